Context: an optimization exercise on an open-source flow, tuned for small area, a short achievable clock period and few clock cycles per item. The choices shown serve that exercise and are no tape-out recipe.
Function was checked by simulation only, so behaviour that the tests miss may differ from the original.
The runs stand in the order in which they began. Some may have run side by side, so a run need not build on the results above it, and the first need not be the original design.
Some runs may be left out. An edit can pass the tests and still lose a function that they never use.

[flow/design.v]
package dm_pkg;
   localparam int unsigned CNT_W = 4;
   typedef logic [CNT_W-1:0] dm_cnt_t;
   typedef enum logic [1:0] {
      IDLE = 2'd0,
      WAIT = 2'd1,
      RESP = 2'd2
   } dm_state_t;
   typedef struct packed {
      logic misaligned;     
      logic out_of_range;   
      logic bad_cmd;        
   } dm_err_t;
   function automatic dm_err_t dm_check(input logic [31:0] addr,
                                        input logic        rd,
                                        input logic        wr,
                                        input int unsigned depth);
      dm_err_t e;
      e.misaligned   = (addr[1:0] != 2'b00);
      e.out_of_range = ({2'b00, addr[31:2]} >= depth);
      e.bad_cmd      = (rd == wr);
      dm_check = e;
   endfunction
endpackage
module dm_array #(
   parameter int unsigned DEPTH = 64,
   parameter int unsigned AW    = 6
) (
   input  logic          clk,
   input  logic          i_we,
   input  logic          i_re,
   input  logic [AW-1:0] i_addr,
   input  logic [31:0]   i_wdata,
   output logic [31:0]   o_rdata
);
   logic [31:0] r_mem [DEPTH];
   logic [31:0] r_rdata;
   always_ff @(posedge clk) begin
      if (i_we) begin
         r_mem[i_addr] <= i_wdata;
      end
      if (i_re) begin
         r_rdata <= r_mem[i_addr];
      end
   end
   assign o_rdata = r_rdata;
endmodule
module dm_responder #(
   parameter int unsigned DEPTH       = 64,
   parameter int unsigned WAIT_CYCLES = 2
) (
   input  logic        clk,
   input  logic        rst_n,
   input  logic        req_valid,
   output logic        req_ready,
   input  logic [31:0] req_addr,
   input  logic [31:0] req_wdata,
   input  logic        req_read,
   input  logic        req_write,
   output logic        rsp_valid,
   input  logic        rsp_ready,
   output logic [31:0] rsp_rdata,
   output logic        rsp_err
);
   localparam int unsigned AW        = (DEPTH > 1) ? $clog2(DEPTH) : 1;
   localparam dm_pkg::dm_cnt_t     WAIT_INIT = dm_pkg::dm_cnt_t'(WAIT_CYCLES);
   dm_pkg::dm_state_t r_state;
   dm_pkg::dm_cnt_t r_cnt;
   logic [31:0] r_addr;
   logic [31:0] r_wdata;
   logic        r_read;
   logic        r_write;
   logic        r_req_ready;
   logic        r_rsp_valid;
   logic        r_rsp_err;
   logic        r_load_ok;
   dm_pkg::dm_err_t w_err;
   logic        w_bad;
   logic        w_access;
   logic        w_we;
   logic        w_re;
   logic [31:0] w_rdata;
   assign w_err    = dm_pkg::dm_check(r_addr, r_read, r_write, DEPTH);
   assign w_bad    = |w_err;
   assign w_access = (r_state == dm_pkg::WAIT) && (r_cnt == '0);
   assign w_we     = w_access && r_write && !w_bad;
   assign w_re     = w_access && r_read  && !w_bad;
   dm_array #(
      .DEPTH (DEPTH),
      .AW    (AW)
   ) u_array (
      .clk     (clk),
      .i_we    (w_we),
      .i_re    (w_re),
      .i_addr  (r_addr[AW+1:2]),
      .i_wdata (r_wdata),
      .o_rdata (w_rdata)
   );
   always_ff @(posedge clk or negedge rst_n) begin
      if (!rst_n) begin
         r_state     <= dm_pkg::IDLE;
         r_cnt       <= '0;
         r_addr      <= '0;
         r_wdata     <= '0;
         r_read      <= 1'b0;
         r_write     <= 1'b0;
         r_req_ready <= 1'b1;
         r_rsp_valid <= 1'b0;
         r_rsp_err   <= 1'b0;
         r_load_ok   <= 1'b0;
      end else begin
         case (r_state)
            dm_pkg::IDLE: begin
               if (req_valid && r_req_ready) begin
                  r_addr      <= req_addr;
                  r_wdata     <= req_wdata;
                  r_read      <= req_read;
                  r_write     <= req_write;
                  r_cnt       <= WAIT_INIT;
                  r_req_ready <= 1'b0;
                  r_state     <= dm_pkg::WAIT;
               end
            end
            dm_pkg::WAIT: begin
               if (r_cnt != '0) begin
                  r_cnt <= r_cnt - 1'b1;
               end else begin
                  r_rsp_valid <= 1'b1;
                  r_rsp_err   <= w_bad;
                  r_load_ok   <= r_read && !w_bad;
                  r_state     <= dm_pkg::RESP;
               end
            end
            dm_pkg::RESP: begin
               if (rsp_ready) begin
                  r_rsp_valid <= 1'b0;
                  r_rsp_err   <= 1'b0;
                  r_load_ok   <= 1'b0;
                  r_req_ready <= 1'b1;
                  r_state     <= dm_pkg::IDLE;
               end
            end
            default: begin
               r_state     <= dm_pkg::IDLE;
               r_req_ready <= 1'b1;
            end
         endcase
      end
   end
   assign req_ready = r_req_ready;
   assign rsp_valid = r_rsp_valid;
   assign rsp_err   = r_rsp_err;
   assign rsp_rdata = r_load_ok ? w_rdata : '0;
endmodule
[flow/run.sh]
#!/bin/bash
# synth_recipe.tcl (not shown) runs the flow's synth.tcl, then flattens the netlist and writes it again
# the make line also repeats each setting of config.mk as NAME=value (left out here)
make -C /OpenROAD-flow-scripts/flow DESIGN_CONFIG=/design/flow/config.mk WORK_HOME=/design/flow/orfs CLKGATE_MAP_FILE= SYNTH_SCRIPT=/design/flow/synth_recipe.tcl finish
[flow/config.mk]
export PLATFORM = sky130hd
export DESIGN_NAME = dm_responder
export DESIGN_NICKNAME = dm_responder
export VERILOG_FILES = /design/flow/design.v
export SDC_FILE = /design/flow/constraint.sdc
export NUM_CORES = 4
export LEC_CHECK = 0
export CAP_MARGIN = 20
export CORE_MARGIN = 2
export CORE_UTILIZATION = 40
export PLACE_DENSITY = 0.6
export SLEW_MARGIN = 20
[flow/constraint.sdc]
create_clock -name core_clock -period 4.5 [get_ports {clk}]
set_input_delay 0.9000 -clock core_clock [delete_from_list [all_inputs] [get_ports {clk}]]
set_output_delay 0.9000 -clock core_clock [all_outputs]
set_load 0.01 [all_outputs]
==> results by group, run 1 <==
Timing
  • Worst-margin pin slew: 1.22 ns
  • Final setup violation count: 0
  • Final worst path period need: 4.23 ns
  • Clk_skew: 0.0437 ns
  • Final number of max-transition violations: 0
  • Final period utilization: 0.940
  • Setup TNS: 0 ns
  • Worst slew margin: 0.176
  • Min Hold Slack: 0.118 ns
  • F_max: 236 MHz
  • RSZ-0062 raised after global routing: no
  • Final hold vios: 0

Global route
  • Initial antenna violation count: 21
  • Total global-route track usage: 0.226
  • Pin count of the biggest net entering global routing: 105
  • First-pass GRT wire length: 344000 um
  • Vias in the first global route: 46379
  • GRT overflow: 0

Worst setup path
  • Crit Path Category: register to register
  • Worst path top cell family by delay: simple AND/OR/NAND/NOR gates
  • WP depth: 10
  • CP max-delay cell: nor4_1
  • CP Cell Sequence: buf_4 -> nor2b_4 -> buf_12 -> buf_4 -> a22oi_1 -> o22ai_1 -> nor4_1 -> buf_4 -> nand3_1 -> or3_1
  • Crit path max fanout: 47
  • Reg2Reg Depth: 10
  • Most frequent CP cell: buf_4
  • Critical path arrival: 4.83 ns
  • CP bufs+invs: 4
  • Worst EP required: 5.10 ns
  • Crit end category: register
  • Worst path max stage delay: 1.05 ns
  • Startpoint Class: register

Clocking
  • Hold buffers post-CTS: 0
  • Clock network latency to the later pin of the worst-skew pair: 0.86 ns
  • CTS tree: built
  • CTS H-tree depth: 4
  • Clk root buf: clkbuf_16
  • Cts repair resizes: 0
  • CTS clock-pin slew for the worst setup and hold paths: 0.06 ns
  • Clock Tree Buf Depth: 3
  • Post-CTS Setup Inserts: 0
  • Cts bufs inserted: 215
  • # clock sinks: 2156

Run
  • Max Cap Viol: 0

Yosys
  • Post-Syn Instances: 4836
  • Seq cells post-synth: 2156
  • Ranking of synthesized cells by area: edfxtp_1 (76%), a22oi_1 (4.3%), a221oi_1 (2.8%), dfrtp_1 (2.3%), mux2i_1 (2.2%)
  • Syn_area_per_cell: 16.9 sq um
  • Ys flop type: edfxtp_1
  • Largest area contributor in the netlist: edfxtp_1
  • Synthesized area: 82000 sq um
  • Cell with the most instances after synthesis: edfxtp_1
  • Yosys warns: 2
  • Post-synthesis cell type count: 65
  • Share of the synthesized area in the top cell type: 0.762
  • Synth top cells by count: edfxtp_1 (2080), a22oi_1 (469), a221oi_1 (263), nor2_1 (224), a21oi_1 (209)
  • Sequential cell area fraction in the yosys report: 0.785
  • Post-synthesis async set-or-reset flop share: 0.0353
  • EDFF count, synth: 2080

Placed design
  • Placed cell count: 7560
  • Placed inst area: 88200 sq um
  • # port buffers: 104
  • Gp weighted congestion: 0.847
  • HPWL Detailed: 142000 um

Floorplan
  • Chip height: 457 um
  • # rows: 166
  • Die Area: 209000 sq um
  • Core Area: 204000 sq um
  • Initial Util: 0.401
  • Die Span X: 457 um
  • # IOs: 105

Hold path
  • HP Class: input port to async pin

Route
  • DR iter-0 viols: 6877
  • Vias per cell: 6.10
  • Routed wire length: 242000 um
  • Antenna-violating nets left: 0
  • Total iterations of the first detailed-routing run: 8
  • Vias: 48563
  • # DRC: 0
  • Drt wl/cell: 30.4 um

Final layout
  • Final instance area: 95000 sq um
  • Final #Nets: 5161
  • Layout cell share with drive strength beyond 1: 0.160
  • Area grow syn2layout: 16.0%
  • Non-Filler Instances: 7957

Run status
  • Run status: no timing/DRC/antenna violations
[worst paths after layout]
check	from	slack [ns]	end
setup / recovery	r_addr[2]	0.27	u_array.r_rdata[7]
hold / removal	rst_n	0.12	r_wdata[2]
setup reg to reg	r_addr[2]	0.27	u_array.r_rdata[7]
hold reg to reg	r_rsp_valid	0.50	r_rsp_valid
max in group asynchronous	rst_n	3.78	r_addr[2]
min in group core_clock	r_rsp_valid	0.50	r_rsp_valid
[cell type report]
class | instances | area [sq um]
Inverter | 6 | 27.5
Fill cell | 17116 | 109000
Clock inverter | 126 | 1100
Multi-Input combinational cell | 2314 | 16500
Timing Repair Buffer | 396 | 3860
Tap cell | 2688 | 3360
Antenna cell | 3 | 7.51
Sequential cell | 2156 | 64400
Clock buffer | 268 | 5710
[cell families after synthesis]
| family | after synthesis | synth area share |
|---|---|---|
| AOI/OAI and AO/OA | 1384 | 0.118 |
| xor gates and xnor gates | 3 | 0.000321 |
| DFF | 2156 | 0.785 |
| and+or+nand+nor | 622 | 0.0362 |
| buffers and inverters | 366 | 0.0200 |
| muxes | 303 | 0.0398 |
| adders and majority gates | 2 | 0.000305 |
[registers in the layout, indices dropped and copies added, names as in the netlist]
signal,flops
r_addr,32
r_cnt,4
r_load_ok,1
r_read,1
r_req_ready,1
r_rsp_err,1
r_rsp_valid,1
r_state,2
r_wdata,32
r_write,1
u_array.r_mem,2048
u_array.r_rdata,32
[cell usage in the layout, fill, tap and decap left out, drive strengths merged, types with 50 or more instances in the layout]
| cell type | instances |
|---|---|
| nor2 | 224 |
| a221oi | 263 |
| dfrtp | 75 |
| nor3 | 69 |
| nand2 | 104 |
| buf | 293 |
| clkdlybuf4s50 | 103 |
| edfxtp | 2080 |
| and2 | 50 |
| a21oi | 209 |
| o21ai | 163 |
| mux2i | 181 |
| a22oi | 469 |
| o22ai | 155 |
| mux2 | 115 |
| clkinv | 104 |
| nand3 | 51 |
| clkbuf | 268 |
[per-layer routing]
layer	track usage	vias up	routed length, um
met3	0.0461	374	25400
met1	0.328	25063	100000
li1	-	20320	-
met2	0.347	2798	110000
met4	0.0594	8	5920
met5	0	-	52
[stage by stage]
stage	setup slack [ns]	utilization
after floorplan	0.884	-
after global placement	0.255	0.432
after detailed placement	0.447	0.432
after CTS	0.441	0.465
after global routing	0.294	0.465
final	0.270	0.465
Testbench counts, summed over its fixed seeds: cycles 16,000, items 3,200.
Power of run 1 is not shown: the default activity estimate is doubtful for this run.
==> run 2: changes to the inputs <==
==> flow/design.v (replaced) <==
package dm_pkg;
   localparam int unsigned CNT_W = 4;
   typedef logic [CNT_W-1:0] dm_cnt_t;
   typedef enum logic [1:0] {
      IDLE = 2'd0,
      WAIT = 2'd1,
      RESP = 2'd2
   } dm_state_t;
   typedef struct packed {
      logic misaligned;     
      logic out_of_range;   
      logic bad_cmd;        
   } dm_err_t;
   function automatic dm_err_t dm_check(input logic [31:0] addr,
                                        input logic        rd,
                                        input logic        wr,
                                        input int unsigned depth);
      dm_err_t e;
      e.misaligned   = (addr[1:0] != 2'b00);
      e.out_of_range = ({2'b00, addr[31:2]} >= depth);
      e.bad_cmd      = (rd == wr);
      dm_check = e;
   endfunction
endpackage
module dm_array #(
   parameter int unsigned DEPTH = 64,
   parameter int unsigned AW    = 6
) (
   input  logic          clk,
   input  logic          i_we,
   input  logic [AW-1:0] i_waddr,
   input  logic [31:0]   i_wdata,
   input  logic [AW-1:0] i_raddr,
   output logic [31:0]   o_rdata
);
   logic [31:0] r_mem [DEPTH];
   always_ff @(posedge clk) begin
      if (i_we) begin
         r_mem[i_waddr] <= i_wdata;
      end
   end
   assign o_rdata = r_mem[i_raddr];
endmodule
module dm_responder #(
   parameter int unsigned DEPTH = 64
) (
   input  logic        clk,
   input  logic        rst_n,
   input  logic        req_valid,
   output logic        req_ready,
   input  logic [31:0] req_addr,
   input  logic [31:0] req_wdata,
   input  logic        req_read,
   input  logic        req_write,
   output logic        rsp_valid,
   input  logic        rsp_ready,
   output logic [31:0] rsp_rdata,
   output logic        rsp_err
);
   localparam int unsigned AW = (DEPTH > 1) ? $clog2(DEPTH) : 1;
   logic          r_s1_valid;
   logic          r_s1_load;     
   logic          r_s1_store;    
   logic          r_s1_err;
   logic [AW-1:0] r_s1_word;
   logic [31:0]   r_s1_wdata;
   logic          r_rsp_valid;
   logic          r_rsp_err;
   logic [31:0]   r_rsp_rdata;
   dm_pkg::dm_err_t w_err;
   logic          w_bad;
   logic          w_acc;
   logic          w_s2_free;
   logic          w_s1_free;
   logic [31:0]   w_rdata;
   assign w_err     = dm_pkg::dm_check(req_addr, req_read, req_write, DEPTH);
   assign w_bad     = |w_err;
   assign w_s2_free = !r_rsp_valid || rsp_ready;
   assign w_s1_free = !r_s1_valid || w_s2_free;
   assign w_acc     = req_valid && w_s1_free;
   dm_array #(
      .DEPTH (DEPTH),
      .AW    (AW)
   ) u_array (
      .clk     (clk),
      .i_we    (r_s1_store),
      .i_waddr (r_s1_word),
      .i_wdata (r_s1_wdata),
      .i_raddr (r_s1_word),
      .o_rdata (w_rdata)
   );
   always_ff @(posedge clk or negedge rst_n) begin
      if (!rst_n) begin
         r_s1_valid  <= 1'b0;
         r_s1_load   <= 1'b0;
         r_s1_store  <= 1'b0;
         r_rsp_valid <= 1'b0;
      end else begin
         if (w_s1_free) begin
            r_s1_valid <= req_valid;
            r_s1_load  <= req_valid && req_read  && !w_bad;
            r_s1_store <= req_valid && req_write && !w_bad;
         end
         if (w_s2_free) begin
            r_rsp_valid <= r_s1_valid;
         end
      end
   end
   always_ff @(posedge clk) begin
      if (w_acc) begin
         r_s1_err   <= w_bad;
         r_s1_word  <= req_addr[AW+1:2];
         r_s1_wdata <= req_wdata;
      end
      if (w_s2_free) begin
         r_rsp_err   <= r_s1_err;
         r_rsp_rdata <= r_s1_load ? w_rdata : '0;
      end
   end
   assign req_ready = w_s1_free;
   assign rsp_valid = r_rsp_valid;
   assign rsp_err   = r_rsp_err;
   assign rsp_rdata = r_rsp_rdata;
endmodule
==> results by group, run 2 <==
Run status
  • Run status: no timing/DRC/antenna violations (unchanged)

Global route
  • Vias in the first global route: 40933 (was 46379)
  • Total global-route track usage: 0.209 (was 0.226)
  • GRT overflow: 0 (unchanged)
  • First-pass GRT wire length: 304000 um (was 344000 um)
  • Pin count of the biggest net entering global routing: 111 (was 105)
  • Initial antenna violation count: 5 (was 21)

Yosys
  • Ranking of synthesized cells by area: edfxtp_1 (80%), mux4_2 (7.1%), a221oi_1 (3.9%), mux2i_1 (1.8%), o22ai_1 (0.97%) (was edfxtp_1 (76%), a22oi_1 (4.3%), a221oi_1 (2.8%), dfrtp_1 (2.3%), mux2i_1 (2.2%))
  • Post-Syn Instances: 3821 (was 4836)
  • Synth top cells by count: edfxtp_1 (2120), a221oi_1 (358), mux4_2 (252), nor2_1 (166), mux2i_1 (142) (was edfxtp_1 (2080), a22oi_1 (469), a221oi_1 (263), nor2_1 (224), a21oi_1 (209))
  • EDFF count, synth: 2120 (was 2080)
  • Post-synthesis async set-or-reset flop share: 0.00188 (was 0.0353)
  • Yosys warns: 2 (unchanged)
  • Cell with the most instances after synthesis: edfxtp_1 (unchanged)
  • Sequential cell area fraction in the yosys report: 0.803 (was 0.785)
  • Seq cells post-synth: 2124 (was 2156)
  • Synthesized area: 79400 sq um (was 82000 sq um)
  • Syn_area_per_cell: 20.8 sq um (was 16.9 sq um)
  • Largest area contributor in the netlist: edfxtp_1 (unchanged)
  • Ys flop type: edfxtp_1 (unchanged)
  • Share of the synthesized area in the top cell type: 0.801 (was 0.762)
  • Post-synthesis cell type count: 52 (was 65)

Route
  • DR iter-0 viols: 5095 (was 6877)
  • # DRC: 0 (unchanged)
  • Routed wire length: 215000 um (was 242000 um)
  • Vias: 41104 (was 48563)
  • Total iterations of the first detailed-routing run: 6 (was 8)
  • Vias per cell: 5.95 (was 6.10)
  • Antenna-violating nets left: 0 (unchanged)
  • Drt wl/cell: 31.1 um (was 30.4 um)

Final layout
  • Max reg flops: 2048 (unchanged)
  • Final #Nets: 4160 (was 5161)
  • Layout cell share with drive strength beyond 1: 0.199 (was 0.160)
  • Area grow syn2layout: 15.9% (was 16.0%)
  • Most flops, register: u_array.r_mem (unchanged)
  • Commonest non-fill, non-tap cell in the layout: edfxtp_1 (unchanged)
  • Largest regs: u_array.r_mem x2048, r_rsp_rdata x32, r_s1_wdata x32
  • Most frequent cells in the layout: edfxtp_1 (2120), a221oi_1 (358), mux4_2 (252) (was edfxtp_1 (2080), a22oi_1 (469), a221oi_1 (263))

Clocking
  • Cts bufs inserted: 209 (was 215)
  • Clock network latency to the later pin of the worst-skew pair: 0.84 ns (was 0.86 ns)
  • Clk root buf: clkbuf_16 (unchanged)
  • CTS H-tree depth: 4 (unchanged)
  • Cts repair resizes: 0 (unchanged)
  • CTS tree: built (unchanged)
  • Clock Tree Buf Depth: 3 (unchanged)
  • Hold buffers post-CTS: 0 (unchanged)
  • Post-CTS Setup Inserts: 0 (unchanged)
  • CTS clock-pin slew for the worst setup and hold paths: 0.06 ns (about the same)
  • # clock sinks: 2124 (was 2156)

Placed design
  • HPWL Detailed: 122000 um (was 142000 um)
  • Gp weighted congestion: 0.860 (was 0.847)
  • # port buffers: 104 (unchanged)

Timing
  • Final period utilization: 0.778 (was 0.940)
  • RSZ-0062 raised after global routing: no (unchanged)
  • Worst-margin pin slew: 1.08 ns (was 1.22 ns)
  • Clk_skew: 0.0394 ns (was 0.0437 ns)
  • F_max: 286 MHz (was 236 MHz)
  • Final number of max-transition violations: 0 (unchanged)
  • Worst slew margin: 0.271 (was 0.176)
  • Setup TNS: 0 ns (unchanged)
  • Final setup violation count: 0 (unchanged)
  • Final worst path period need: 3.50 ns (was 4.23 ns)
  • Final hold vios: 0 (unchanged)

Floorplan
  • Die Span X: 450 um (was 457 um)
  • # IOs: 105 (unchanged)
  • Die Area: 202000 sq um (was 209000 sq um)
  • Chip height: 450 um (was 457 um)
  • # rows: 163 (was 166)
  • Initial Util: 0.402 (was 0.401)
  • Core Area: 197000 sq um (was 204000 sq um)

Worst setup path
  • Startpoint Class: register (unchanged)
  • Crit path max fanout: 36 (was 47)
  • CP Cell Sequence: buf_12 -> buf_12 -> buf_4 -> mux4_2 -> mux2i_1 -> o22ai_1 -> nor2_1 -> a41oi_1 (was buf_4 -> nor2b_4 -> buf_12 -> buf_4 -> a22oi_1 -> o22ai_1 -> nor4_1 -> buf_4 -> nand3_1 -> or3_1)
  • Crit end category: register (unchanged)
  • Most frequent CP cell: buf_12 (was buf_4)
  • CP max-delay cell: mux4_2 (was nor4_1)
  • Worst EP required: 5.03 ns (was 5.10 ns)
  • Critical path arrival: 4.03 ns (was 4.83 ns)
  • Crit Path Category: register to register (unchanged)
  • Worst path top cell family by delay: buffers and inverters (was simple AND/OR/NAND/NOR gates)
  • CP bufs+invs: 3 (was 4)
  • Worst path max stage delay: 0.52 ns (was 1.05 ns)

Run
  • Max Cap Viol: 0 (unchanged)

Hold path
  • HP Class: input port to async pin (unchanged)
run 2: changes by cell type after synthesis, sizes merged, moves of 95 or more:
cell    before  now
a22oi      469  102
mux4         7  252
a21oi      209    1
mux2       115    7
o21ai      163   67
a221oi     263  358
run 2: area by class of cell:
type,instances,area [sq um]
Clock inverter,124,1340
Antenna cell,2,5.00
Multi-Input combinational cell,1426,14900
Clock buffer,263,5430
Inverter,5,26.3
Tap cell,2640,3300
Timing Repair Buffer,324,3310
Sequential cell,2124,63800
Fill cell,16274,105000
run 2: cell families (layout without fill, tap and decap cells):
group / count (synthesis) / count (layout) / share of synthesized area
buffers and inverters: 271 / 716 / 0.0165
and+or+nand+nor: 256 / 256 / 0.0139
xor gates and xnor gates: 1 / 1 / 0.000110
other: 0 / 2 / 0
DFF: 2124 / 2124 / 0.803
AOI/OAI and AO/OA: 768 / 768 / 0.0764
muxes: 401 / 401 / 0.0903
run 2: worst paths after layout:
kind,slack (ns),startpoint,cells after the start,end
max,1.0,r_s1_word[0],8,r_rsp_rdata[13]
min,0.26,rst_n,1,r_rsp_valid
max reg2reg,1.0,r_s1_word[0],8,r_rsp_rdata[13]
min reg2reg,0.42,r_s1_err,0,r_rsp_err
max in group asynchronous,4.07,rst_n,1,r_s1_load
min in group core_clock,0.42,r_s1_err,0,r_rsp_err
run 2: per-stage QoR:
stage / cell area, sq um / util / setup WS (ns) / hold slack, ns / cells
finish: 92100 / 0.466 / 0.999 / 0.264 / 6908
global route: 92100 / 0.466 / 0.899 / 0.252 / 6907
floorplan: 79400 / - / 0.937 / 0.400 / 3821
detailed placement: 85300 / 0.432 / 0.970 / 0.408 / 6517
CTS: 92000 / 0.466 / 0.962 / 0.228 / 6904
global placement: 85300 / 0.432 / 1.02 / 0.406 / 6516
run 2: layer usage:
metal / part of all wire / GRT usage
met1: 0.40 / 0.283
met2: 0.49 / 0.344
met3: 0.077 / 0.0382
met4: 0.028 / 0.0610
met5: 0.00013 / 0
Testbench counts for the RTL of run 2, summed over its fixed seeds: cycles 3,216, items 3,200.
Power of run 2 is not shown: the default activity estimate is doubtful for this run.
==> run 3: changes to the inputs <==
--- a/flow/design.v
+++ b/flow/design.v
@@ -58,66 +58,43 @@
    output logic        rsp_err
 );
    localparam int unsigned AW = (DEPTH > 1) ? $clog2(DEPTH) : 1;
-   logic          r_s1_valid;
-   logic          r_s1_load;     
-   logic          r_s1_store;    
-   logic          r_s1_err;
-   logic [AW-1:0] r_s1_word;
-   logic [31:0]   r_s1_wdata;
    logic          r_rsp_valid;
    logic          r_rsp_err;
    logic [31:0]   r_rsp_rdata;
    dm_pkg::dm_err_t w_err;
    logic          w_bad;
+   logic          w_free;
    logic          w_acc;
-   logic          w_s2_free;
-   logic          w_s1_free;
    logic [31:0]   w_rdata;
-   assign w_err     = dm_pkg::dm_check(req_addr, req_read, req_write, DEPTH);
-   assign w_bad     = |w_err;
-   assign w_s2_free = !r_rsp_valid || rsp_ready;
-   assign w_s1_free = !r_s1_valid || w_s2_free;
-   assign w_acc     = req_valid && w_s1_free;
+   assign w_err  = dm_pkg::dm_check(req_addr, req_read, req_write, DEPTH);
+   assign w_bad  = |w_err;
+   assign w_free = !r_rsp_valid || rsp_ready;
+   assign w_acc  = req_valid && w_free;
    dm_array #(
       .DEPTH (DEPTH),
       .AW    (AW)
    ) u_array (
       .clk     (clk),
-      .i_we    (r_s1_store),
-      .i_waddr (r_s1_word),
-      .i_wdata (r_s1_wdata),
-      .i_raddr (r_s1_word),
+      .i_we    (w_acc && req_write && !w_bad),
+      .i_waddr (req_addr[AW+1:2]),
+      .i_wdata (req_wdata),
+      .i_raddr (req_addr[AW+1:2]),
       .o_rdata (w_rdata)
    );
    always_ff @(posedge clk or negedge rst_n) begin
       if (!rst_n) begin
-         r_s1_valid  <= 1'b0;
-         r_s1_load   <= 1'b0;
-         r_s1_store  <= 1'b0;
          r_rsp_valid <= 1'b0;
-      end else begin
-         if (w_s1_free) begin
-            r_s1_valid <= req_valid;
-            r_s1_load  <= req_valid && req_read  && !w_bad;
-            r_s1_store <= req_valid && req_write && !w_bad;
-         end
-         if (w_s2_free) begin
-            r_rsp_valid <= r_s1_valid;
-         end
+      end else if (w_free) begin
+         r_rsp_valid <= req_valid;
       end
    end
    always_ff @(posedge clk) begin
-      if (w_acc) begin
-         r_s1_err   <= w_bad;
-         r_s1_word  <= req_addr[AW+1:2];
-         r_s1_wdata <= req_wdata;
-      end
-      if (w_s2_free) begin
-         r_rsp_err   <= r_s1_err;
-         r_rsp_rdata <= r_s1_load ? w_rdata : '0;
+      if (w_free) begin
+         r_rsp_err   <= w_bad;
+         r_rsp_rdata <= (req_read && !w_bad) ? w_rdata : '0;
       end
    end
-   assign req_ready = w_s1_free;
+   assign req_ready = w_free;
    assign rsp_valid = r_rsp_valid;
    assign rsp_err   = r_rsp_err;
    assign rsp_rdata = r_rsp_rdata;
--- a/flow/config.mk
+++ b/flow/config.mk
@@ -7,6 +7,7 @@
 export LEC_CHECK = 0
 export CAP_MARGIN = 20
 export CORE_MARGIN = 2
-export CORE_UTILIZATION = 40
-export PLACE_DENSITY = 0.6
+export CORE_UTILIZATION = 60
+export PLACE_DENSITY = 0.7
+export SETUP_SLACK_MARGIN = 1.8
 export SLEW_MARGIN = 20
==> results by group, run 3 <==
Yosys
  • Largest area contributor in the netlist: edfxtp_1 (unchanged)
  • Post-synthesis simple-gate area fraction: 0.0282 (was 0.0139)
  • Post-synthesis adder-cell area fraction: 0 (unchanged)
  • Post-Syn Instances: 4472 (was 3821)
  • Post-synthesis cell type count: 71 (was 52)
  • Cell with the most instances after synthesis: edfxtp_1 (unchanged)
  • Multiplexer area fraction after synthesis: 0.0436 (was 0.0903)
  • Post-synthesis compound-gate area fraction: 0.118 (was 0.0764)
  • Largest family of logic cells by synthesized area: compound AO/OA/AOI/OAI gates (was multiplexers)
  • Synthesized area: 79400 sq um (about the same)
  • Ranking of synthesized cells by area: edfxtp_1 (79%), a221oi_1 (3.6%), a22oi_1 (2.6%), mux2i_1 (1.9%), mux2_2 (1.4%) (was edfxtp_1 (80%), mux4_2 (7.1%), a221oi_1 (3.9%), mux2i_1 (1.8%), o22ai_1 (0.97%))
  • Yosys warns: 2 (unchanged)
  • Syn_area_per_cell: 17.8 sq um (was 20.8 sq um)
  • Share of the synthesized area in the top cell type: 0.787 (was 0.801)
  • EDFF count, synth: 2081 (was 2120)
  • Ys flop type: edfxtp_1 (unchanged)
  • Synth top cells by count: edfxtp_1 (2081), a221oi_1 (327), a22oi_1 (272), nor2_1 (203), a21oi_1 (182) (was edfxtp_1 (2120), a221oi_1 (358), mux4_2 (252), nor2_1 (166), mux2i_1 (142))
  • Sequential cell area fraction in the yosys report: 0.787 (was 0.803)
  • Post-synthesis async set-or-reset flop share: 0.000480 (was 0.00188)
  • Seq cells post-synth: 2082 (was 2124)
  • Xor/xnor share of the synthesized area: 0.000110 (about the same)

Timing
  • Worst slew margin: 0.232 (was 0.271)
  • Worst-margin pin slew: 1.15 ns (was 1.08 ns)
  • Final number of max-transition violations: 0 (unchanged)
  • Final setup violation count: 0 (unchanged)
  • Final hold vios: 0 (unchanged)
  • Clk_skew: 0.0309 ns (was 0.0394 ns)
  • RSZ-0062 raised after global routing: yes (was no)
  • Setup TNS: 0 ns (unchanged)
  • F_max: 349 MHz (was 286 MHz)
  • Final worst path period need: 2.86 ns (was 3.50 ns)
  • Final period utilization: 0.636 (was 0.778)

Final layout
  • Final #Nets: 4840 (was 4160)
  • Layout cell share with drive strength beyond 1: 0.186 (was 0.199)
  • Max reg flops: 2048 (unchanged)
  • Most frequent cells in the layout: edfxtp_1 (2081), a221oi_1 (322), a22oi_1 (269) (was edfxtp_1 (2120), a221oi_1 (358), mux4_2 (252))
  • Final instance area: 91700 sq um (was 92100 sq um)
  • Commonest non-fill, non-tap cell in the layout: edfxtp_1 (unchanged)
  • Most flops, register: u_array.r_mem (unchanged)
  • Largest regs: u_array.r_mem x2048, r_rsp_rdata x32 (was u_array.r_mem x2048, r_rsp_rdata x32, r_s1_wdata x32)
  • Area grow syn2layout: 15.4% (was 15.9%)
  • Non-Filler Instances: 6689 (was 6908)

Worst setup path
  • Worst path top cell family by delay: compound AO/OA/AOI/OAI gates (was buffers and inverters)
  • Crit end category: register (unchanged)
  • Crit Path Category: input port to register (was register to register)
  • Critical path arrival: 3.40 ns (was 4.03 ns)
  • CP Cell Sequence: dlygate4sd2_1 -> buf_4 -> nand3b_1 -> buf_12 -> o22ai_1 -> o21ai_0 -> o211a_1 -> a31oi_1 (was buf_12 -> buf_12 -> buf_4 -> mux4_2 -> mux2i_1 -> o22ai_1 -> nor2_1 -> a41oi_1)
  • CP max-delay cell: o21ai_0 (was mux4_2)
  • Worst path max stage delay: 0.51 ns (was 0.52 ns)
  • Startpoint Class: input port (was register)
  • CP bufs+invs: 3 (unchanged)
  • Crit path max fanout: 42 (was 36)
  • Worst EP required: 5.03 ns (about the same)

Floorplan
  • Die Area: 135000 sq um (was 202000 sq um)
  • Initial Util: 0.604 (was 0.402)
  • Die Span X: 368 um (was 450 um)
  • Core Area: 131000 sq um (was 197000 sq um)
  • # rows: 133 (was 163)
  • Chip height: 368 um (was 450 um)
  • # IOs: 105 (unchanged)

Global route
  • Total global-route track usage: 0.340 (was 0.209)
  • Vias in the first global route: 44829 (was 40933)
  • Initial antenna violation count: 18 (was 5)
  • GRT overflow: 0 (unchanged)
  • First-pass GRT wire length: 329000 um (was 304000 um)
  • Pin count of the biggest net entering global routing: 88 (was 111)

Clocking
  • Clk root buf: clkbuf_16 (unchanged)
  • CTS clock-pin slew for the worst setup and hold paths: 0.06 ns (about the same)
  • CTS tree: built (unchanged)
  • Clock network latency to the later pin of the worst-skew pair: 0.85 ns (was 0.84 ns)
  • # clock sinks: 2082 (was 2124)
  • Hold buffers post-CTS: 0 (unchanged)
  • Clock Tree Buf Depth: 3 (unchanged)
  • CTS H-tree depth: 4 (unchanged)
  • Cts bufs inserted: 198 (was 209)

Placed design
  • HPWL Detailed: 138000 um (was 122000 um)
  • # port buffers: 104 (unchanged)
  • Placed inst area: 84200 sq um (was 85300 sq um)
  • Placed cell count: 6279 (was 6517)
  • Gp weighted congestion: 0.896 (was 0.860)

Route
  • Routed wire length: 234000 um (was 215000 um)
  • DR iter-0 viols: 9096 (was 5095)
  • Total iterations of the first detailed-routing run: 7 (was 6)
  • Drt wl/cell: 35.0 um (was 31.1 um)
  • # DRC: 0 (unchanged)
  • Vias: 47949 (was 41104)
  • Vias per cell: 7.17 (was 5.95)
  • Antenna-violating nets left: 0 (unchanged)

Run status
  • Run status: no timing/DRC/antenna violations (unchanged)

Run
  • Max Cap Viol: 0 (unchanged)

Hold path
  • HP Class: input port to async pin (unchanged)
==> run 3: final timing paths <==
kind	start	end	slack (ns)	depth (start not counted)
min reg2reg	u_array.r_mem[42][27]	r_rsp_rdata[27]	0.78	4
max	req_addr[6]	r_rsp_rdata[3]	1.64	8
min	rst_n	r_rsp_valid	0.20	1
max reg2reg	u_array.r_mem[38][10]	r_rsp_rdata[10]	1.97	5
min in group core_clock	req_wdata[27]	u_array.r_mem[50][27]	0.51	1
max in group asynchronous	rst_n	r_rsp_valid	4.20	1
==> run 3: repair_timing <==
action | CTS | global route
cloned | 9 | 4
pin swaps | 13 | 14
setup buffers | 25 | 8
resized for setup | 112 | 54
setup endpoints to repair | 2107 | 190
==> run 3: per-layer routing <==
metal | wire length [um] | vias up | track usage
met5 | 156 | - | 0
met4 | 8520 | 24 | 0.110
met3 | 32000 | 536 | 0.0887
met2 | 106000 | 3754 | 0.510
met1 | 87300 | 24346 | 0.493
li1 | - | 19289 | -
==> run 3: kinds of logic after synthesis <==
family	Yosys count
AOI/OAI and AO/OA	1267
xor gates and xnor gates	1
buffers and inverters	346
DFF	2082
muxes	287
and+or+nand+nor	489
==> run 3: area by class of cell <==
cell class,instances,area (sq um)
diodes,4,10.0
clock buffers,251,5200
clock inverters,109,1040
fillers,8198,39800
inverters,5,28.8
multi-input cells,2045,16000
flip-flops and latches,2082,62500
well taps,1755,2200
repair buffers,438,4710
==> run 3: per-stage QoR <==
stage / setup slack (ns) / util / hold WS, ns
floorplan: 1.50 / - / 0.604
global placement: 0.420 / 0.641 / 0.682
detailed placement: 0.448 / 0.641 / 0.698
CTS: 1.75 / 0.694 / 0.169
global route: 1.71 / 0.697 / 0.190
finish: 1.64 / 0.697 / 0.204
Testbench counts for the RTL of run 3, summed over its fixed seeds: cycles 3,208, items 3,200.
Power of run 3 is not shown: the default activity estimate is doubtful for this run.
==> run 4: changes to the inputs <==
--- a/flow/config.mk
+++ b/flow/config.mk
@@ -8,6 +8,9 @@
 export CAP_MARGIN = 20
 export CORE_MARGIN = 2
 export CORE_UTILIZATION = 60
+export CTS_BUF_LIST = sky130_fd_sc_hd__clkbuf_16
+export CTS_CLUSTER_DIAMETER = 60
+export CTS_CLUSTER_SIZE = 40
 export PLACE_DENSITY = 0.7
-export SETUP_SLACK_MARGIN = 1.8
+export SETUP_SLACK_MARGIN = 2.0
 export SLEW_MARGIN = 20
==> results by group, run 4 <==
Timing
  • Final hold vios: 0 (unchanged)
  • Clk_skew: 0.0279 ns (was 0.0309 ns)
  • F_max: 359 MHz (was 349 MHz)
  • Setup TNS: 0 ns (unchanged)
  • Final worst path period need: 2.78 ns (was 2.86 ns)
  • RSZ-0062 raised after global routing: yes (unchanged)
  • Final setup violation count: 0 (unchanged)
  • Worst-margin pin slew: 1.17 ns (was 1.15 ns)
  • Worst slew margin: 0.217 (was 0.232)
  • Final period utilization: 0.619 (was 0.636)
  • Final number of max-transition violations: 0 (unchanged)

Floorplan
  • Chip height: 368 um (unchanged)
  • Die Area: 135000 sq um (unchanged)
  • # rows: 133 (unchanged)
  • Core Area: 131000 sq um (unchanged)
  • Die Span X: 368 um (unchanged)
  • Initial Util: 0.604 (unchanged)
  • # IOs: 105 (unchanged)

Clocking
  • Clock Tree Buf Depth: 3 (unchanged)
  • Hold buffers post-CTS: 0 (unchanged)
  • Clk root buf: clkbuf_16 (unchanged)
  • CTS clock-pin slew for the worst setup and hold paths: 0.07 ns (was 0.06 ns)
  • Cts bufs inserted: 134 (was 198)
  • CTS tree: built (unchanged)
  • CTS H-tree depth: 4 (unchanged)
  • Clock network latency to the later pin of the worst-skew pair: 0.81 ns (was 0.85 ns)
  • # clock sinks: 2082 (unchanged)

Final layout
  • Register area: 62500 sq um (unchanged)
  • Layout cell share with drive strength beyond 1: 0.233 (was 0.186)
  • Final core occ: 0.717 (was 0.697)
  • Max reg flops: 2048 (unchanged)
  • Final instance area: 94300 sq um (was 91700 sq um)
  • Commonest non-fill, non-tap cell in the layout: edfxtp_1 (unchanged)
  • Final #Nets: 4923 (was 4840)
  • Most flops, register: u_array.r_mem (unchanged)
  • Area grow syn2layout: 18.7% (was 15.4%)
  • Largest regs: u_array.r_mem x2048, r_rsp_rdata x32 (unchanged)
  • Number of fill cells: 7698 (was 8198)
  • Most frequent cells in the layout: edfxtp_1 (2081), a221oi_1 (279), a22oi_1 (260) (was edfxtp_1 (2081), a221oi_1 (322), a22oi_1 (269))
  • Multi-input combinational cell area: 16800 sq um (was 16000 sq um)

Worst setup path
  • Worst path top cell family by delay: buffers and inverters (was compound AO/OA/AOI/OAI gates)
  • CP max-delay cell: a2111oi_2 (was o21ai_0)
  • Critical path arrival: 3.28 ns (was 3.40 ns)
  • CP Cell Sequence: clkdlybuf4s15_2 -> buf_12 -> buf_4 -> nand3_4 -> buf_4 -> nor3_1 -> buf_4 -> a2111oi_2 -> a31oi_2 (was dlygate4sd2_1 -> buf_4 -> nand3b_1 -> buf_12 -> o22ai_1 -> o21ai_0 -> o211a_1 -> a31oi_1)
  • Crit Path Category: input port to register (unchanged)
  • Startpoint Class: input port (unchanged)
  • Crit end category: register (unchanged)
  • Most frequent CP cell: buf_4
  • Worst path max stage delay: 0.52 ns (was 0.51 ns)
  • CP bufs+invs: 5 (was 3)
  • Crit path max fanout: 15 (was 42)
  • Worst EP required: 5.00 ns (was 5.03 ns)

Global route
  • Vias in the first global route: 45394 (was 44829)
  • Total global-route track usage: 0.365 (was 0.340)
  • GRT overflow: 0 (unchanged)
  • Pin count of the biggest net entering global routing: 92 (was 88)
  • Initial antenna violation count: 10 (was 18)
  • First-pass GRT wire length: 347000 um (was 329000 um)

Placed design
  • HPWL Detailed: 142000 um (was 138000 um)
  • Gp weighted congestion: 0.961 (was 0.896)
  • Placed inst area: 84500 sq um (was 84200 sq um)
  • # port buffers: 104 (unchanged)

Yosys
  • Ys flop type: edfxtp_1 (unchanged)
  • Post-synthesis async set-or-reset flop share: 0.000480 (unchanged)
  • Seq cells post-synth: 2082 (unchanged)
  • Yosys warns: 2 (unchanged)
  • EDFF count, synth: 2081 (unchanged)
  • Largest area contributor in the netlist: edfxtp_1 (unchanged)
  • Sequential cell area fraction in the yosys report: 0.787 (unchanged)
  • Ranking of synthesized cells by area: edfxtp_1 (79%), a221oi_1 (3.6%), a22oi_1 (2.6%), mux2i_1 (1.9%), mux2_2 (1.4%) (unchanged)
  • Syn_area_per_cell: 17.8 sq um (unchanged)
  • Post-synthesis cell type count: 71 (unchanged)
  • Post-Syn Instances: 4472 (unchanged)
  • Cell with the most instances after synthesis: edfxtp_1 (unchanged)
  • Synthesized area: 79400 sq um (unchanged)
  • Share of the synthesized area in the top cell type: 0.787 (unchanged)
  • Synth top cells by count: edfxtp_1 (2081), a221oi_1 (327), a22oi_1 (272), nor2_1 (203), a21oi_1 (182) (unchanged)

Route
  • Antenna-violating nets left: 0 (unchanged)
  • Total iterations of the first detailed-routing run: 14 (was 7)
  • # DRC: 0 (unchanged)
  • DR iter-0 viols: 10645 (was 9096)
  • Vias per cell: 7.46 (was 7.17)
  • Routed wire length: 261000 um (was 234000 um)
  • Drt wl/cell: 38.9 um (was 35.0 um)
  • Vias: 50155 (was 47949)

Hold path
  • HP Class: input port to async pin (unchanged)

Run
  • Max Cap Viol: 0 (unchanged)

Run status
  • Run status: no timing/DRC/antenna violations (unchanged)
## run 4: layout make-up
type                       instances  share of cell area
sequential                      2082               0.663
tap                             1755              0.0233
multi-input combinational       2050               0.179
timing repair buffer             580              0.0843
inverter                           5            0.000531
clock buffer                     141              0.0374
clock inverter                    99              0.0127
antenna                            8            0.000212
## run 4: layer usage
metal | wire, um | share of wire | GRT usage
met5 | 42 | 0.00016 | 0
met1 | 89400 | 0.34 | 0.506
met4 | 18400 | 0.070 | 0.196
met2 | 116000 | 0.45 | 0.547
met3 | 37200 | 0.14 | 0.0808
## run 4: timing repair
| item | in CTS | in global routing |
|---|---|---|
| endpoints found under the setup margin | 2114 | 1380 |
| resized for setup | 449 | 139 |
| setup buffers | 74 | 37 |
| gates cloned | 44 | 41 |
| pin swaps | 48 | 34 |
## run 4: cell families after synthesis
logic type,Yosys count,share of synthesized area
and+or+nand+nor,489,0.0282
DFF,2082,0.787
xor gates and xnor gates,1,0.000110
muxes,287,0.0436
buffers and inverters,346,0.0231
AOI/OAI and AO/OA,1267,0.118
## run 4: worst paths after layout
| kind | start | endpoint | slack [ns] | cells past startpoint |
|---|---|---|---|---|
| max in group asynchronous | rst_n | r_rsp_valid | 4.17 | 1 |
| worst max-delay path | req_addr[7] | r_rsp_rdata[5] | 1.72 | 9 |
| min in group core_clock | req_wdata[17] | u_array.r_mem[3][17] | 0.51 | 1 |
| worst min-delay path | rst_n | r_rsp_valid | 0.23 | 1 |
| worst max register to register | r_rsp_valid | u_array.r_mem[13][20] | 1.90 | 11 |
| worst min register to register | u_array.r_mem[42][25] | r_rsp_rdata[25] | 0.75 | 4 |
## run 4: metrics by stage
step / setup WS (ns) / instances / hold slack, ns
6_report: 1.72 / 6720 / 0.230
5_1_grt: 1.79 / 6713 / 0.222
4_1_cts: 1.96 / 6634 / 0.191
3_5_place_dp: 0.330 / 6276 / 0.726
3_3_place_gp: 0.333 / 6276 / 0.707
2_1_floorplan: 1.50 / 4472 / 0.604
Power of run 4 is not shown: the default activity estimate is doubtful for this run.
==> run 5: changes to the inputs <==
--- a/flow/design.v
+++ b/flow/design.v
@@ -22,6 +22,25 @@
       dm_check = e;
    endfunction
 endpackage
+module dm_aoi3 (
+   input  logic [2:0] i_d,
+   input  logic [2:0] i_sel,
+   output logic       o_n
+);
+   assign o_n = !(|(i_d & i_sel));
+endmodule
+module dm_nand4 (
+   input  logic [3:0] i_a,
+   output logic       o_y
+);
+   assign o_y = !(&i_a);
+endmodule
+module dm_nor3 (
+   input  logic [2:0] i_a,
+   output logic       o_y
+);
+   assign o_y = !(|i_a);
+endmodule
 module dm_array #(
    parameter int unsigned DEPTH = 64,
    parameter int unsigned AW    = 6
@@ -33,13 +52,44 @@
    input  logic [AW-1:0] i_raddr,
    output logic [31:0]   o_rdata
 );
-   logic [31:0] r_mem [DEPTH];
+   localparam int unsigned NG = 22;    
+   logic [31:0]     r_mem [DEPTH];
+   logic [3*NG-1:0] w_rsel;
    always_ff @(posedge clk) begin
       if (i_we) begin
          r_mem[i_waddr] <= i_wdata;
       end
    end
-   assign o_rdata = r_mem[i_raddr];
+   always_comb begin
+      for (int i = 0; i < 3*NG; i++) w_rsel[i] = (i < DEPTH) && (i_raddr == AW'(i));
+   end
+   for (genvar b = 0; b < 32; b++) begin : g_bit
+      logic [NG-1:0] w_grp_n;    
+      logic [5:0]    w_or;       
+      logic [1:0]    w_or_n;     
+      for (genvar g = 0; g < NG; g++) begin : g_grp
+         logic [2:0] w_d;
+         for (genvar k = 0; k < 3; k++) begin : g_k
+            if (3*g + k < DEPTH) begin : g_word
+               assign w_d[k] = r_mem[3*g+k][b];
+            end else begin : g_pad
+               assign w_d[k] = 1'b0;
+            end
+         end
+         dm_aoi3 u_aoi (
+            .i_d   (w_d),
+            .i_sel (w_rsel[3*g +: 3]),
+            .o_n   (w_grp_n[g])
+         );
+      end
+      for (genvar q = 0; q < 5; q++) begin : g_nand
+         dm_nand4 u_nand (.i_a (w_grp_n[4*q +: 4]), .o_y (w_or[q]));
+      end
+      assign w_or[5] = !(w_grp_n[20] && w_grp_n[21]);
+      dm_nor3 u_nor0 (.i_a (w_or[2:0]), .o_y (w_or_n[0]));
+      dm_nor3 u_nor1 (.i_a (w_or[5:3]), .o_y (w_or_n[1]));
+      assign o_rdata[b] = !(w_or_n[0] && w_or_n[1]);
+   end
 endmodule
 module dm_responder #(
    parameter int unsigned DEPTH = 64
--- a/flow/config.mk
+++ b/flow/config.mk
@@ -14,3 +14,5 @@
 export PLACE_DENSITY = 0.7
 export SETUP_SLACK_MARGIN = 2.0
 export SLEW_MARGIN = 20
+export SYNTH_HIERARCHICAL = 1
+export SYNTH_MINIMUM_KEEP_SIZE = 0
==> results by group, run 5 <==
Clocking
  • Clk root buf: clkbuf_16 (unchanged)
  • # clock sinks: 2082 (unchanged)
  • Clock network latency to the later pin of the worst-skew pair: 0.79 ns (was 0.81 ns)
  • CTS tree: built (unchanged)
  • Cts bufs inserted: 119 (was 134)
  • CTS H-tree depth: 3 (was 4)
  • Clock Tree Buf Depth: 3 (unchanged)
  • CTS clock-pin slew for the worst setup and hold paths: 0.10 ns (was 0.07 ns)

Floorplan
  • # rows: 128 (was 133)
  • Die Span X: 353 um (was 368 um)
  • # IOs: 105 (unchanged)
  • Chip height: 353 um (was 368 um)
  • Die Area: 125000 sq um (was 135000 sq um)
  • Core Area: 121000 sq um (was 131000 sq um)
  • Initial Util: 0.602 (was 0.604)

Final layout
  • Multi-input combinational cell area: 12400 sq um (was 16800 sq um)
  • Largest regs: u_array.r_mem x2048, r_rsp_rdata x32 (unchanged)
  • Register area: 62500 sq um (unchanged)
  • Final #Nets: 4348 (was 4923)
  • Number of fill cells: 6401 (was 7698)
  • Most frequent cells in the layout: edfxtp_1 (2081), a222oi_1 (704), buf_4 (265) (was edfxtp_1 (2081), a221oi_1 (279), a22oi_1 (260))
  • Commonest non-fill, non-tap cell in the layout: edfxtp_1 (unchanged)
  • Final core occ: 0.748 (was 0.717)
  • Layout cell share with drive strength beyond 1: 0.262 (was 0.233)
  • Most flops, register: u_array.r_mem (unchanged)
  • Max reg flops: 2048 (unchanged)
  • Area grow syn2layout: 24.2% (was 18.7%)

Yosys
  • Syn_area_per_cell: 21.7 sq um (was 17.8 sq um)
  • Share of the synthesized area in the top cell type: 0.856 (was 0.787)
  • Post-synthesis cell type count: 29 (was 71)
  • Synthesized area: 73000 sq um (was 79400 sq um)
  • Synth top cells by count: edfxtp_1 (2081), a222oi_1 (704), nand4_1 (164), nor2_1 (123), nand2_1 (97) (was edfxtp_1 (2081), a221oi_1 (327), a22oi_1 (272), nor2_1 (203), a21oi_1 (182))
  • Post-Syn Instances: 3360 (was 4472)
  • Sequential cell area fraction in the yosys report: 0.856 (was 0.787)
  • Ys flop type: edfxtp_1 (unchanged)
  • Largest area contributor in the netlist: edfxtp_1 (unchanged)
  • Yosys warns: 8 (was 2)
  • Post-synthesis async set-or-reset flop share: 0.000480 (unchanged)
  • EDFF count, synth: 2081 (unchanged)
  • Ranking of synthesized cells by area: edfxtp_1 (86%), a222oi_1 (9.6%), nand4_1 (1.4%), nor3_2 (1.3%), nor2_1 (0.63%) (was edfxtp_1 (79%), a221oi_1 (3.6%), a22oi_1 (2.6%), mux2i_1 (1.9%), mux2_2 (1.4%))
  • Cell with the most instances after synthesis: edfxtp_1 (unchanged)
  • Seq cells post-synth: 2082 (unchanged)

Route
  • Vias: 46520 (was 50155)
  • Total iterations of the first detailed-routing run: 15 (was 14)
  • Antenna-violating nets left: 0 (unchanged)
  • # DRC: 0 (unchanged)
  • Routed wire length: 252000 um (was 261000 um)
  • DR iter-0 viols: 13567 (was 10645)
  • Vias per cell: 7.74 (was 7.46)
  • Drt wl/cell: 41.9 um (was 38.9 um)

Timing
  • Final period utilization: 0.693 (was 0.619)
  • RSZ-0062 raised after global routing: yes (unchanged)
  • Worst slew margin: 0.184 (was 0.217)
  • Final setup violation count: 0 (unchanged)
  • Final number of max-transition violations: 0 (unchanged)
  • Final worst path period need: 3.12 ns (was 2.78 ns)
  • F_max: 321 MHz (was 359 MHz)
  • Worst-margin pin slew: 1.22 ns (was 1.17 ns)
  • Final hold vios: 0 (unchanged)
  • Clk_skew: 0.0482 ns (was 0.0279 ns)

Placed design
  • HPWL Detailed: 122000 um (was 142000 um)
  • Gp weighted congestion: 0.888 (was 0.961)
  • # port buffers: 104 (unchanged)

Global route
  • Vias in the first global route: 41280 (was 45394)
  • First-pass GRT wire length: 316000 um (was 347000 um)
  • Pin count of the biggest net entering global routing: 56 (was 92)
  • Initial antenna violation count: 7 (was 10)
  • Total global-route track usage: 0.363 (was 0.365)
  • GRT overflow: 0 (unchanged)

Worst setup path
  • Worst EP required: 4.97 ns (was 5.00 ns)
  • Crit end category: register (unchanged)
  • Startpoint Class: input port (unchanged)
  • Crit path max fanout: 7 (was 15)
  • Internal reg-to-reg setup slack: 1.91 ns (was 1.90 ns)
  • Crit Path Category: input port to register (unchanged)
  • Critical path arrival: 3.59 ns (was 3.28 ns)

Run status
  • Run status: no timing/DRC/antenna violations (unchanged)

Run
  • Max Cap Viol: 0 (unchanged)

Hold path
  • HP Class: input port to async pin (unchanged)
==> run 5: worst paths after layout <==
kind                                  startpoint  cells after the start             endpoint
max                                  req_addr[4]                     13      r_rsp_rdata[12]
min                                        rst_n                      1          r_rsp_valid
max reg2reg                          r_rsp_valid                     10  u_array.r_mem[0][6]
min reg2reg                u_array.r_mem[61][31]                      6      r_rsp_rdata[31]
max in group asynchronous                  rst_n                      1          r_rsp_valid
min in group core_clock                req_valid                      2          r_rsp_valid
==> run 5: timing repair <==
action,CTS,global route
gates cloned,42,72
resized for setup,333,98
pin swaps,121,112
setup buffers,123,86
hold buffers,0,0
setup endpoints to repair,2115,982
==> run 5: cell families after synthesis <==
| group | synth area share |
|---|---|
| simple gates | 0.0451 |
| xor+xnor | 0.000120 |
| compound gates | 0.0965 |
| buf+inv | 0.00224 |
| other cells | 0.0000513 |
| flops | 0.856 |
==> run 5: through the flow <==
| stage | worst slack, ns | hold slack (ns) | cells | TNS [ns] | cell area (sq um) |
|---|---|---|---|---|---|
| final | 1.38 | 0.262 | 6014 | 0 | 90700 |
| after global routing | 1.40 | 0.259 | 6010 | 0 | 90700 |
| after CTS | 1.69 | 0.243 | 5852 | 0 | 87700 |
| after global placement | -0.0651 | 0.799 | 5459 | -0.0651 | 80400 |
| after detailed placement | -0.0591 | 0.823 | 5459 | -0.0591 | 80500 |
| after floorplan | 0.469 | 0.604 | 3487 | 0 | 73900 |
==> run 5: modules after synthesis (local to each module, per instance), excerpt <==
| module | flip-flops and latches | times used | cells inside |
|---|---|---|---|
| dm_nand4 | 0 | 160 | 1 |
| dm_responder | 34 | 1 | 123 |
| dm_aoi3 | 0 | 704 | 1 |
| dm_nor3 | 0 | 64 | 1 |
==> run 5: routing by layer <==
layer	GRT usage	vias to the layer above	share of wire
met5	0	-	0.00015
met4	0.148	6	0.059
met3	0.117	812	0.19
met2	0.528	5088	0.43
met1	0.516	23145	0.32
li1	-	17469	-
==> run 5: final cells by class <==
type	count	share of cell area
Sequential cell	2082	0.689
Tap cell	1625	0.0224
Clock inverter	108	0.0173
Clock buffer	120	0.0331
Timing Repair Buffer	684	0.101
Antenna cell	4	0.000110
Multi-Input combinational cell	1391	0.137
==> run 5: worst max-delay path, stage by stage <==
cell and delay (ns):
buf_12 0.12, buf_12 0.14, buf_6 0.12, nand4b_1 0.12, buf_4 0.17, nor2_4 0.08, bufbuf_16 0.29, a222oi_1 0.35
nand4_1 0.48, nor3_4 0.56, nand2_1 0.11, nand2_1 0.09, nor3_2 0.05
Testbench counts for the RTL of run 5, summed over its fixed seeds: cycles 3,208, items 3,200.
Power of run 5 is not shown: the default activity estimate is doubtful for this run.
==> run 6: changes to the inputs <==
==> flow/design.v (replaced) <==
package dm_pkg;
   localparam int unsigned CNT_W = 4;
   typedef logic [CNT_W-1:0] dm_cnt_t;
   typedef enum logic [1:0] {
      IDLE = 2'd0,
      WAIT = 2'd1,
      RESP = 2'd2
   } dm_state_t;
   typedef struct packed {
      logic misaligned;     
      logic out_of_range;   
      logic bad_cmd;        
   } dm_err_t;
   function automatic dm_err_t dm_check(input logic [31:0] addr,
                                        input logic        rd,
                                        input logic        wr,
                                        input int unsigned depth);
      dm_err_t e;
      e.misaligned   = (addr[1:0] != 2'b00);
      e.out_of_range = ({2'b00, addr[31:2]} >= depth);
      e.bad_cmd      = (rd == wr);
      dm_check = e;
   endfunction
endpackage
module dm_array (
   input  logic        clk,
   input  logic [7:0]  i_wrow,
   input  logic [7:0]  i_rrow,
   input  logic [7:0]  i_col,
   input  logic [31:0] i_wdata,
   output logic [31:0] o_rdata
);
   logic [31:0] r_mem [64];
   logic [31:0] w_row_data [8];
   always_ff @(posedge clk) begin
      for (int w = 0; w < 64; w++) begin
         if (i_wrow[w/8] && i_col[w%8]) r_mem[w] <= i_wdata;
      end
   end
   always_comb begin
      o_rdata = '0;
      for (int r = 0; r < 8; r++) begin
         w_row_data[r] = '0;
         for (int c = 0; c < 8; c++) w_row_data[r] = w_row_data[r] | (r_mem[8*r+c] & {32{i_col[c]}});
         o_rdata = o_rdata | (w_row_data[r] & {32{i_rrow[r]}});
      end
   end
endmodule
module dm_responder #(
   parameter int unsigned DEPTH = 64
) (
   input  logic        clk,
   input  logic        rst_n,
   input  logic        req_valid,
   output logic        req_ready,
   input  logic [31:0] req_addr,
   input  logic [31:0] req_wdata,
   input  logic        req_read,
   input  logic        req_write,
   output logic        rsp_valid,
   input  logic        rsp_ready,
   output logic [31:0] rsp_rdata,
   output logic        rsp_err
);
   logic        r_s1_valid;
   logic [7:0]  r_s1_wrow;      
   logic [7:0]  r_s1_rrow;      
   logic [7:0]  r_s1_col;       
   logic        r_s1_err;
   logic [31:0] r_s1_wdata;
   logic        r_rsp_valid;
   logic        r_rsp_err;
   logic [31:0] r_rsp_rdata;
   dm_pkg::dm_err_t w_err;
   logic        w_bad;
   logic        w_s2_free;
   logic        w_s1_free;
   logic [7:0]  w_row;
   logic [7:0]  w_col;
   logic [31:0] w_rdata;
   assign w_err     = dm_pkg::dm_check(req_addr, req_read, req_write, DEPTH);
   assign w_bad     = |w_err;
   assign w_s2_free = !r_rsp_valid || rsp_ready;
   assign w_s1_free = !r_s1_valid || w_s2_free;
   always_comb begin
      for (int i = 0; i < 8; i++) begin
         w_row[i] = (req_addr[7:5] == 3'(i));
         w_col[i] = (req_addr[4:2] == 3'(i));
      end
   end
   dm_array u_array (
      .clk     (clk),
      .i_wrow  (r_s1_wrow),
      .i_rrow  (r_s1_rrow),
      .i_col   (r_s1_col),
      .i_wdata (r_s1_wdata),
      .o_rdata (w_rdata)
   );
   always_ff @(posedge clk or negedge rst_n) begin
      if (!rst_n) begin
         r_s1_valid  <= 1'b0;
         r_s1_wrow   <= '0;
         r_rsp_valid <= 1'b0;
      end else begin
         if (w_s1_free) begin
            r_s1_valid <= req_valid;
            r_s1_wrow  <= (req_valid && req_write && !w_bad) ? w_row : '0;
         end
         if (w_s2_free) begin
            r_rsp_valid <= r_s1_valid;
         end
      end
   end
   always_ff @(posedge clk) begin
      if (w_s1_free) begin
         r_s1_rrow  <= (req_read && !w_bad) ? w_row : '0;
         r_s1_col   <= w_col;
         r_s1_err   <= w_bad;
         r_s1_wdata <= req_wdata;
      end
      if (w_s2_free) begin
         r_rsp_err   <= r_s1_err;
         r_rsp_rdata <= w_rdata;
      end
   end
   assign req_ready = w_s1_free;
   assign rsp_valid = r_rsp_valid;
   assign rsp_err   = r_rsp_err;
   assign rsp_rdata = r_rsp_rdata;
endmodule
--- a/flow/config.mk
+++ b/flow/config.mk
@@ -14,5 +14,3 @@
 export PLACE_DENSITY = 0.7
 export SETUP_SLACK_MARGIN = 2.0
 export SLEW_MARGIN = 20
-export SYNTH_HIERARCHICAL = 1
-export SYNTH_MINIMUM_KEEP_SIZE = 0
==> results by group, run 6 <==
Final layout
  • Largest regs: u_array.r_mem x2048, r_rsp_rdata x32, r_s1_wdata x32 (was u_array.r_mem x2048, r_rsp_rdata x32)
  • Area grow syn2layout: 12.4% (was 24.2%)
  • Final #Nets: 4217 (was 4348)
  • Layout cell share with drive strength beyond 1: 0.132 (was 0.262)
  • Most frequent cells in the layout: edfxtp_1 (2130), a22oi_1 (1091), nand4_1 (290) (was edfxtp_1 (2081), a222oi_1 (704), buf_4 (265))
  • Final instance area: 85900 sq um (was 90700 sq um)
  • Final core occ: 0.681 (was 0.748)
  • Max reg flops: 2048 (unchanged)
  • Commonest non-fill, non-tap cell in the layout: edfxtp_1 (unchanged)
  • Most flops, register: u_array.r_mem (unchanged)

Yosys
  • Sequential cell area fraction in the yosys report: 0.840 (was 0.856)
  • EDFF count, synth: 2130 (was 2081)
  • Post-Syn Instances: 3958 (was 3360)
  • Largest area contributor in the netlist: edfxtp_1 (unchanged)
  • Yosys warns: 4 (was 8)
  • Share of the synthesized area in the top cell type: 0.837 (was 0.856)
  • Synth top cells by count: edfxtp_1 (2130), a22oi_1 (1152), nand4_1 (290), clkbuf_1 (239), and2_1 (64) (was edfxtp_1 (2081), a222oi_1 (704), nand4_1 (164), nor2_1 (123), nand2_1 (97))
  • Post-synthesis cell type count: 28 (was 29)
  • Synthesized area: 76400 sq um (was 73000 sq um)
  • Ranking of synthesized cells by area: edfxtp_1 (84%), a22oi_1 (11%), nand4_1 (2.4%), clkbuf_1 (1.2%), and2_1 (0.52%) (was edfxtp_1 (86%), a222oi_1 (9.6%), nand4_1 (1.4%), nor3_2 (1.3%), nor2_1 (0.63%))
  • Ys flop type: edfxtp_1 (unchanged)
  • Syn_area_per_cell: 19.3 sq um (was 21.7 sq um)
  • Seq cells post-synth: 2140 (was 2082)
  • Post-synthesis async set-or-reset flop share: 0.00467 (was 0.000480)
  • Cell with the most instances after synthesis: edfxtp_1 (unchanged)

Worst setup path
  • Worst EP required: 3.60 ns (was 4.97 ns)
  • Startpoint Class: register (was input port)
  • Internal reg-to-reg setup slack: 1.90 ns (was 1.91 ns)
  • Crit end category: output port (was register)
  • CP max-delay cell: edfxtp_1 (was nor3_4)
  • Worst path max stage delay: 0.71 ns (was 0.56 ns)
  • CP Cell Sequence: buf_2 (was buf_12 -> buf_12 -> buf_6 -> nand4b_1 -> buf_4 -> nor2_4 -> bufbuf_16 -> a222oi_1 -> nand4_1 -> nor3_4 -> nand2_1 -> nand2_1 -> nor3_2)
  • Worst setup path end: rsp_rdata[13] (was r_rsp_rdata[12])
  • Critical path arrival: 1.70 ns (was 3.59 ns)
  • RR Endpoint: r_rsp_rdata[13] (was u_array.r_mem[0][6])
  • Reg2Reg Depth: 6 (was 10)
  • CP bufs+invs: 1 (was 5)
  • Worst path top cell family by delay: flip-flops (was simple AND/OR/NAND/NOR gates)
  • Crit Path Category: register to output port (was input port to register)
  • Critical Path Start: r_rsp_rdata[13] (was req_addr[4])
  • WP depth: 1 (was 13)
  • R2r startpoint: r_s1_col[5] (was r_rsp_valid)
  • Crit path max fanout: 2 (was 7)

Timing
  • Final setup violation count: 0 (unchanged)
  • Final period utilization: 0.579 (was 0.693)
  • Setup TNS: 0 ns (unchanged)
  • F_max: 384 MHz (was 321 MHz)
  • Clk_skew: 0.0383 ns (was 0.0482 ns)
  • Worst-margin pin slew: 1.24 ns (was 1.22 ns)
  • Final number of max-transition violations: 0 (unchanged)
  • Worst slew margin: 0.176 (was 0.184)
  • Final worst path period need: 2.60 ns (was 3.12 ns)
  • RSZ-0062 raised after global routing: yes (unchanged)
  • Final hold vios: 0 (unchanged)

Floorplan
  • Initial Util: 0.606 (was 0.602)
  • # IOs: 105 (unchanged)
  • # rows: 130 (was 128)
  • Die Area: 130000 sq um (was 125000 sq um)
  • Core Area: 126000 sq um (was 121000 sq um)
  • Die Span X: 361 um (was 353 um)
  • Chip height: 361 um (was 353 um)

Route
  • DR iter-0 viols: 7236 (was 13567)
  • Routed wl met3: 29900 um (was 47200 um)
  • Antenna-violating nets left: 0 (unchanged)
  • Highest routed layer: met5 (unchanged)
  • Met2 WL post-DR: 98200 um (was 109000 um)
  • Drt wl/cell: 36.3 um (was 41.9 um)
  • M1 WL: 79600 um (was 80300 um)
  • # DRC: 0 (unchanged)
  • Routed wire length: 214000 um (was 252000 um)
  • Vias: 43053 (was 46520)
  • Vias per cell: 7.29 (was 7.74)
  • Total iterations of the first detailed-routing run: 6 (was 15)

Run status
  • Run status: no timing/DRC/antenna violations (unchanged)

Placed design
  • Gp weighted congestion: 0.817 (was 0.888)
  • Placed inst area: 80100 sq um (was 80500 sq um)
  • # port buffers: 104 (unchanged)
  • HPWL Detailed: 112000 um (was 122000 um)

Clocking
  • CTS tree: built (unchanged)
  • CTS clock-pin slew for the worst setup and hold paths: 0.10 ns (about the same)
  • Clk root buf: clkbuf_16 (unchanged)
  • Cts bufs inserted: 132 (was 119)
  • CTS H-tree depth: 4 (was 3)
  • # clock sinks: 2140 (was 2082)
  • Clock Tree Buf Depth: 3 (unchanged)
  • Clock network latency to the later pin of the worst-skew pair: 0.78 ns (was 0.79 ns)

Global route
  • Vias in the first global route: 40958 (was 41280)
  • GRT overflow: 0 (unchanged)
  • First-pass GRT wire length: 297000 um (was 316000 um)
  • Initial antenna violation count: 14 (was 7)
  • Total global-route track usage: 0.323 (was 0.363)
  • Pin count of the biggest net entering global routing: 83 (was 56)

Hold path
  • HP Class: input port to async pin (unchanged)

Run
  • Max Cap Viol: 0 (unchanged)
[run 6: cell types whose count changed after synthesis, moves of 19 or more]
| cell | delta |
|---|---|
| buf_1 | +19 |
| a22oi_1 | +1152 |
| edfxtp_1 | +49 |
| nor2_1 | -119 |
| nand4_1 | +126 |
| nor3_2 | -94 |
| nand2_1 | -92 |
| and2_1 | +64 |
| a222oi_1 | -704 |
| clkbuf_1 | +217 |
[run 6: cells by family (layout without fill, tap and decap cells)]
logic type             Yosys count  count (layout)  synth area share
other                            0               4                 0
buffers and inverters          261             553            0.0128
flip-flops                    2140            2140             0.840
AO/OA/AOI/OAI                 1160            1160             0.114
AND/OR/NAND/NOR                396             396            0.0325
XOR/XNOR                         1               1          0.000115
[run 6: layout make-up]
cell class	instances	area (sq um)
multi-input combinational	1557	11600
clock inverter	100	1080
inverter	3	15.0
timing repair buffer	313	3430
clock buffer	137	3430
sequential	2140	64200
tap	1650	2060
antenna	4	10.0
fill	7814	40200
[run 6: how the worst min path moves through the flow]
stage             start           end  slack (ns)  depth (start not counted)
4_1_cts           rst_n    r_s1_valid        0.40                          1
6_report          rst_n  r_s1_wrow[5]        0.41                          1
3_5_place_dp   r_s1_err     r_rsp_err        0.44                          0
5_1_grt           rst_n  r_s1_wrow[6]        0.43                          1
2_1_floorplan  r_s1_err     r_rsp_err        0.40                          0
3_3_place_gp   r_s1_err     r_rsp_err        0.45                          0
[run 6: repair_timing]
item,CTS,global route
gates cloned,4,8
hold buffers,0,0
gates resized for setup,123,54
pin swaps,3,18
setup buffers,31,10
endpoints found under the setup margin,1471,135
[run 6: metal layers]
layer,vias up,global-route usage
li1,17307,-
met1,22013,0.473
met2,3341,0.486
met3,374,0.0762
met4,18,0.106
met5,-,0
[run 6: through the flow]
stage / hold WS (ns) / instances / setup WS (ns)
6_report: 0.411 / 5904 / 1.90
5_1_grt: 0.433 / 5900 / 1.89
4_1_cts: 0.403 / 5876 / 1.88
3_5_place_dp: 0.436 / 5604 / 1.21
3_3_place_gp: 0.450 / 5600 / 1.26
2_1_floorplan: 0.400 / 3958 / 1.45
Testbench counts for the RTL of run 6, summed over its fixed seeds: cycles 3,216, items 3,200.
Power of run 6 is not shown: the default activity estimate is doubtful for this run.
==> run 7: changes to the inputs <==
--- a/flow/design.v
+++ b/flow/design.v
@@ -69,19 +69,24 @@
    logic        r_s1_err;
    logic [31:0] r_s1_wdata;
    logic        r_rsp_valid;
+   logic        r_full;         
    logic        r_rsp_err;
    logic [31:0] r_rsp_rdata;
    dm_pkg::dm_err_t w_err;
    logic        w_bad;
    logic        w_s2_free;
    logic        w_s1_free;
+   logic        w_s1_valid_nx;
+   logic        w_rsp_valid_nx;
    logic [7:0]  w_row;
    logic [7:0]  w_col;
    logic [31:0] w_rdata;
    assign w_err     = dm_pkg::dm_check(req_addr, req_read, req_write, DEPTH);
    assign w_bad     = |w_err;
    assign w_s2_free = !r_rsp_valid || rsp_ready;
-   assign w_s1_free = !r_s1_valid || w_s2_free;
+   assign w_s1_free = !r_full || rsp_ready;
+   assign w_s1_valid_nx  = w_s1_free ? req_valid  : r_s1_valid;
+   assign w_rsp_valid_nx = w_s2_free ? r_s1_valid : r_rsp_valid;
    always_comb begin
       for (int i = 0; i < 8; i++) begin
          w_row[i] = (req_addr[7:5] == 3'(i));
@@ -101,7 +106,9 @@
          r_s1_valid  <= 1'b0;
          r_s1_wrow   <= '0;
          r_rsp_valid <= 1'b0;
+         r_full      <= 1'b0;
       end else begin
+         r_full <= w_s1_valid_nx && w_rsp_valid_nx;
          if (w_s1_free) begin
             r_s1_valid <= req_valid;
             r_s1_wrow  <= (req_valid && req_write && !w_bad) ? w_row : '0;
--- a/flow/config.mk
+++ b/flow/config.mk
@@ -9,8 +9,8 @@
 export CORE_MARGIN = 2
 export CORE_UTILIZATION = 60
 export CTS_BUF_LIST = sky130_fd_sc_hd__clkbuf_16
-export CTS_CLUSTER_DIAMETER = 60
-export CTS_CLUSTER_SIZE = 40
+export CTS_CLUSTER_DIAMETER = 50
+export CTS_CLUSTER_SIZE = 30
 export PLACE_DENSITY = 0.7
 export SETUP_SLACK_MARGIN = 2.0
-export SLEW_MARGIN = 20
+export SLEW_MARGIN = 70
==> results by group, run 7 <==
Timing
  • Final worst path period need: 2.54 ns (was 2.60 ns)
  • Final setup violation count: 0 (unchanged)
  • Clk_skew: 0.0367 ns (was 0.0383 ns)
  • Worst slew margin: 0.672 (was 0.176)
  • Final period utilization: 0.564 (was 0.579)
  • Setup TNS: 0 ns (unchanged)
  • Final hold vios: 0 (unchanged)
  • Worst-margin pin slew: 0.492 ns (was 1.24 ns)
  • F_max: 394 MHz (was 384 MHz)
  • RSZ-0062 raised after global routing: yes (unchanged)
  • Final number of max-transition violations: 0 (unchanged)

Floorplan
  • # IOs: 105 (unchanged)
  • Initial Util: 0.607 (was 0.606)
  • Core Area: 126000 sq um (unchanged)
  • Die Span X: 361 um (about the same)
  • # rows: 130 (unchanged)
  • Die Area: 130000 sq um (about the same)
  • Chip height: 361 um (about the same)

Yosys
  • Cell with the most instances after synthesis: edfxtp_1 (unchanged)
  • Post-synthesis async set-or-reset flop share: 0.00514 (was 0.00467)
  • Post-Syn Instances: 3968 (was 3958)
  • Sequential cell area fraction in the yosys report: 0.840 (about the same)
  • Ys flop type: edfxtp_1 (unchanged)
  • Synthesized area: 76500 sq um (was 76400 sq um)
  • Ranking of synthesized cells by area: edfxtp_1 (84%), a22oi_1 (11%), nand4_1 (2.4%), clkbuf_1 (1.1%), and2_1 (0.53%) (was edfxtp_1 (84%), a22oi_1 (11%), nand4_1 (2.4%), clkbuf_1 (1.2%), and2_1 (0.52%))
  • Share of the synthesized area in the top cell type: 0.836 (was 0.837)
  • Syn_area_per_cell: 19.3 sq um (about the same)
  • Synth top cells by count: edfxtp_1 (2130), a22oi_1 (1152), nand4_1 (289), clkbuf_1 (231), and2_1 (65) (was edfxtp_1 (2130), a22oi_1 (1152), nand4_1 (290), clkbuf_1 (239), and2_1 (64))
  • Post-synthesis cell type count: 26 (was 28)
  • Yosys warns: 4 (unchanged)
  • Seq cells post-synth: 2141 (was 2140)
  • Largest area contributor in the netlist: edfxtp_1 (unchanged)
  • EDFF count, synth: 2130 (unchanged)

Global route
  • Pin count of the biggest net entering global routing: 69 (was 83)
  • Initial antenna violation count: 9 (was 14)
  • Total global-route track usage: 0.307 (was 0.323)
  • GRT overflow: 0 (unchanged)
  • Vias in the first global route: 41136 (was 40958)
  • First-pass GRT wire length: 289000 um (was 297000 um)

Hold path
  • HP Class: input port to async pin (unchanged)

Route
  • Antenna-violating nets left: 0 (unchanged)
  • DR iter-0 viols: 6937 (was 7236)
  • Vias: 42930 (was 43053)
  • # DRC: 0 (unchanged)
  • Routed wire length: 203000 um (was 214000 um)
  • Drt wl/cell: 33.6 um (was 36.3 um)
  • Vias per cell: 7.10 (was 7.29)
  • Total iterations of the first detailed-routing run: 6 (unchanged)

Final layout
  • Max reg flops: 2048 (unchanged)
  • Most flops, register: u_array.r_mem (unchanged)
  • Commonest non-fill, non-tap cell in the layout: edfxtp_1 (unchanged)
  • Layout cell share with drive strength beyond 1: 0.163 (was 0.132)
  • Most frequent cells in the layout: edfxtp_1 (2130), a22oi_1 (1107), nand4_1 (289) (was edfxtp_1 (2130), a22oi_1 (1091), nand4_1 (290))
  • Largest regs: u_array.r_mem x2048, r_rsp_rdata x32, r_s1_wdata x32 (unchanged)
  • Non-Filler Instances: 6047 (was 5904)
  • Area grow syn2layout: 16.7% (was 12.4%)
  • Final #Nets: 4342 (was 4217)

Placed design
  • Placed cell count: 5726 (was 5604)
  • # port buffers: 104 (unchanged)
  • Gp weighted congestion: 0.800 (was 0.817)
  • HPWL Detailed: 115000 um (was 112000 um)

Run
  • Max Cap Viol: 0 (unchanged)

Clocking
  • Clock Tree Buf Depth: 3 (unchanged)
  • Clk root buf: clkbuf_16 (unchanged)
  • CTS tree: built (unchanged)
  • CTS clock-pin slew for the worst setup and hold paths: 0.09 ns (was 0.10 ns)
  • CTS H-tree depth: 4 (unchanged)
  • Cts bufs inserted: 148 (was 132)
  • # clock sinks: 2141 (was 2140)
  • Clock network latency to the later pin of the worst-skew pair: 0.81 ns (was 0.78 ns)

Worst setup path
  • RR Endpoint: r_rsp_rdata[16] (was r_rsp_rdata[13])
  • Internal reg-to-reg setup slack: 1.96 ns (was 1.90 ns)
  • CP max-delay cell: edfxtp_1 (unchanged)
  • Startpoint Class: register (unchanged)
  • Crit Path Category: register to register (was register to output port)
  • Worst path max stage delay: 0.51 ns (was 0.71 ns)
  • Reg2Reg Depth: 8 (was 6)
  • Most frequent CP cell: buf_16
  • Critical path arrival: 3.08 ns (was 1.70 ns)
  • Worst EP required: 5.04 ns (was 3.60 ns)
  • R2r startpoint: r_s1_col[1] (was r_s1_col[5])
  • CP Cell Sequence: buf_12 -> buf_16 -> buf_16 -> buf_16 -> a22oi_2 -> nand4_1 -> a22oi_2 -> nand4_1 (was buf_2)
  • Crit path max fanout: 38 (was 2)
  • Crit end category: register (was output port)

Run status
  • Run status: no timing/DRC/antenna violations (unchanged)
==> run 7: worst max-delay path, delay by kind of cell (launching register included) <==
family                 cells  cell delay, ns
AO/OA/AOI/OAI              2            0.60
flip-flops                 1            0.51
buffers and inverters      4            0.76
AND/OR/NAND/NOR            2            0.30
==> run 7: per-stage QoR <==
| stage | setup WS (ns) | utilization | hold WS, ns | instance area, sq um |
|---|---|---|---|---|
| 2_1_floorplan | 1.75 | - | 0.400 | 76500 |
| 3_3_place_gp | 1.27 | 0.634 | 0.464 | 79900 |
| 3_5_place_dp | 1.32 | 0.659 | 0.468 | 83100 |
| 4_1_cts | 1.89 | 0.703 | 0.444 | 88600 |
| 5_1_grt | 1.92 | 0.708 | 0.484 | 89200 |
| 6_report | 1.96 | 0.708 | 0.488 | 89200 |
==> run 7: worst max-delay path by stage <==
stage          slack (ns)        start  depth (start not counted)              end
2_1_floorplan        1.75    rsp_ready                          3        req_ready
3_3_place_gp         1.27    rsp_ready                          5        req_ready
3_5_place_dp         1.32    rsp_ready                          5        req_ready
4_1_cts              1.89       r_full                          4        req_ready
5_1_grt              1.92       r_full                          4        req_ready
6_report             1.96  r_s1_col[1]                          8  r_rsp_rdata[16]
==> run 7: final cells by class <==
cell class / count / area [sq um]
Clock buffer: 152 / 3800
Multi-Input combinational cell: 1565 / 11600
Sequential cell: 2141 / 64200
Tap cell: 1650 / 2060
Inverter: 4 / 18.8
Fill cell: 7407 / 36800
Antenna cell: 1 / 2.50
Clock inverter: 122 / 1580
Timing Repair Buffer: 412 / 5870
==> run 7: routing by layer <==
layer  global-route usage  routed length (um)  up-vias
met2                0.473               95500     3008
met1                0.444               76700    22002
li1                     -                   -    17593
met3               0.0802               26200      313
met5                    0                  88        -
met4               0.0811                4450       14
==> run 7: repair_timing <==
item | CTS | global route
hold buffers | 1 | 0
resized for setup | 111 | 20
setup buffers | 4 | 3
hold endpoints to repair | 11 | 0
cloned | 2 | 2
setup endpoints to repair | 43 | 22
pin swaps | 3 | 3
==> run 7: kinds of logic after synthesis <==
kind of cell | share of synthesized area
flops | 0.840
compound gates | 0.114
simple gates | 0.0330
buf+inv | 0.0130
xor+xnor | 0.000115
Testbench counts for the RTL of run 7, summed over its fixed seeds: cycles 3,216, items 3,200.
Power of run 7 is not shown: the default activity estimate is doubtful for this run.
==> run 8: changes to the inputs <==
--- a/flow/config.mk
+++ b/flow/config.mk
@@ -12,5 +12,5 @@
 export CTS_CLUSTER_DIAMETER = 50
 export CTS_CLUSTER_SIZE = 30
 export PLACE_DENSITY = 0.7
-export SETUP_SLACK_MARGIN = 2.0
+export SETUP_SLACK_MARGIN = 2.2
 export SLEW_MARGIN = 70
==> results by group, run 8 <==
Final layout
  • Final #Nets: 4414 (was 4342)
  • Final instance area: 91300 sq um (was 89200 sq um)
  • Most frequent cells in the layout: edfxtp_1 (2130), a22oi_1 (1020), nand4_1 (289) (was edfxtp_1 (2130), a22oi_1 (1107), nand4_1 (289))
  • Layout cell share with drive strength beyond 1: 0.198 (was 0.163)
  • Area grow syn2layout: 19.4% (was 16.7%)
  • Number of fill cells: 7031 (was 7407)
  • Max reg flops: 2048 (unchanged)
  • Most flops, register: u_array.r_mem (unchanged)
  • Largest regs: u_array.r_mem x2048, r_rsp_rdata x32, r_s1_wdata x32 (unchanged)
  • Commonest non-fill, non-tap cell in the layout: edfxtp_1 (unchanged)
  • Non-Filler Instances: 6122 (was 6047)

Timing
  • F_max: 399 MHz (was 394 MHz)
  • Worst-margin pin slew: 0.525 ns (was 0.492 ns)
  • Final number of max-transition violations: 0 (unchanged)
  • Final period utilization: 0.558 (was 0.564)
  • Setup TNS: 0 ns (unchanged)
  • Final hold vios: 0 (unchanged)
  • Worst slew margin: 0.650 (was 0.672)
  • Clk_skew: 0.0419 ns (was 0.0367 ns)
  • Final Worst Setup Slack: 1.99 ns (was 1.96 ns)
  • Final setup violation count: 0 (unchanged)
  • Final worst path period need: 2.51 ns (was 2.54 ns)
  • RSZ-0062 raised after global routing: yes (unchanged)

Route
  • Met2 WL post-DR: 102000 um (was 95500 um)
  • Highest routed layer: met5 (unchanged)
  • Routed wl met3: 29300 um (was 26200 um)
  • Vias per cell: 7.25 (was 7.10)
  • Antenna-violating nets left: 1 (was 0)
  • M1 WL: 78500 um (was 76700 um)
  • Vias: 44397 (was 42930)
  • DR iter-0 viols: 8184 (was 6937)
  • Routed wire length: 216000 um (was 203000 um)
  • Drt wl/cell: 35.3 um (was 33.6 um)
  • Total iterations of the first detailed-routing run: 7 (was 6)
  • # DRC: 0 (unchanged)

Clocking
  • Clock Tree Buf Depth: 3 (unchanged)
  • Cts bufs inserted: 147 (was 148)
  • CTS H-tree depth: 4 (unchanged)
  • Clk root buf: clkbuf_16 (unchanged)
  • # clock sinks: 2141 (unchanged)
  • CTS clock-pin slew for the worst setup and hold paths: 0.09 ns (about the same)
  • CTS tree: built (unchanged)
  • Clock network latency to the later pin of the worst-skew pair: 0.80 ns (was 0.81 ns)

Yosys
  • Seq cells post-synth: 2141 (unchanged)
  • Share of the synthesized area in the top cell type: 0.836 (unchanged)
  • Synthesized area: 76500 sq um (unchanged)
  • Ranking of synthesized cells by area: edfxtp_1 (84%), a22oi_1 (11%), nand4_1 (2.4%), clkbuf_1 (1.1%), and2_1 (0.53%) (unchanged)
  • Post-synthesis cell type count: 26 (unchanged)
  • Post-Syn Instances: 3968 (unchanged)
  • Largest area contributor in the netlist: edfxtp_1 (unchanged)
  • Cell with the most instances after synthesis: edfxtp_1 (unchanged)
  • Ys flop type: edfxtp_1 (unchanged)
  • Post-synthesis async set-or-reset flop share: 0.00514 (unchanged)
  • Sequential cell area fraction in the yosys report: 0.840 (unchanged)
  • Syn_area_per_cell: 19.3 sq um (unchanged)
  • Synth top cells by count: edfxtp_1 (2130), a22oi_1 (1152), nand4_1 (289), clkbuf_1 (231), and2_1 (65) (unchanged)
  • EDFF count, synth: 2130 (unchanged)
  • Yosys warns: 4 (unchanged)

Floorplan
  • Chip height: 361 um (unchanged)
  • Core Area: 126000 sq um (unchanged)
  • # rows: 130 (unchanged)
  • Die Span X: 361 um (unchanged)
  • Initial Util: 0.607 (unchanged)
  • Die Area: 130000 sq um (unchanged)
  • # IOs: 105 (unchanged)

Placed design
  • HPWL Detailed: 116000 um (was 115000 um)
  • Placed cell count: 5724 (was 5726)
  • Gp weighted congestion: 0.815 (was 0.800)
  • Setup Slack @ Placement: 1.28 ns (was 1.32 ns)
  • # port buffers: 104 (unchanged)
  • Placed inst area: 83600 sq um (was 83100 sq um)

Worst setup path
  • Crit end category: output port (was register)
  • R2r startpoint: r_s1_col[5] (was r_s1_col[1])
  • Crit Path Category: input port to output port (was register to register)
  • Reg2Reg Depth: 8 (unchanged)
  • Internal reg-to-reg setup slack: 2.02 ns (was 1.96 ns)
  • RR Endpoint: r_rsp_rdata[5] (was r_rsp_rdata[16])
  • Worst EP required: 3.60 ns (was 5.04 ns)
  • Startpoint Class: input port (was register)
  • Crit path max fanout: 2 (was 38)
  • Critical path arrival: 1.61 ns (was 3.08 ns)

Global route
  • Pin count of the biggest net entering global routing: 72 (was 69)
  • Total global-route track usage: 0.317 (was 0.307)
  • Vias in the first global route: 41887 (was 41136)
  • Initial antenna violation count: 6 (was 9)
  • First-pass GRT wire length: 297000 um (was 289000 um)
  • GRT overflow: 0 (unchanged)

Hold path
  • HP Class: input port to async pin (unchanged)

Run status
  • Run status: failed layout checks (was no timing/DRC/antenna violations)
  • Failed Checks: antenna rules

Run
  • Max Cap Viol: 0 (unchanged)
[run 8: per-layer routing]
metal | up-vias | GRT usage
li1 | 17800 | -
met1 | 22672 | 0.450
met2 | 3473 | 0.496
met3 | 442 | 0.0816
met4 | 10 | 0.0871
met5 | - | 0
[run 8: cell families (layout without fill, tap and decap cells)]
kind of cell              count (synthesis)  in the layout  share of synthesized area
DFF                                    2141           2141                      0.840
AOI/OAI and AO/OA                      1160           1160                      0.114
and+or+nand+nor                         404            404                     0.0330
buffers and inverters                   262            760                     0.0130
xor gates and xnor gates                  1              1                   0.000115
other                                     0              6                          0
[run 8: how the worst max path moves through the flow]
stage	from	to	slack (ns)	depth (start not counted)
5_1_grt	r_full	req_ready	1.95	3
6_report	rsp_ready	req_ready	1.99	4
2_1_floorplan	rsp_ready	req_ready	1.75	3
3_5_place_dp	rsp_ready	req_ready	1.28	4
4_1_cts	r_full	req_ready	1.95	3
3_3_place_gp	rsp_ready	req_ready	1.13	4
[run 8: worst max-delay path, stage by stage]
cell	delay [ns]
dlygate4sd2_1	0.27
nor2b_4	0.19
clkinvlp_4	0.12
buf_6	0.13
[run 8: area by class of cell]
| cell class | instances | area, sq um | share of cell area |
|---|---|---|---|
| repair buffers | 485 | 7780 | 0.0853 |
| well taps | 1650 | 2060 | 0.0226 |
| inverters | 4 | 18.8 | 0.000206 |
| multi-input cells | 1565 | 12100 | 0.132 |
| clock inverters | 121 | 1340 | 0.0147 |
| flip-flops and latches | 2141 | 64200 | 0.704 |
| clock buffers | 150 | 3750 | 0.0411 |
| diodes | 6 | 15.0 | 0.000164 |
[run 8: what timing repair did]
| item | CTS | global route |
|---|---|---|
| gates resized for setup | 196 | 129 |
| endpoints found under the hold margin | 11 | 0 |
| pin swaps | 28 | 70 |
| cloned | 17 | 21 |
| hold buffers | 1 | 0 |
| setup buffers | 24 | 22 |
| setup endpoints to repair | 105 | 92 |
[run 8: metrics by stage]
stage | util | hold WS (ns)
floorplan | - | 0.400
global placement | 0.633 | 0.465
detailed placement | 0.663 | 0.480
CTS | 0.710 | 0.470
global route | 0.724 | 0.500
finish | 0.724 | 0.493
Power of run 8 is not shown: the default activity estimate is doubtful for this run.
==> run 9: changes to the inputs <==
--- a/flow/design.v
+++ b/flow/design.v
@@ -69,24 +69,19 @@
    logic        r_s1_err;
    logic [31:0] r_s1_wdata;
    logic        r_rsp_valid;
-   logic        r_full;         
    logic        r_rsp_err;
    logic [31:0] r_rsp_rdata;
    dm_pkg::dm_err_t w_err;
    logic        w_bad;
    logic        w_s2_free;
    logic        w_s1_free;
-   logic        w_s1_valid_nx;
-   logic        w_rsp_valid_nx;
    logic [7:0]  w_row;
    logic [7:0]  w_col;
    logic [31:0] w_rdata;
    assign w_err     = dm_pkg::dm_check(req_addr, req_read, req_write, DEPTH);
    assign w_bad     = |w_err;
    assign w_s2_free = !r_rsp_valid || rsp_ready;
-   assign w_s1_free = !r_full || rsp_ready;
-   assign w_s1_valid_nx  = w_s1_free ? req_valid  : r_s1_valid;
-   assign w_rsp_valid_nx = w_s2_free ? r_s1_valid : r_rsp_valid;
+   assign w_s1_free = !r_s1_valid || w_s2_free;
    always_comb begin
       for (int i = 0; i < 8; i++) begin
          w_row[i] = (req_addr[7:5] == 3'(i));
@@ -106,9 +101,7 @@
          r_s1_valid  <= 1'b0;
          r_s1_wrow   <= '0;
          r_rsp_valid <= 1'b0;
-         r_full      <= 1'b0;
       end else begin
-         r_full <= w_s1_valid_nx && w_rsp_valid_nx;
          if (w_s1_free) begin
             r_s1_valid <= req_valid;
             r_s1_wrow  <= (req_valid && req_write && !w_bad) ? w_row : '0;
--- a/flow/config.mk
+++ b/flow/config.mk
@@ -9,8 +9,8 @@
 export CORE_MARGIN = 2
 export CORE_UTILIZATION = 60
 export CTS_BUF_LIST = sky130_fd_sc_hd__clkbuf_16
-export CTS_CLUSTER_DIAMETER = 50
-export CTS_CLUSTER_SIZE = 30
+export CTS_CLUSTER_DIAMETER = 60
+export CTS_CLUSTER_SIZE = 40
 export PLACE_DENSITY = 0.7
-export SETUP_SLACK_MARGIN = 2.2
-export SLEW_MARGIN = 70
+export SETUP_SLACK_MARGIN = 2.0
+export SLEW_MARGIN = 40
==> results by group, run 9 <==
Route
  • Antenna-violating nets left: 0 (was 1)
  • DR iter-0 viols: 7363 (was 8184)
  • Drt wl/cell: 36.3 um (was 35.3 um)
  • Vias per cell: 7.29 (was 7.25)
  • # DRC: 0 (unchanged)
  • Total iterations of the first detailed-routing run: 8 (was 7)
  • Vias: 43032 (was 44397)
  • Routed wire length: 215000 um (was 216000 um)

Timing
  • Worst-margin pin slew: 0.885 ns (was 0.525 ns)
  • F_max: 383 MHz (was 399 MHz)
  • Final number of max-transition violations: 0 (unchanged)
  • Final worst path period need: 2.61 ns (was 2.51 ns)
  • Worst slew margin: 0.410 (was 0.650)
  • Final period utilization: 0.580 (was 0.558)
  • RSZ-0062 raised after global routing: yes (unchanged)
  • Min Hold Slack: 0.417 ns (was 0.493 ns)
  • Clk_skew: 0.0337 ns (was 0.0419 ns)
  • Setup TNS: 0 ns (unchanged)
  • Final hold vios: 0 (unchanged)
  • Final setup violation count: 0 (unchanged)

Floorplan
  • Die Area: 130000 sq um (about the same)
  • Die Span X: 361 um (about the same)
  • # IOs: 105 (unchanged)
  • Initial Util: 0.606 (was 0.607)
  • Chip height: 361 um (about the same)
  • Core Area: 126000 sq um (unchanged)
  • # rows: 130 (unchanged)

Yosys
  • Post-Syn Instances: 3958 (was 3968)
  • Yosys warns: 4 (unchanged)
  • Share of the synthesized area in the top cell type: 0.837 (was 0.836)
  • Synth top cells by count: edfxtp_1 (2130), a22oi_1 (1152), nand4_1 (290), clkbuf_1 (239), and2_1 (64) (was edfxtp_1 (2130), a22oi_1 (1152), nand4_1 (289), clkbuf_1 (231), and2_1 (65))
  • Synthesized area: 76400 sq um (was 76500 sq um)
  • Largest area contributor in the netlist: edfxtp_1 (unchanged)
  • EDFF count, synth: 2130 (unchanged)
  • Ranking of synthesized cells by area: edfxtp_1 (84%), a22oi_1 (11%), nand4_1 (2.4%), clkbuf_1 (1.2%), and2_1 (0.52%) (was edfxtp_1 (84%), a22oi_1 (11%), nand4_1 (2.4%), clkbuf_1 (1.1%), and2_1 (0.53%))
  • Cell with the most instances after synthesis: edfxtp_1 (unchanged)
  • Ys flop type: edfxtp_1 (unchanged)
  • Syn_area_per_cell: 19.3 sq um (about the same)
  • Seq cells post-synth: 2140 (was 2141)
  • Sequential cell area fraction in the yosys report: 0.840 (about the same)
  • Post-synthesis cell type count: 28 (was 26)
  • Post-synthesis async set-or-reset flop share: 0.00467 (was 0.00514)

Clocking
  • CTS clock-pin slew for the worst setup and hold paths: 0.10 ns (was 0.09 ns)
  • Hold buffers post-CTS: 0 (was 1)
  • Cts bufs inserted: 131 (was 147)
  • Clock Tree Buf Depth: 3 (unchanged)
  • # clock sinks: 2140 (was 2141)
  • CTS H-tree depth: 4 (unchanged)
  • CTS tree: built (unchanged)
  • Clk root buf: clkbuf_16 (unchanged)
  • Clock network latency to the later pin of the worst-skew pair: 0.78 ns (was 0.80 ns)

Worst setup path
  • Crit Path Category: register to output port (was input port to output port)
  • Crit end category: output port (unchanged)
  • Worst path max stage delay: 0.70 ns (was 0.27 ns)
  • Critical path arrival: 1.71 ns (was 1.61 ns)
  • Internal reg-to-reg setup slack: 1.92 ns (was 2.02 ns)
  • Worst EP required: 3.60 ns (about the same)
  • Worst path top cell family by delay: flip-flops (was buffers and inverters)
  • CP max-delay cell: edfxtp_1 (was dlygate4sd2_1)
  • Crit path max fanout: 1 (was 2)
  • RR Endpoint: r_rsp_rdata[13] (was r_rsp_rdata[5])
  • R2r startpoint: r_s1_col[7] (was r_s1_col[5])
  • CP bufs+invs: 1 (was 3)
  • Startpoint Class: register (was input port)
  • CP Cell Sequence: buf_2 (was dlygate4sd2_1 -> nor2b_4 -> clkinvlp_4 -> buf_6)
  • Reg2Reg Depth: 6 (was 8)

Global route
  • Total global-route track usage: 0.326 (was 0.317)
  • Vias in the first global route: 40867 (was 41887)
  • Pin count of the biggest net entering global routing: 83 (was 72)
  • First-pass GRT wire length: 299000 um (was 297000 um)
  • Initial antenna violation count: 14 (was 6)
  • GRT overflow: 0 (unchanged)

Final layout
  • Most flops, register: u_array.r_mem (unchanged)
  • Final #Nets: 4220 (was 4414)
  • Area grow syn2layout: 12.3% (was 19.4%)
  • Commonest non-fill, non-tap cell in the layout: edfxtp_1 (unchanged)
  • Largest regs: u_array.r_mem x2048, r_rsp_rdata x32, r_s1_wdata x32 (unchanged)
  • Most frequent cells in the layout: edfxtp_1 (2130), a22oi_1 (1096), nand4_1 (290) (was edfxtp_1 (2130), a22oi_1 (1020), nand4_1 (289))
  • Layout cell share with drive strength beyond 1: 0.133 (was 0.198)
  • Max reg flops: 2048 (unchanged)

Run
  • Max Cap Viol: 0 (unchanged)

Placed design
  • # port buffers: 104 (unchanged)
  • HPWL Detailed: 112000 um (was 116000 um)
  • Gp weighted congestion: 0.817 (was 0.815)

Run status
  • Run status: no timing/DRC/antenna violations (was failed layout checks)

Hold path
  • HP Class: input port to async pin (unchanged)
run 9: cell types whose count changed after synthesis, sizes merged, moves of 3 or more:
cell    change
nand2      -12
buf         -8
clkbuf      +8
o31ai       -7
and4        -6
nor3        +5
a22o        +4
nor2b       -3
run 9: cell type report:
type                            count  area [sq um]
Antenna cell                        2          5.00
Clock buffer                      137          3430
Clock inverter                    100          1130
Fill cell                        7862         40300
Inverter                            3          15.0
Multi-Input combinational cell   1557         11600
Sequential cell                  2140         64200
Tap cell                         1650          2060
Timing Repair Buffer              317          3280
run 9: per-stage QoR:
stage          cells   util  setup slack [ns]  area [sq um]
3_3_place_gp    5600  0.635              1.26         80000
2_1_floorplan   3958      -              1.45         76400
3_5_place_dp    5627  0.638              1.28         80400
4_1_cts         5893  0.678              1.88         85500
5_1_grt         5904  0.680              1.87         85800
6_report        5906  0.680              1.89         85800
run 9: what timing repair did:
action                     4_1_cts  5_1_grt
cloned                           6        2
pin swaps                        6       15
setup buffers                   23        7
setup endpoints to repair      418       54
gates resized for setup        122       32
run 9: cells by family after synthesis:
logic type | synth area share
buf+inv | 0.0128
compound gates | 0.114
simple gates | 0.0325
flops | 0.840
xor+xnor | 0.000115
run 9: how the worst max path moves through the flow:
stage	endpoint	slack [ns]	from	cells past startpoint
finish	rsp_rdata[13]	1.89	r_rsp_rdata[13]	1
global route	rsp_rdata[13]	1.87	r_rsp_rdata[13]	1
CTS	rsp_rdata[13]	1.88	r_rsp_rdata[13]	1
detailed placement	req_ready	1.28	rsp_ready	5
global placement	r_rsp_rdata[13]	1.26	r_s1_col[0]	6
floorplan	req_ready	1.45	rsp_ready	3
run 9: layer usage:
| metal | GRT usage | wire length (um) | vias up |
|---|---|---|---|
| met5 | 0 | 140 | - |
| met4 | 0.106 | 6960 | 20 |
| met3 | 0.0859 | 29700 | 400 |
| met2 | 0.487 | 97000 | 3297 |
| met1 | 0.476 | 80600 | 22008 |
| li1 | - | - | 17307 |
Testbench counts for the RTL of run 9, summed over its fixed seeds: cycles 3,216, items 3,200.
Power of run 9 is not shown: the default activity estimate is doubtful for this run.
==> run 10: changes to the inputs <==
--- a/flow/config.mk
+++ b/flow/config.mk
@@ -12,5 +12,5 @@
 export CTS_CLUSTER_DIAMETER = 60
 export CTS_CLUSTER_SIZE = 40
 export PLACE_DENSITY = 0.7
-export SETUP_SLACK_MARGIN = 2.0
-export SLEW_MARGIN = 40
+export SETUP_SLACK_MARGIN = 2.2
+export SLEW_MARGIN = 20
==> results by group, run 10 <==
Run
  • Max Cap Viol: 0 (unchanged)

Route
  • Vias: 44400 (was 43032)
  • Drt wl/cell: 38.0 um (was 36.3 um)
  • Antenna-violating nets left: 0 (unchanged)
  • Vias per cell: 7.40 (was 7.29)
  • Routed wire length: 228000 um (was 215000 um)
  • Total iterations of the first detailed-routing run: 6 (was 8)
  • DR iter-0 viols: 7813 (was 7363)
  • # DRC: 0 (unchanged)

Floorplan
  • Core Area: 126000 sq um (unchanged)
  • Chip height: 361 um (unchanged)
  • Die Span X: 361 um (unchanged)
  • # rows: 130 (unchanged)
  • # IOs: 105 (unchanged)
  • Die Area: 130000 sq um (unchanged)
  • Initial Util: 0.606 (unchanged)

Final layout
  • Commonest non-fill, non-tap cell in the layout: edfxtp_1 (unchanged)
  • Final instance area: 88500 sq um (was 85800 sq um)
  • Final #Nets: 4303 (was 4220)
  • Area grow syn2layout: 15.8% (was 12.3%)
  • Most flops, register: u_array.r_mem (unchanged)
  • Largest regs: u_array.r_mem x2048, r_rsp_rdata x32, r_s1_wdata x32 (unchanged)
  • Max reg flops: 2048 (unchanged)
  • Layout cell share with drive strength beyond 1: 0.195 (was 0.133)
  • Non-Filler Instances: 5996 (was 5906)
  • Most frequent cells in the layout: edfxtp_1 (2130), a22oi_1 (917), nand4_1 (290) (was edfxtp_1 (2130), a22oi_1 (1096), nand4_1 (290))

Placed design
  • HPWL Detailed: 112000 um (about the same)
  • Gp weighted congestion: 0.817 (unchanged)
  • Placed inst area: 80100 sq um (was 80400 sq um)
  • # port buffers: 104 (unchanged)
  • Placed cell count: 5604 (was 5627)

Worst setup path
  • Internal reg-to-reg setup slack: 1.97 ns (was 1.92 ns)
  • Crit end category: output port (unchanged)
  • CP max-delay cell: edfxtp_1 (unchanged)
  • Worst setup path end: rsp_rdata[13] (unchanged)
  • Worst path top cell family by delay: flip-flops (unchanged)
  • R2r startpoint: r_s1_col[0] (was r_s1_col[7])
  • Crit path max fanout: 2 (was 1)
  • Crit Path Category: register to output port (unchanged)
  • Reg2Reg Depth: 7 (was 6)
  • WP depth: 1 (unchanged)
  • Critical path arrival: 1.79 ns (was 1.71 ns)
  • Worst path max stage delay: 0.77 ns (was 0.70 ns)
  • Startpoint Class: register (unchanged)
  • Critical Path Start: r_rsp_rdata[13] (unchanged)
  • RR Endpoint: r_rsp_rdata[13] (unchanged)
  • CP Cell Sequence: buf_2 (unchanged)
  • CP bufs+invs: 1 (unchanged)
  • Worst EP required: 3.60 ns (about the same)

Timing
  • Final hold vios: 0 (unchanged)
  • Worst slew margin: 0.216 (was 0.410)
  • Final setup violation count: 0 (unchanged)
  • F_max: 371 MHz (was 383 MHz)
  • Final period utilization: 0.598 (was 0.580)
  • Setup TNS: 0 ns (unchanged)
  • Clk_skew: 0.0423 ns (was 0.0337 ns)
  • Final worst path period need: 2.69 ns (was 2.61 ns)
  • Worst-margin pin slew: 1.18 ns (was 0.885 ns)
  • RSZ-0062 raised after global routing: yes (unchanged)
  • Min Hold Slack: 0.422 ns (was 0.417 ns)
  • Final number of max-transition violations: 0 (unchanged)

Clocking
  • CTS clock-pin slew for the worst setup and hold paths: 0.10 ns (about the same)
  • CTS H-tree depth: 4 (unchanged)
  • # clock sinks: 2140 (unchanged)
  • CTS tree: built (unchanged)
  • Clock Tree Buf Depth: 3 (unchanged)
  • Cts bufs inserted: 132 (was 131)
  • Clk root buf: clkbuf_16 (unchanged)
  • Clock network latency to the later pin of the worst-skew pair: 0.80 ns (was 0.78 ns)
  • Hold buffers post-CTS: 0 (unchanged)

Global route
  • Initial antenna violation count: 15 (was 14)
  • GRT overflow: 0 (unchanged)
  • Vias in the first global route: 41427 (was 40867)
  • Pin count of the biggest net entering global routing: 83 (unchanged)
  • Total global-route track usage: 0.336 (was 0.326)
  • First-pass GRT wire length: 308000 um (was 299000 um)

Yosys
  • Seq cells post-synth: 2140 (unchanged)
  • Post-Syn Instances: 3958 (unchanged)
  • Ranking of synthesized cells by area: edfxtp_1 (84%), a22oi_1 (11%), nand4_1 (2.4%), clkbuf_1 (1.2%), and2_1 (0.52%) (unchanged)
  • Yosys warns: 4 (unchanged)
  • Ys flop type: edfxtp_1 (unchanged)
  • Share of the synthesized area in the top cell type: 0.837 (unchanged)
  • Post-synthesis async set-or-reset flop share: 0.00467 (unchanged)
  • Largest area contributor in the netlist: edfxtp_1 (unchanged)
  • Sequential cell area fraction in the yosys report: 0.840 (unchanged)
  • EDFF count, synth: 2130 (unchanged)
  • Syn_area_per_cell: 19.3 sq um (unchanged)
  • Synth top cells by count: edfxtp_1 (2130), a22oi_1 (1152), nand4_1 (290), clkbuf_1 (239), and2_1 (64) (unchanged)
  • Synthesized area: 76400 sq um (unchanged)
  • Post-synthesis cell type count: 28 (unchanged)
  • Cell with the most instances after synthesis: edfxtp_1 (unchanged)

Run status
  • Run status: no timing/DRC/antenna violations (unchanged)

Hold path
  • HP Class: input port to async pin (unchanged)
==> run 10: changes by cell type in the layout (fill, tap and decap cells not counted), sizes merged, moves of 3 or more <==
| cell | previous run | this run |
|---|---|---|
| buf | 211 | 302 |
| dlygate4sd2 | 22 | 1 |
| clkbuf | 143 | 153 |
| diode | 2 | 10 |
| inv | 40 | 47 |
| bufbuf | 5 | 11 |
| clkdlybuf4s15 | 5 | 1 |
| clkinvlp | 11 | 8 |
==> run 10: worst min-delay path by stage <==
stage / start / endpoint / slack [ns]
after floorplan: r_s1_err / r_rsp_err / 0.40
after global placement: r_s1_err / r_rsp_err / 0.45
after detailed placement: r_s1_err / r_rsp_err / 0.44
after CTS: rst_n / r_s1_valid / 0.40
after global routing: rst_n / r_s1_wrow[6] / 0.44
final: rst_n / r_s1_wrow[5] / 0.42
==> run 10: cell families after synthesis <==
group | synth area share
and+or+nand+nor | 0.0325
buffers and inverters | 0.0128
xor gates and xnor gates | 0.000115
AOI/OAI and AO/OA | 0.114
DFF | 0.840
==> run 10: per-layer routing <==
layer,share of wire,global-route usage
met5,0.0012,0
met4,0.039,0.128
met3,0.15,0.0938
met2,0.45,0.497
met1,0.36,0.484
==> run 10: cell type report <==
type                       count  area, sq um
sequential                  2140        64200
timing repair buffer         399         5110
clock inverter               100         1080
tap                         1650         2060
fill                        7390        37600
clock buffer                 137         3430
inverter                       3         15.0
multi-input combinational   1557        12500
antenna                       10         25.0
==> run 10: timing repair <==
item                                     CTS  global route
setup buffers                             54            42
cloned                                    24            21
pin swaps                                 37           188
resized for setup                        331           234
endpoints found under the setup margin  1828           480
==> run 10: per-stage QoR <==
step | util | setup slack, ns
2_1_floorplan | - | 1.45
3_3_place_gp | 0.635 | 1.26
3_5_place_dp | 0.635 | 1.21
4_1_cts | 0.686 | 1.88
5_1_grt | 0.702 | 1.91
6_report | 0.702 | 1.81
Power of run 10 is not shown: the default activity estimate is doubtful for this run.
==> run 11: changes to the inputs <==
--- a/flow/design.v
+++ b/flow/design.v
@@ -69,19 +69,24 @@
    logic        r_s1_err;
    logic [31:0] r_s1_wdata;
    logic        r_rsp_valid;
+   logic        r_full;         
    logic        r_rsp_err;
    logic [31:0] r_rsp_rdata;
    dm_pkg::dm_err_t w_err;
    logic        w_bad;
    logic        w_s2_free;
    logic        w_s1_free;
+   logic        w_s1_valid_nx;
+   logic        w_rsp_valid_nx;
    logic [7:0]  w_row;
    logic [7:0]  w_col;
    logic [31:0] w_rdata;
    assign w_err     = dm_pkg::dm_check(req_addr, req_read, req_write, DEPTH);
    assign w_bad     = |w_err;
    assign w_s2_free = !r_rsp_valid || rsp_ready;
-   assign w_s1_free = !r_s1_valid || w_s2_free;
+   assign w_s1_free = !r_full || rsp_ready;
+   assign w_s1_valid_nx  = w_s1_free ? req_valid  : r_s1_valid;
+   assign w_rsp_valid_nx = w_s2_free ? r_s1_valid : r_rsp_valid;
    always_comb begin
       for (int i = 0; i < 8; i++) begin
          w_row[i] = (req_addr[7:5] == 3'(i));
@@ -101,7 +106,9 @@
          r_s1_valid  <= 1'b0;
          r_s1_wrow   <= '0;
          r_rsp_valid <= 1'b0;
+         r_full      <= 1'b0;
       end else begin
+         r_full <= w_s1_valid_nx && w_rsp_valid_nx;
          if (w_s1_free) begin
             r_s1_valid <= req_valid;
             r_s1_wrow  <= (req_valid && req_write && !w_bad) ? w_row : '0;
--- a/flow/config.mk
+++ b/flow/config.mk
@@ -12,5 +12,5 @@
 export CTS_CLUSTER_DIAMETER = 60
 export CTS_CLUSTER_SIZE = 40
 export PLACE_DENSITY = 0.7
-export SETUP_SLACK_MARGIN = 2.2
+export SETUP_SLACK_MARGIN = 2.0
 export SLEW_MARGIN = 20
==> results by group, run 11 <==
Run status
  • Run status: no timing/DRC/antenna violations (unchanged)

Route
  • Highest routed layer: met5 (unchanged)
  • Routed wire length: 197000 um (was 228000 um)
  • Drt wl/cell: 33.8 um (was 38.0 um)
  • # DRC: 0 (unchanged)
  • DR iter-0 viols: 6520 (was 7813)
  • Vias per cell: 7.16 (was 7.40)
  • Total iterations of the first detailed-routing run: 6 (unchanged)
  • M1 WL: 77300 um (was 82200 um)
  • Met2 WL post-DR: 92300 um (was 103000 um)
  • Routed wl met3: 23500 um (was 33900 um)
  • Antenna-violating nets left: 0 (unchanged)
  • Vias: 41794 (was 44400)

Placed design
  • HPWL Detailed: 104000 um (was 112000 um)
  • # port buffers: 104 (unchanged)
  • Setup Slack @ Placement: 1.32 ns (was 1.21 ns)
  • Placed cell count: 5595 (was 5604)
  • Gp weighted congestion: 0.800 (was 0.817)

Floorplan
  • # rows: 130 (unchanged)
  • Core Area: 126000 sq um (unchanged)
  • Die Area: 130000 sq um (about the same)
  • Chip height: 361 um (about the same)
  • # IOs: 105 (unchanged)
  • Die Span X: 361 um (about the same)
  • Initial Util: 0.607 (was 0.606)

Final layout
  • Number of fill cells: 7988 (was 7390)
  • Multi-input combinational cell area: 11500 sq um (was 12500 sq um)
  • Layout cell share with drive strength beyond 1: 0.115 (was 0.195)
  • Register area: 64200 sq um (about the same)
  • Area grow syn2layout: 10.9% (was 15.8%)
  • Final #Nets: 4159 (was 4303)
  • Commonest non-fill, non-tap cell in the layout: edfxtp_1 (unchanged)
  • Most frequent cells in the layout: edfxtp_1 (2130), a22oi_1 (1118), nand4_1 (289) (was edfxtp_1 (2130), a22oi_1 (917), nand4_1 (290))
  • Non-Filler Instances: 5838 (was 5996)
  • Largest regs: u_array.r_mem x2048, r_rsp_rdata x32, r_s1_wdata x32 (unchanged)
  • Most flops, register: u_array.r_mem (unchanged)
  • Max reg flops: 2048 (unchanged)

Clocking
  • Clock Tree Buf Depth: 3 (unchanged)
  • Hold buffers post-CTS: 0 (unchanged)
  • Clk root buf: clkbuf_16 (unchanged)
  • CTS tree: built (unchanged)
  • Clock network latency to the later pin of the worst-skew pair: 0.78 ns (was 0.80 ns)
  • CTS H-tree depth: 4 (unchanged)
  • # clock sinks: 2141 (was 2140)
  • Cts bufs inserted: 133 (was 132)
  • CTS clock-pin slew for the worst setup and hold paths: 0.09 ns (was 0.10 ns)

Yosys
  • Yosys warns: 4 (unchanged)
  • Post-synthesis simple-gate area fraction: 0.0330 (was 0.0325)
  • Post-synthesis cell type count: 26 (was 28)
  • Ys flop type: edfxtp_1 (unchanged)
  • Sequential cell area fraction in the yosys report: 0.840 (about the same)
  • Seq cells post-synth: 2141 (was 2140)
  • Synthesized area: 76500 sq um (was 76400 sq um)
  • EDFF count, synth: 2130 (unchanged)
  • Share of the synthesized area in the top cell type: 0.836 (was 0.837)
  • Synth top cells by count: edfxtp_1 (2130), a22oi_1 (1152), nand4_1 (289), clkbuf_1 (231), and2_1 (65) (was edfxtp_1 (2130), a22oi_1 (1152), nand4_1 (290), clkbuf_1 (239), and2_1 (64))
  • Xor/xnor share of the synthesized area: 0.000115 (about the same)
  • Largest family of logic cells by synthesized area: compound AO/OA/AOI/OAI gates (unchanged)
  • Syn_area_per_cell: 19.3 sq um (about the same)
  • Cell with the most instances after synthesis: edfxtp_1 (unchanged)
  • Post-Syn Instances: 3968 (was 3958)
  • Post-synthesis async set-or-reset flop share: 0.00514 (was 0.00467)
  • Post-synthesis adder-cell area fraction: 0 (unchanged)
  • Post-synthesis compound-gate area fraction: 0.114 (about the same)
  • Multiplexer area fraction after synthesis: 0 (unchanged)
  • Ranking of synthesized cells by area: edfxtp_1 (84%), a22oi_1 (11%), nand4_1 (2.4%), clkbuf_1 (1.1%), and2_1 (0.53%) (was edfxtp_1 (84%), a22oi_1 (11%), nand4_1 (2.4%), clkbuf_1 (1.2%), and2_1 (0.52%))
  • Largest area contributor in the netlist: edfxtp_1 (unchanged)

Timing
  • Final setup violation count: 0 (unchanged)
  • Final number of max-transition violations: 0 (unchanged)
  • F_max: 393 MHz (was 371 MHz)
  • Worst slew margin: 0.250 (was 0.216)
  • Final worst path period need: 2.54 ns (was 2.69 ns)
  • Worst-margin pin slew: 1.13 ns (was 1.18 ns)
  • Final Worst Setup Slack: 1.96 ns (was 1.81 ns)
  • Min Hold Slack: 0.450 ns (was 0.422 ns)
  • Setup TNS: 0 ns (unchanged)
  • Final period utilization: 0.565 (was 0.598)
  • Clk_skew: 0.0376 ns (was 0.0423 ns)
  • RSZ-0062 raised after global routing: yes (unchanged)
  • Final hold vios: 0 (unchanged)

Worst setup path
  • Crit path max fanout: 121 (was 2)
  • Crit end category: register (was output port)
  • Startpoint Class: register (unchanged)
  • RR Endpoint: r_rsp_rdata[4] (was r_rsp_rdata[13])
  • Internal reg-to-reg setup slack: 1.96 ns (was 1.97 ns)
  • R2r startpoint: r_s1_col[1] (was r_s1_col[0])
  • Critical Path Start: r_s1_col[1] (was r_rsp_rdata[13])
  • Worst EP required: 4.99 ns (was 3.60 ns)
  • Reg2Reg Depth: 5 (was 7)
  • Crit Path Category: register to register (was register to output port)
  • Critical path arrival: 3.03 ns (was 1.79 ns)

Global route
  • Pin count of the biggest net entering global routing: 122 (was 83)
  • Total global-route track usage: 0.301 (was 0.336)
  • GRT overflow: 0 (unchanged)
  • First-pass GRT wire length: 282000 um (was 308000 um)
  • Vias in the first global route: 40249 (was 41427)
  • Initial antenna violation count: 10 (was 15)

Hold path
  • HP Class: input port to async pin (unchanged)

Run
  • Max Cap Viol: 0 (unchanged)
==> run 11: cells by family (layout without fill, tap and decap cells) <==
group	count (synthesis)	after routing
buffers and inverters	262	481
flip-flops	2141	2141
AO/OA/AOI/OAI	1160	1160
XOR/XNOR	1	1
AND/OR/NAND/NOR	404	404
other	0	1
==> run 11: layout make-up <==
type / count / area share
Tap cell: 1650 / 0.0243
Clock inverter: 98 / 0.0142
Multi-Input combinational cell: 1565 / 0.136
Sequential cell: 2141 / 0.757
Timing Repair Buffer: 244 / 0.0280
Clock buffer: 135 / 0.0398
Antenna cell: 1 / 0.0000295
Inverter: 4 / 0.000221
==> run 11: how the worst max path moves through the flow <==
stage	slack, ns	end
global placement	1.27	req_ready
finish	1.96	r_rsp_rdata[4]
global route	1.93	r_rsp_rdata[11]
detailed placement	1.32	req_ready
floorplan	1.75	req_ready
CTS	1.82	u_array.r_mem[57][4]
==> run 11: timing repair <==
action                     CTS  global route
resized for setup          104            47
cloned                       0             0
setup endpoints to repair  572           195
setup buffers                7             0
==> run 11: stage by stage <==
stage	utilization	instance area, sq um
floorplan	-	76500
global route	0.673	84800
global placement	0.634	79900
detailed placement	0.634	79900
CTS	0.671	84600
finish	0.673	84800
==> run 11: routing by layer <==
metal | global-route usage | up-vias
met5 | 0 | -
met4 | 0.0750 | 10
met3 | 0.0694 | 263
met2 | 0.463 | 2793
met1 | 0.443 | 21570
li1 | - | 17158
==> run 11: critical path, cell delays in order, from the launching register on <==
cell and delay [ns]:
edfxtp_1 0.46, clkbuf_16 0.34, a22oi_1 0.32, nand4_1 0.14
a22oi_1 0.62, nand4_1 0.18
Testbench counts for the RTL of run 11, summed over its fixed seeds: cycles 3,216, items 3,200.
Power of run 11 is not shown: the default activity estimate is doubtful for this run.
==> run 12: changes to the inputs <==
--- a/flow/config.mk
+++ b/flow/config.mk
@@ -12,5 +12,5 @@
 export CTS_CLUSTER_DIAMETER = 60
 export CTS_CLUSTER_SIZE = 40
 export PLACE_DENSITY = 0.7
-export SETUP_SLACK_MARGIN = 2.0
+export SETUP_SLACK_MARGIN = 1.9
 export SLEW_MARGIN = 20
==> results by group, run 12 <==
Run status
  • Run status: no timing/DRC/antenna violations (unchanged)

Timing
  • Final setup violation count: 0 (unchanged)
  • Setup TNS: 0 ns (unchanged)
  • Final period utilization: 0.589 (was 0.565)
  • Worst-margin pin slew: 1.14 ns (was 1.13 ns)
  • Worst slew margin: 0.239 (was 0.250)
  • RSZ-0062 raised after global routing: yes (unchanged)
  • Final worst path period need: 2.65 ns (was 2.54 ns)
  • Clk_skew: 0.0364 ns (was 0.0376 ns)
  • F_max: 377 MHz (was 393 MHz)
  • Final number of max-transition violations: 0 (unchanged)
  • Final hold vios: 0 (unchanged)

Clocking
  • CTS H-tree depth: 4 (unchanged)
  • Clock Tree Buf Depth: 3 (unchanged)
  • Hold buffers post-CTS: 0 (unchanged)
  • Cts bufs inserted: 133 (unchanged)
  • Clock network latency to the later pin of the worst-skew pair: 0.77 ns (was 0.78 ns)
  • CTS tree: built (unchanged)
  • CTS clock-pin slew for the worst setup and hold paths: 0.09 ns (about the same)
  • Clk root buf: clkbuf_16 (unchanged)
  • # clock sinks: 2141 (unchanged)

Final layout
  • Commonest non-fill, non-tap cell in the layout: edfxtp_1 (unchanged)
  • Max reg flops: 2048 (unchanged)
  • Number of fill cells: 8012 (was 7988)
  • Layout cell share with drive strength beyond 1: 0.107 (was 0.115)
  • Most frequent cells in the layout: edfxtp_1 (2130), a22oi_1 (1141), nand4_1 (289) (was edfxtp_1 (2130), a22oi_1 (1118), nand4_1 (289))
  • Area grow syn2layout: 10.7% (was 10.9%)
  • Largest regs: u_array.r_mem x2048, r_rsp_rdata x32, r_s1_wdata x32 (unchanged)
  • Most flops, register: u_array.r_mem (unchanged)
  • Register area: 64200 sq um (unchanged)
  • Final #Nets: 4159 (unchanged)
  • Multi-input combinational cell area: 11400 sq um (was 11500 sq um)

Hold path
  • HP Class: input port to async pin (unchanged)

Yosys
  • Share of the synthesized area in the top cell type: 0.836 (unchanged)
  • Ranking of synthesized cells by area: edfxtp_1 (84%), a22oi_1 (11%), nand4_1 (2.4%), clkbuf_1 (1.1%), and2_1 (0.53%) (unchanged)
  • Sequential cell area fraction in the yosys report: 0.840 (unchanged)
  • Seq cells post-synth: 2141 (unchanged)
  • Cell with the most instances after synthesis: edfxtp_1 (unchanged)
  • Post-synthesis async set-or-reset flop share: 0.00514 (unchanged)
  • Post-Syn Instances: 3968 (unchanged)
  • Xor/xnor share of the synthesized area: 0.000115 (unchanged)
  • Post-synthesis adder-cell area fraction: 0 (unchanged)
  • Syn_area_per_cell: 19.3 sq um (unchanged)
  • Post-synthesis cell type count: 26 (unchanged)
  • Largest area contributor in the netlist: edfxtp_1 (unchanged)
  • Largest family of logic cells by synthesized area: compound AO/OA/AOI/OAI gates (unchanged)
  • Synthesized area: 76500 sq um (unchanged)
  • EDFF count, synth: 2130 (unchanged)
  • Post-synthesis compound-gate area fraction: 0.114 (unchanged)
  • Ys flop type: edfxtp_1 (unchanged)
  • Multiplexer area fraction after synthesis: 0 (unchanged)
  • Yosys warns: 4 (unchanged)
  • Synth top cells by count: edfxtp_1 (2130), a22oi_1 (1152), nand4_1 (289), clkbuf_1 (231), and2_1 (65) (unchanged)
  • Post-synthesis simple-gate area fraction: 0.0330 (unchanged)

Worst setup path
  • Crit end category: register (unchanged)
  • Crit path max fanout: 106 (was 121)
  • Worst EP required: 5.00 ns (was 4.99 ns)
  • Crit Path Category: register to register (unchanged)
  • Critical path arrival: 3.15 ns (was 3.03 ns)
  • Startpoint Class: register (unchanged)

Global route
  • Vias in the first global route: 40262 (was 40249)
  • First-pass GRT wire length: 282000 um (about the same)
  • Pin count of the biggest net entering global routing: 122 (unchanged)
  • Total global-route track usage: 0.301 (about the same)
  • GRT overflow: 0 (unchanged)
  • Initial antenna violation count: 14 (was 10)

Route
  • Vias per cell: 7.13 (was 7.16)
  • # DRC: 0 (unchanged)
  • Total iterations of the first detailed-routing run: 6 (unchanged)
  • DR iter-0 viols: 6715 (was 6520)
  • Drt wl/cell: 33.6 um (was 33.8 um)
  • Antenna-violating nets left: 0 (unchanged)
  • Vias: 41648 (was 41794)
  • Routed wire length: 196000 um (was 197000 um)

Floorplan
  • Core Area: 126000 sq um (unchanged)
  • # IOs: 105 (unchanged)
  • Initial Util: 0.607 (unchanged)
  • # rows: 130 (unchanged)
  • Chip height: 361 um (unchanged)
  • Die Span X: 361 um (unchanged)
  • Die Area: 130000 sq um (unchanged)

Placed design
  • Gp weighted congestion: 0.800 (unchanged)
  • HPWL Detailed: 104000 um (unchanged)
  • # port buffers: 104 (unchanged)

Run
  • Max Cap Viol: 0 (unchanged)
==> run 12: cell counts after synthesis <==
No cell type changed its count.
==> run 12: kinds of logic (layout without fill, tap and decap cells) <==
logic type / Yosys count / after routing
buf+inv: 262 / 481
other cells: 0 / 2
xor+xnor: 1 / 1
compound gates: 1160 / 1160
flops: 2141 / 2141
simple gates: 404 / 404
==> run 12: what timing repair did <==
action	in CTS	in global routing
gates resized for setup	52	18
setup endpoints to repair	338	111
setup buffers	5	2
pin swaps	0	0
==> run 12: worst paths after layout <==
kind / cells past startpoint / to / startpoint / slack, ns
max in group asynchronous: 1 / r_s1_wrow[0] / rst_n / 3.72
worst min-delay path: 1 / r_rsp_valid / rst_n / 0.45
worst max register to register: 5 / r_rsp_rdata[15] / r_s1_col[7] / 1.85
min in group core_clock: 2 / r_s1_valid / r_s1_valid / 0.48
worst min register to register: 2 / r_s1_valid / r_s1_valid / 0.48
worst max-delay path: 5 / r_rsp_rdata[15] / r_s1_col[7] / 1.85
==> run 12: stage by stage <==
step | area, sq um | hold WS [ns] | cells | setup WS [ns] | util
2_1_floorplan | 76500 | 0.400 | 3968 | 1.75 | -
3_3_place_gp | 79900 | 0.464 | 5595 | 1.27 | 0.634
3_5_place_dp | 79900 | 0.468 | 5595 | 1.32 | 0.634
4_1_cts | 84500 | 0.429 | 5833 | 1.73 | 0.670
5_1_grt | 84700 | 0.481 | 5837 | 1.90 | 0.672
6_report | 84700 | 0.450 | 5839 | 1.85 | 0.672
==> run 12: critical path, stage by stage, from the launching register on <==
cell      delay, ns
edfxtp_1       0.51
buf_12         0.29
a22oi_1        0.34
nand4_1        0.16
a22oi_1        0.71
nand4_1        0.17
==> run 12: metal layers <==
layer | wire, um | track usage | vias up | share of wire
met3 | 24200 | 0.0695 | 311 | 0.12
met4 | 4390 | 0.0752 | 12 | 0.022
li1 | - | - | 17164 | -
met1 | 76300 | 0.442 | 21387 | 0.39
met5 | 81 | 0 | - | 0.00041
met2 | 91400 | 0.464 | 2774 | 0.47
==> run 12: layout make-up <==
cell class,instances,share of cell area
antenna,2,0.0000591
clock buffer,135,0.0399
clock inverter,98,0.0142
inverter,4,0.000222
multi-input combinational,1565,0.135
sequential,2141,0.759
tap,1650,0.0244
timing repair buffer,244,0.0277
Power of run 12 is not shown: the default activity estimate is doubtful for this run.
==> run 13: changes to the inputs <==
--- a/flow/config.mk
+++ b/flow/config.mk
@@ -11,6 +11,6 @@
 export CTS_BUF_LIST = sky130_fd_sc_hd__clkbuf_16
 export CTS_CLUSTER_DIAMETER = 60
 export CTS_CLUSTER_SIZE = 40
-export PLACE_DENSITY = 0.7
-export SETUP_SLACK_MARGIN = 1.9
+export PLACE_DENSITY = 0.75
+export SETUP_SLACK_MARGIN = 2.0
 export SLEW_MARGIN = 20
==> results by group, run 13 <==
Placed design
  • # port buffers: 104 (unchanged)
  • Gp weighted congestion: 0.820 (was 0.800)
  • HPWL Detailed: 104000 um (about the same)

Final layout
  • Commonest non-fill, non-tap cell in the layout: edfxtp_1 (unchanged)
  • Area grow syn2layout: 11.2% (was 10.7%)
  • Most flops, register: u_array.r_mem (unchanged)
  • Max reg flops: 2048 (unchanged)
  • Most frequent cells in the layout: edfxtp_1 (2130), a22oi_1 (1119), nand4_1 (289) (was edfxtp_1 (2130), a22oi_1 (1141), nand4_1 (289))
  • Largest regs: u_array.r_mem x2048, r_rsp_rdata x32, r_s1_wdata x32 (unchanged)
  • Final core occ: 0.675 (was 0.672)
  • Layout cell share with drive strength beyond 1: 0.118 (was 0.107)
  • Final #Nets: 4179 (was 4159)

Route
  • DR iter-0 viols: 7569 (was 6715)
  • Drt wl/cell: 33.5 um (was 33.6 um)
  • Vias: 42387 (was 41648)
  • Total iterations of the first detailed-routing run: 9 (was 6)
  • Antenna-violating nets left: 0 (unchanged)
  • # DRC: 0 (unchanged)
  • Routed wire length: 197000 um (was 196000 um)
  • Vias per cell: 7.23 (was 7.13)

Yosys
  • Ys flop type: edfxtp_1 (unchanged)
  • Synthesized area: 76500 sq um (unchanged)
  • Sequential cell area fraction in the yosys report: 0.840 (unchanged)
  • Seq cells post-synth: 2141 (unchanged)
  • Synth top cells by count: edfxtp_1 (2130), a22oi_1 (1152), nand4_1 (289), clkbuf_1 (231), and2_1 (65) (unchanged)
  • Yosys warns: 4 (unchanged)
  • Ranking of synthesized cells by area: edfxtp_1 (84%), a22oi_1 (11%), nand4_1 (2.4%), clkbuf_1 (1.1%), and2_1 (0.53%) (unchanged)
  • Post-synthesis cell type count: 26 (unchanged)
  • Post-Syn Instances: 3968 (unchanged)
  • Cell with the most instances after synthesis: edfxtp_1 (unchanged)
  • Post-synthesis async set-or-reset flop share: 0.00514 (unchanged)
  • Largest area contributor in the netlist: edfxtp_1 (unchanged)
  • Syn_area_per_cell: 19.3 sq um (unchanged)
  • EDFF count, synth: 2130 (unchanged)
  • Share of the synthesized area in the top cell type: 0.836 (unchanged)

Floorplan
  • Initial Util: 0.607 (unchanged)
  • Chip height: 361 um (unchanged)
  • Core Area: 126000 sq um (unchanged)
  • Die Area: 130000 sq um (unchanged)
  • # IOs: 105 (unchanged)
  • # rows: 130 (unchanged)
  • Die Span X: 361 um (unchanged)

Global route
  • Initial antenna violation count: 10 (was 14)
  • First-pass GRT wire length: 281000 um (was 282000 um)
  • Vias in the first global route: 41344 (was 40262)
  • GRT overflow: 0 (unchanged)
  • Pin count of the biggest net entering global routing: 111 (was 122)
  • Total global-route track usage: 0.299 (was 0.301)

Worst setup path
  • Crit Path Category: register to register (unchanged)
  • Crit path max fanout: 110 (was 106)
  • Startpoint Class: register (unchanged)
  • Critical path arrival: 3.05 ns (was 3.15 ns)
  • Worst EP required: 4.97 ns (was 5.00 ns)
  • Crit end category: register (unchanged)

Clocking
  • Cts bufs inserted: 134 (was 133)
  • CTS H-tree depth: 4 (unchanged)
  • Clk root buf: clkbuf_16 (unchanged)
  • Clock Tree Buf Depth: 3 (unchanged)
  • # clock sinks: 2141 (unchanged)
  • Clock network latency to the later pin of the worst-skew pair: 0.79 ns (was 0.77 ns)
  • CTS tree: built (unchanged)
  • CTS clock-pin slew for the worst setup and hold paths: 0.09 ns (about the same)

Timing
  • Final number of max-transition violations: 0 (unchanged)
  • Final period utilization: 0.575 (was 0.589)
  • Clk_skew: 0.0531 ns (was 0.0364 ns)
  • Final worst path period need: 2.59 ns (was 2.65 ns)
  • Worst slew margin: 0.228 (was 0.239)
  • Final hold vios: 0 (unchanged)
  • F_max: 386 MHz (was 377 MHz)
  • RSZ-0062 raised after global routing: yes (unchanged)
  • Worst-margin pin slew: 1.16 ns (was 1.14 ns)
  • Final setup violation count: 0 (unchanged)
  • Setup TNS: 0 ns (unchanged)

Run status
  • Run status: no timing/DRC/antenna violations (unchanged)

Run
  • Max Cap Viol: 0 (unchanged)

Hold path
  • HP Class: input port to async pin (unchanged)
## run 13: final cells by class
type	count	area, sq um
diodes	4	10.0
clock buffers	137	3430
clock inverters	102	1140
fillers	7679	41000
inverters	4	18.8
multi-input cells	1565	11500
flip-flops and latches	2141	64200
well taps	1650	2060
repair buffers	263	2640
## run 13: timing repair
| item | 4_1_cts | 5_1_grt |
|---|---|---|
| setup endpoints to repair | 619 | 122 |
| pin swaps | 1 | 3 |
| cloned | 0 | 1 |
| setup buffers | 9 | 2 |
| gates resized for setup | 108 | 39 |
| hold buffers | 0 | 0 |
## run 13: logic make-up (layout without fill, tap and decap cells)
logic type             Yosys count  count (layout)  synth area share
AND/OR/NAND/NOR                404             404            0.0330
AO/OA/AOI/OAI                 1160            1160             0.114
XOR/XNOR                         1               1          0.000115
other                            0               4                 0
flip-flops                    2141            2141             0.840
buffers and inverters          262             506            0.0130
## run 13: critical path, stage by stage, from the launching register on
cell	delay [ns]
edfxtp_1	0.57
buf_16	0.37
a22oi_1	0.28
nand4_1	0.11
a22oi_1	0.69
nand4_1	0.19
## run 13: layer usage
metal | track usage | routed length, um
met5 | 0 | 68
met4 | 0.0883 | 4610
met3 | 0.0779 | 27300
met2 | 0.467 | 93100
met1 | 0.420 | 71700
## run 13: path summary, 6_finish.rpt
kind / startpoint / end / slack [ns] / depth (start not counted)
hold / removal: rst_n / r_s1_wrow[7] / 0.47 / 1
min in group core_clock: r_s1_valid / r_s1_valid / 0.51 / 2
setup / recovery: r_s1_col[3] / r_rsp_rdata[11] / 1.91 / 5
hold reg to reg: r_s1_valid / r_s1_valid / 0.51 / 2
max in group asynchronous: rst_n / r_s1_wrow[2] / 3.69 / 1
setup reg to reg: r_s1_col[3] / r_rsp_rdata[11] / 1.91 / 5
## run 13: per-stage QoR
step	instances	area, sq um	setup slack [ns]	hold slack (ns)
final	5866	85100	1.91	0.470
after global routing	5863	85100	1.91	0.486
after CTS	5856	84800	1.92	0.449
after floorplan	3968	76500	1.75	0.400
after global placement	5605	80000	1.31	0.470
after detailed placement	5608	80100	1.33	0.489
Power of run 13 is not shown: the default activity estimate is doubtful for this run.

re-timing with driven ports:
How much do the figures lean on ideal ports? The routed layouts below were timed once more, with nothing changed but the port constraints.
Step 1 assumes that a clkbuf_16 drives the clock port and a buf_2 every other input.
Step 2, shift: input delay + t, output delay - t, t = (earliest + latest rising clock arrival at the registers) / 2. This alone moves slack from input paths to output paths.
a / b / c = no drivers / after step 1 / after step 2; a / b = the first two.
run	t (ns)	setup slack, ns	worst setup path at the end	worst data-port slew with drivers (ns)
run 1	0.924	0.270 / 0.270 / 0.270	register to register	0.06
run 2	0.903	0.999 / 0.999 / 0.999	register to register	0.04
run 3	0.919	1.639 / 1.528 / 0.609	input to register	0.35
run 4	0.883	1.716 / 1.586 / 0.703	input to register	0.34
run 5	0.835	1.383 / 1.350 / 0.515	input to register	0.26
run 6	0.840	1.897 / 1.816 / 1.690	input to register	0.05
run 7	0.871	1.963 / 1.914 / 1.562	input to register	0.19
run 8	0.861	1.991 / 1.936 / 1.580	input to register	0.15
run 9	0.845	1.892 / 1.813 / 1.677	input to register	0.05
run 10	0.850	1.807 / 1.728 / 1.687	input to register	0.05
run 11	0.839	1.958 / 1.931 / 1.600	input to register	0.19
run 12	0.837	1.848 / 1.848 / 1.590	input to register	0.21
run 13	0.841	1.912 / 1.912 / 1.594	input to register	0.35
For run 3, which loses most, drivers alone change the setup slack by -0.111 ns; drivers and shift together by -1.030 ns.
